What follows belongs to an exercise in optimizing a design on an open flow for small area; a production flow would make more cautious choices. In this exercise RTL edits were held to simulation tests only and were not proved equivalent to the original. Runs are listed by start time; runs that overlapped did not see each other's results, and the first one shown may already differ from the original design. Some runs may be left out. An edit can pass the tests and still lose a function that they never use. Power is estimated from default activity; no workload was simulated.

===== flow/config.mk =====
export PLATFORM = sky130hd
export DESIGN_NAME = datapath
export DESIGN_NICKNAME = datapath
export VERILOG_FILES = /design/flow/design.v
export SDC_FILE = /design/flow/constraint.sdc
export NUM_CORES = 8
export LEC_CHECK = 0
export CAP_MARGIN = 20
export CORE_MARGIN = 2
export CORE_UTILIZATION = 30
export SLEW_MARGIN = 20

===== flow/constraint.sdc =====
create_clock -name core_clock -period 12.0 [get_ports {clk}]
set_input_delay 2.4000 -clock core_clock [delete_from_list [all_inputs] [get_ports {clk}]]
set_output_delay 2.4000 -clock core_clock [all_outputs]
set_load 0.01 [all_outputs]

===== flow/design.v =====
`default_nettype none
package datapath_pkg;
    localparam logic [1:0]  c_OP_DP  = 2'b00;
    localparam logic [1:0]  c_OP_MEM = 2'b01;
    localparam logic [1:0]  c_OP_BR  = 2'b10;
    localparam logic [3:0]  c_CMD_AND = 4'b0000;
    localparam logic [3:0]  c_CMD_SUB = 4'b0010;
    localparam logic [3:0]  c_CMD_ADD = 4'b0100;
    localparam logic [3:0]  c_CMD_ORR = 4'b1100;
    localparam logic [3:0]  c_CMD_MOV = 4'b1101;
    localparam logic [31:0] c_RESET_PC = 32'h0000_0000;
    localparam int          c_NUM_REGS = 15;
endpackage
`default_nettype wire
`default_nettype none
module datapath_regfile
(
    input  logic        clk,
    input  logic        rst,
    input  logic        i_we,
    input  logic [3:0]  i_waddr,
    input  logic [31:0] i_wdata,
    input  logic [3:0]  i_raddr_a,
    input  logic [3:0]  i_raddr_b,
    input  logic [3:0]  i_raddr_c,
    output logic [31:0] o_rdata_a,
    output logic [31:0] o_rdata_b,
    output logic [31:0] o_rdata_c
);
    logic [31:0] w_regs [datapath_pkg::c_NUM_REGS];
    for (genvar i = 0; i < datapath_pkg::c_NUM_REGS; i++) begin : g_reg
        logic [31:0] r_q;
        always_ff @(posedge clk) begin
            if (rst) begin
                r_q <= '0;
            end else if (i_we && (i_waddr == 4'(i))) begin
                r_q <= i_wdata;
            end
        end
        assign w_regs[i] = r_q;
    end
    function automatic logic [31:0] f_read(input logic [3:0] addr);
        f_read = (addr == 4'd15) ? 32'h0 : w_regs[addr];
    endfunction
    assign o_rdata_a = f_read(i_raddr_a);
    assign o_rdata_b = f_read(i_raddr_b);
    assign o_rdata_c = f_read(i_raddr_c);
endmodule
`default_nettype wire
`default_nettype none
module datapath
#(
    parameter logic [31:0] RESET_PC = datapath_pkg::c_RESET_PC
)
(
    input  logic        clk,
    input  logic        reset,
    input  logic [31:0] instr,
    input  logic [31:0] read_data,
    output logic [31:0] pc,
    output logic [31:0] addr_data,
    output logic [31:0] write_data,
    output logic        we
);
    logic [31:0] r_pc;
    logic [1:0]  w_op;
    logic        w_imm;
    logic [3:0]  w_cmd;
    logic [3:0]  w_rn;
    logic [3:0]  w_rd;
    logic [3:0]  w_rm;
    logic        w_up;
    logic        w_load;
    logic        w_unused_cond;
    assign w_op          = instr[27:26];
    assign w_imm         = instr[25];
    assign w_cmd         = instr[24:21];
    assign w_up          = instr[23];
    assign w_load        = instr[20];
    assign w_rn          = instr[19:16];
    assign w_rd          = instr[15:12];
    assign w_rm          = instr[3:0];
    assign w_unused_cond = &instr[31:28];
    logic [31:0] w_pc_plus4;
    logic [31:0] w_pc_plus8;
    assign w_pc_plus4 = r_pc + 32'd4;
    assign w_pc_plus8 = r_pc + 32'd8;
    logic [31:0] w_rf_rn;
    logic [31:0] w_rf_rd;
    logic [31:0] w_rf_rm;
    logic        w_reg_we;
    logic        w_wen;
    logic [31:0] w_wval;
    datapath_regfile u_regfile (
        .clk       (clk),
        .rst       (reset),
        .i_we      (w_reg_we),
        .i_waddr   (w_rd),
        .i_wdata   (w_wval),
        .i_raddr_a (w_rn),
        .i_raddr_b (w_rd),
        .i_raddr_c (w_rm),
        .o_rdata_a (w_rf_rn),
        .o_rdata_b (w_rf_rd),
        .o_rdata_c (w_rf_rm)
    );
    logic [31:0] w_src1;
    logic [31:0] w_rd_val;
    logic [31:0] w_rm_val;
    logic [31:0] w_src2;
    assign w_src1   = (w_rn == 4'd15) ? w_pc_plus8 : w_rf_rn;
    assign w_rd_val = (w_rd == 4'd15) ? w_pc_plus8 : w_rf_rd;
    assign w_rm_val = (w_rm == 4'd15) ? w_pc_plus8 : w_rf_rm;
    assign w_src2   = w_imm ? {24'h0, instr[7:0]} : w_rm_val;
    logic [31:0] w_alu_result;
    logic        w_alu_valid;
    always_comb begin
        w_alu_result = '0;
        w_alu_valid  = 1'b0;
        case (w_cmd)
            datapath_pkg::c_CMD_ADD: begin w_alu_result = w_src1 + w_src2; w_alu_valid = 1'b1; end
            datapath_pkg::c_CMD_SUB: begin w_alu_result = w_src1 - w_src2; w_alu_valid = 1'b1; end
            datapath_pkg::c_CMD_AND: begin w_alu_result = w_src1 & w_src2; w_alu_valid = 1'b1; end
            datapath_pkg::c_CMD_ORR: begin w_alu_result = w_src1 | w_src2; w_alu_valid = 1'b1; end
            datapath_pkg::c_CMD_MOV: begin w_alu_result = w_src2;          w_alu_valid = 1'b1; end
            default:   begin w_alu_result = '0;              w_alu_valid = 1'b0; end
        endcase
    end
    logic [31:0] w_mem_offset;
    logic [31:0] w_mem_addr;
    logic [31:0] w_br_offset;
    logic [31:0] w_br_target;
    assign w_mem_offset = {20'h0, instr[11:0]};
    assign w_mem_addr   = w_up ? (w_src1 + w_mem_offset) : (w_src1 - w_mem_offset);
    assign w_br_offset  = {{6{instr[23]}}, instr[23:0], 2'b00};
    assign w_br_target  = w_pc_plus8 + w_br_offset;
    logic [31:0] w_addr;
    logic        w_we_raw;
    logic [31:0] w_next_pc;
    always_comb begin
        w_addr    = '0;
        w_we_raw  = 1'b0;
        w_wen     = 1'b0;
        w_wval    = w_alu_result;
        w_next_pc = w_pc_plus4;
        case (w_op)
            datapath_pkg::c_OP_DP: begin
                w_addr = w_alu_result;
                w_wen  = w_alu_valid;
            end
            datapath_pkg::c_OP_MEM: begin
                w_addr   = w_mem_addr;
                w_we_raw = ~w_load;
                w_wen    = w_load;
                w_wval   = read_data;
            end
            datapath_pkg::c_OP_BR: begin
                w_addr    = w_br_target;
                w_next_pc = w_br_target;
            end
            default: begin
                w_addr = '0;
            end
        endcase
    end
    assign w_reg_we = w_wen & ~reset & (w_rd != 4'd15);
    always_ff @(posedge clk) begin
        if (reset) begin
            r_pc <= RESET_PC;
        end else begin
            r_pc <= w_next_pc;
        end
    end
    assign pc         = r_pc;
    assign addr_data  = w_addr;
    assign write_data = w_rd_val;
    assign we         = w_we_raw & ~reset;
endmodule
`default_nettype wire

===== flow/run.sh =====
#!/bin/bash
# synth_recipe.tcl (not shown) runs the flow's synth.tcl, then flattens the netlist and writes it again
# the make line also repeats each setting of config.mk as NAME=value (left out here)
make -C /OpenROAD-flow-scripts/flow DESIGN_CONFIG=/design/flow/config.mk WORK_HOME=/design/flow/orfs CLKGATE_MAP_FILE= SYNTH_SCRIPT=/design/flow/synth_recipe.tcl finish

==> run_results.csv, run 1 <==
group,metric,value,unit
outcome,status,"finished clean",
synthesis,ys_seq_elements,510,
setup_path,r2r_start,"r_pc[3]",
synthesis,yosysUniqueCellTypes,118,
setup_path,r2r_slack,4.77,ns
setup_path,critPathMostFrequentCell,"buf_4",
synthesis,synthSimpleGateAreaFrac,0.2332,
setup_path,crit_slowest_cell,"clkdlybuf4s50_1",
placed_design,post-dp-hpwl,135.2,mm
setup_path,cp.arrival,9.40,ns
clock_network,cts_num_sinks,510,
grt,antenna_found_initial,10,
min_path,hold_end,"u_regfile.g_reg[9].r_q[28]",
timing,worst_slack,0.2006,ns
synthesis,syn_area,36250,um^2
synthesis,synth_edf_count,0,
setup_path,critPathCaptureType,"primary output",
timing,setup_viol,0,
timing,worst_pin_slew,1.299,ns
grt,grt_overflow_total,0,
run,cap_violations,0,
floorplan,die_h,351.6,um
setup_path,r2r.worst_path.cells,25,
clock_network,path_clk_slew,0.06,ns
min_path,hold_class,"reg2reg",
timing,hold_viol_final,0,
setup_path,crit_required,9.60,ns
clock_network,insertion_delay,0.68,ns
routing,avgRoutedWirePerCell,31.03,um
placed_design,pre_cts_slack,-0.1258,ns
finish,fin_nets,5251,
floorplan,dieArea,123600,um^2
floorplan,row_count,127,
routing,num_vias,44105,
synthesis,synth_comb_area_leader,"compound AO/OA/AOI/OAI gates",
setup_path,critPathMaxStageDelay,0.51,ns
clock_network,cts_max_level,2,
clock_network,cts_tree,"built",
setup_path,r2r_end,"u_regfile.g_reg[2].r_q[23]",
grt,grt_usage,0.3230,
pwr,peakVddDrop,0.1157,mV
timing,relSlewSlack,0.1321,
floorplan,die_x,351.6,um
clock_network,cts-root-buf,"clkbuf_16",
routing,drtAntennaViolNets,0,
placed_design,gp_congestion,1.016,
clock_network,postCtsHoldBufs,0,
setup_path,crit_path_max_fanout,18,
synthesis,seq_area_frac_synth,0.2816,
routing,drtIter0Drc,8884,
grt,grt_pass1_wl,291.8,mm
grt,grt_max_degree,207,
floorplan,core-area,120000,um^2
synthesis,ys.flop_type,"dfxtp_1",
timing,slew_violations,0,
grt,grt_pass1_vias,40682,
synthesis,synth_mux_area_frac,0.01829,
timing,rsz0062_at_grt,"true",
clock_network,clockBufferDepth,3,
pwr,leakagePower,0.01518,uW
setup_path,worst-setup-path-type,"in2out",
synthesis,synth_cells,4989,
timing,max_freq,84.75,MHz
synthesis,post_synth_xor_area_fraction,0.03865,
placed_design,portBuffers,156,
timing,whs,0.4938,ns
routing,routed_wl,209.2,mm
min_path,holdPathStages,2,
clock_network,cts_made_buffers,57,
synthesis,synth_compound_area_frac,0.3279,
min_path,worstHoldStart,"u_regfile.g_reg[9].r_q[28]",
routing,drc,0,
timing,period_share,0.9833,
finish,areaGrowthSynthToFinish,18.18,%
routing,routed_via_density,6.540,
floorplan,num_io_pins,163,
finish,drive_gt1_frac,0.1207,
timing,fin_skew,0.03000,ns
setup_path,cp-start-kind,"input port",
pwr,power_density,109.0,nW/um^2
timing,period_needed,11.80,ns
synthesis,synthAdderAreaFrac,0.03651,
synthesis,async_flop_share,0,
routing,drtPass1Iterations,14,
floorplan,start_util,0.3022,
synthesis,ys_warn_count,3,
synthesis,synth_area_per_cell,7.267,um^2
## synthesized netlist by cell type, drive strengths merged (13+ instances only)
master / n / area, um^2
o21a: 39 / 300.3
o21ai: 196 / 992.2
a222oi: 91 / 910.9
mux2: 18 / 202.7
mux2i: 37 / 370.4
dfxtp: 510 / 10210
o22ai: 70 / 437.9
buf: 157 / 822.0
nand3: 252 / 1279
and2: 15 / 95.09
a21o: 56 / 420.4
a31oi: 38 / 267.8
a311oi: 16 / 202.7
nand2: 1028 / 3864
clkbuf: 294 / 1226
o211ai: 14 / 105.1
nand4: 86 / 559.3
xor2: 73 / 639.4
o221ai: 17 / 148.9
nor2b: 21 / 131.4
a22o: 33 / 297.8
nor3: 53 / 280.3
a22oi: 368 / 2768
nor4: 15 / 115.1
nand2b: 30 / 187.7
a21oi: 589 / 2948
xnor2: 87 / 762.0
inv: 67 / 251.5
nor2: 232 / 875.8
a211oi: 41 / 312.8
ha: 101 / 1264
or3: 31 / 204.0
o221a: 13 / 146.4
and3: 35 / 220.2
a221oi: 73 / 675.7
## through the flow
step	power, uW	util	cells	TNS [ns]	area [um^2]
floorplan	2302	-	4990	0	36260
global placement	2715	0.3391	6630	-0.2745	40680
detailed placement	2721	0.3392	6630	-0.2879	40690
CTS	4618	0.3559	6735	0	42700
global route	4766	0.3570	6739	-0.03732	42830
finish	4670	0.3571	6744	0	42840
## cells by family after synthesis
kind of cell	count (synthesis)
flops	510
compound gates	1762
mux	59
other cells	1
fa+ha+maj	104
simple gates	1874
buf+inv	519
xor+xnor	160
## cell type report
class,instances,area (um^2)
fill,12546,77130
tap,1612,2017
sequential,510,10210
antenna,5,12.51
inverter,67,254.0
multi-input combinational,3961,24130
clock buffer,74,1632
timing repair buffer,484,4224
clock inverter,31,370.4
## what timing repair did
action,in CTS,in global routing
endpoints found under the setup margin,5,12
resized for setup,2,22
pin swaps,0,2
setup buffers,0,2
## worst max-delay path by stage
stage / start / slack (ns) / depth (start not counted) / endpoint
5_1_grt: instr[1] / -0.04 / 30 / addr_data[27]
3_5_place_dp: instr[0] / -0.13 / 28 / addr_data[31]
4_1_cts: instr[0] / 0.06 / 29 / addr_data[31]
6_report: instr[1] / 0.20 / 30 / addr_data[27]
3_3_place_gp: instr[0] / -0.12 / 28 / addr_data[31]
2_1_floorplan: instr[1] / 1.54 / 28 / addr_data[31]
## report_power, final
group          total (uW)  switching [uW]  internal, uW  leakage [uW]
registers            1730            24.0          1710       0.00411
logic                1010             668           342        0.0101
clock network        1930             837          1090      0.000982
total                4670            1530          3140        0.0152
## registers in the layout, summed over array words and instances, names as in the netlist
name	flops
u_regfile.g.r_q	480
r_pc	30
## routing by layer
layer  track usage  vias up  routed length (um)
met3        0.1200     1087               30800
met1        0.3966    20536               76630
met2        0.4687     3826               84090
li1              -    18644                   -
met4        0.2161       12               17620
met5             0        -                  94
## worst max-delay path, delay by kind of cell
| family | cells | cell delay (ns) |
|---|---|---|
| adder cells (fa/ha/maj) | 2 | 0.50 |
| AO/OA/AOI/OAI | 12 | 2.66 |
| XOR/XNOR | 1 | 0.15 |
| AND/OR/NAND/NOR | 7 | 1.61 |
| buffers and inverters | 8 | 2.06 |
## placed cells by master, fill, tap and decap left out, types with 13 or more instances in the layout
cell	instances
clkbuf_16	58
o21ai_0	186
o221ai_1	16
inv_1	65
a22o_1	32
a221oi_1	67
nor2_1	217
clkdlybuf4s50_1	148
xnor2_1	87
o21a_1	38
nor3_1	43
nand2_2	17
nand3_1	250
dfxtp_1	510
a31oi_1	34
a22oi_1	366
and3_1	24
nand2b_1	29
a222oi_1	91
nand2_1	1011
buf_4	312
xor2_1	73
o221a_2	13
o211ai_1	14
or3_1	26
mux2_2	18
a21o_1	56
o22ai_1	70
mux2i_1	36
ha_1	97
nor2b_1	21
buf_12	15
nand4_1	84
a21oi_1	583
a211oi_1	39
==> inputs of run 2 (changes only) <==
==> flow/design.v (replaced) <==
`default_nettype none
package datapath_pkg;
    localparam logic [1:0]  c_OP_DP  = 2'b00;
    localparam logic [1:0]  c_OP_MEM = 2'b01;
    localparam logic [1:0]  c_OP_BR  = 2'b10;
    localparam logic [3:0]  c_CMD_AND = 4'b0000;
    localparam logic [3:0]  c_CMD_SUB = 4'b0010;
    localparam logic [3:0]  c_CMD_ADD = 4'b0100;
    localparam logic [3:0]  c_CMD_ORR = 4'b1100;
    localparam logic [3:0]  c_CMD_MOV = 4'b1101;
    localparam logic [31:0] c_RESET_PC = 32'h0000_0000;
    localparam int          c_NUM_REGS = 15;
endpackage
`default_nettype wire
`default_nettype none
module datapath_regfile
(
    input  logic        clk,
    input  logic [14:0] i_we,       
    input  logic [31:0] i_wdata,    
    output logic [479:0] o_q        
);
    for (genvar i = 0; i < datapath_pkg::c_NUM_REGS; i++) begin : g_reg
        logic [31:0] r_q;
        always_ff @(posedge clk) begin
            if (i_we[i]) begin
                r_q <= i_wdata;
            end
        end
        assign o_q[32*i +: 32] = r_q;
    end
endmodule
module datapath_aoi222
(
    input  logic a1, a2, b1, b2, c1, c2,
    output logic y
);
    assign y = ~((a1 & a2) | (b1 & b2) | (c1 & c2));
endmodule
module datapath_aoi22
(
    input  logic a1, a2, b1, b2,
    output logic y
);
    assign y = ~((a1 & a2) | (b1 & b2));
endmodule
module datapath_rmux
#(
    parameter int N   = 16,
    parameter bit INV = 1'b0
)
(
    input  logic [N-1:0] i_sel,
    input  logic [N-1:0] i_d,
    input  logic         i_inv,
    output logic         o_q
);
    localparam int G3 = N / 3;
    localparam int R  = N - 3 * G3;
    localparam int NG = G3 + ((R != 0) ? 1 : 0);
    logic [NG-1:0] w_n;
    for (genvar g = 0; g < G3; g++) begin : g_aoi
        datapath_aoi222 u_aoi (
            .a1(i_sel[3*g]),   .a2(i_d[3*g]),
            .b1(i_sel[3*g+1]), .b2(i_d[3*g+1]),
            .c1(i_sel[3*g+2]), .c2(i_d[3*g+2]),
            .y (w_n[g])
        );
    end
    if (R == 2) begin : g_r2
        datapath_aoi22 u_aoi (
            .a1(i_sel[3*G3]),   .a2(i_d[3*G3]),
            .b1(i_sel[3*G3+1]), .b2(i_d[3*G3+1]),
            .y (w_n[G3])
        );
    end else if (R == 1) begin : g_r1
        assign w_n[G3] = ~(i_sel[3*G3] & i_d[3*G3]);
    end
    if (INV) begin : g_inv
        assign o_q = (~&w_n) ^ i_inv;
    end else begin : g_noinv
        assign o_q = ~&w_n;
    end
endmodule
`default_nettype wire
`default_nettype none
module datapath
#(
    parameter logic [31:0] RESET_PC = datapath_pkg::c_RESET_PC
)
(
    input  logic        clk,
    input  logic        reset,
    input  logic [31:0] instr,
    input  logic [31:0] read_data,
    output logic [31:0] pc,
    output logic [31:0] addr_data,
    output logic [31:0] write_data,
    output logic        we
);
    logic [1:0]  w_op;
    logic        w_imm;
    logic [3:0]  w_cmd;
    logic [3:0]  w_rn;
    logic [3:0]  w_rd;
    logic [3:0]  w_rm;
    logic        w_up;
    logic        w_load;
    assign w_op   = instr[27:26];
    assign w_imm  = instr[25];
    assign w_cmd  = instr[24:21];
    assign w_up   = instr[23];
    assign w_load = instr[20];
    assign w_rn   = instr[19:16];
    assign w_rd   = instr[15:12];
    assign w_rm   = instr[3:0];
    logic w_is_dp, w_is_mem, w_is_br;
    assign w_is_dp  = (w_op == datapath_pkg::c_OP_DP);
    assign w_is_mem = (w_op == datapath_pkg::c_OP_MEM);
    assign w_is_br  = (w_op == datapath_pkg::c_OP_BR);
    logic w_cmd_add, w_cmd_sub, w_cmd_and, w_cmd_orr, w_cmd_mov;
    assign w_cmd_add = (w_cmd == datapath_pkg::c_CMD_ADD);
    assign w_cmd_sub = (w_cmd == datapath_pkg::c_CMD_SUB);
    assign w_cmd_and = (w_cmd == datapath_pkg::c_CMD_AND);
    assign w_cmd_orr = (w_cmd == datapath_pkg::c_CMD_ORR);
    assign w_cmd_mov = (w_cmd == datapath_pkg::c_CMD_MOV);
    logic w_dp_arith, w_dp_logic, w_dp_valid;
    assign w_dp_arith = w_is_dp & (w_cmd_add | w_cmd_sub);
    assign w_dp_logic = w_is_dp & (w_cmd_and | w_cmd_orr);
    assign w_dp_valid = w_is_dp & (w_cmd_add | w_cmd_sub | w_cmd_and | w_cmd_orr | w_cmd_mov);
    logic w_a_en;
    assign w_a_en = w_dp_arith | w_dp_logic | w_is_mem;
    logic w_b_reg_en, w_b_imm_lo_en, w_b_imm_hi_en;
    assign w_b_reg_en    = w_dp_valid & ~w_imm;
    assign w_b_imm_lo_en = (w_dp_valid & w_imm) | w_is_mem;
    assign w_b_imm_hi_en = w_is_mem;
    logic w_sub;
    assign w_sub = (w_is_dp & w_cmd_sub) | (w_is_mem & ~w_up);
    logic [31:2] r_pc;
    logic [31:3] w_pc_inc;       
    logic [31:0] w_pc_plus8;
    assign w_pc_inc   = r_pc[31:3] + 29'd1;
    assign w_pc_plus8 = {w_pc_inc, r_pc[2], RESET_PC[1:0]};
    logic [15:0] w_dec_rn, w_dec_rd, w_dec_rm;
    always_comb begin
        for (int k = 0; k < 16; k++) begin
            w_dec_rn[k] = (w_rn == 4'(k));
            w_dec_rd[k] = (w_rd == 4'(k));
            w_dec_rm[k] = (w_rm == 4'(k));
        end
    end
    logic [15:0] w_sel_a, w_sel_b, w_sel_d;
    assign w_sel_a = {(w_dec_rn[15] & w_a_en) | w_is_br, w_dec_rn[14:0] & {15{w_a_en}}};
    assign w_sel_b = w_dec_rm & {16{w_b_reg_en}};
    assign w_sel_d = w_dec_rd;
    logic        w_reg_wen;
    logic [14:0] w_we;
    logic [31:0] w_wdata;
    logic [479:0] w_regs;
    datapath_regfile u_regfile (
        .clk     (clk),
        .i_we    (w_we),
        .i_wdata (w_wdata),
        .o_q     (w_regs)
    );
    logic [31:0] w_a;
    logic [31:0] w_bx;       
    logic [31:0] w_rd_val;
    for (genvar b = 0; b < 32; b++) begin : g_bit
        logic [15:0] w_col;
        for (genvar k = 0; k < 15; k++) begin : g_col
            assign w_col[k] = w_regs[32*k + b];
        end
        assign w_col[15] = w_pc_plus8[b];
        datapath_rmux #(.N(16)) u_ma (.i_sel(w_sel_a), .i_d(w_col), .i_inv(1'b0), .o_q(w_a[b]));
        datapath_rmux #(.N(16)) u_md (.i_sel(w_sel_d), .i_d(w_col), .i_inv(1'b0), .o_q(w_rd_val[b]));
        if (b < 2) begin : g_b_lo
            datapath_rmux #(.N(17), .INV(1'b1)) u_mb (
                .i_sel ({w_b_imm_lo_en, w_sel_b}),
                .i_d   ({instr[b], w_col}),
                .i_inv (w_sub),
                .o_q   (w_bx[b])
            );
        end else if (b < 12) begin : g_b_mid
            datapath_rmux #(.N(18), .INV(1'b1)) u_mb (
                .i_sel ({w_is_br, (b < 8) ? w_b_imm_lo_en : w_b_imm_hi_en, w_sel_b}),
                .i_d   ({instr[b-2], instr[b], w_col}),
                .i_inv (w_sub),
                .o_q   (w_bx[b])
            );
        end else begin : g_b_hi
            datapath_rmux #(.N(17), .INV(1'b1)) u_mb (
                .i_sel ({w_is_br, w_sel_b}),
                .i_d   ({instr[(b < 26) ? b-2 : 23], w_col}),
                .i_inv (w_sub),
                .o_q   (w_bx[b])
            );
        end
    end
    logic [31:0] w_c, w_g, w_p;
    datapath_adder u_adder (.i_a(w_a), .i_b(w_bx), .i_cin(w_sub), .o_c(w_c), .o_g(w_g), .o_p(w_p));
    logic w_s_c, w_s_g, w_s_p;
    assign w_s_c = ~w_dp_logic;
    assign w_s_g = w_dp_logic;
    assign w_s_p = w_dp_logic & ~w_cmd[3];
    logic [31:0] w_cx_n;
    logic [31:0] w_result;
    for (genvar b = 0; b < 32; b++) begin : g_res
        datapath_aoi222 u_aoi (
            .a1(w_s_c), .a2(w_c[b]),
            .b1(w_s_g), .b2(w_g[b]),
            .c1(w_s_p), .c2(w_p[b]),
            .y (w_cx_n[b])
        );
    end
    for (genvar b = 0; b < 32; b++) begin : g_sum
        datapath_xnor2 u_x (.a(w_p[b]), .b(w_cx_n[b]), .y(w_result[b]));
    end
    logic [31:0] w_sum;
    assign w_sum = w_result;      
    assign w_reg_wen = w_dp_valid | (w_is_mem & w_load);
    logic w_s_ld, w_s_res;
    assign w_s_ld  = w_is_mem & ~reset;
    assign w_s_res = ~w_is_mem & ~reset;
    for (genvar b = 0; b < 32; b++) begin : g_wd
        datapath_ao22 u_ao (.a1(w_s_ld), .a2(read_data[b]), .b1(w_s_res), .b2(w_result[b]), .y(w_wdata[b]));
    end
    assign w_we      = {15{reset}} | (w_dec_rd[14:0] & {15{w_reg_wen}});
    logic w_s_br, w_s_inc, w_s_hold;
    assign w_s_br   = w_is_br & ~reset;
    assign w_s_inc  = ~w_is_br & ~reset & r_pc[2];
    assign w_s_hold = ~w_is_br & ~reset & ~r_pc[2];
    logic [31:2] w_next_pc_n;
    for (genvar b = 3; b < 32; b++) begin : g_npc
        datapath_aoi222 u_aoi (
            .a1(w_s_br),   .a2(w_sum[b]),
            .b1(w_s_inc),  .b2(w_pc_plus8[b]),
            .c1(w_s_hold), .c2(r_pc[b]),
            .y (w_next_pc_n[b])
        );
    end
    assign w_next_pc_n[2] = ~((w_s_br & w_sum[2]) | (w_s_inc | w_s_hold) & ~r_pc[2]);
    always_ff @(posedge clk) begin
        r_pc <= ~w_next_pc_n | ({30{reset}} & RESET_PC[31:2]);
    end
    assign pc         = {r_pc, RESET_PC[1:0]};
    assign addr_data  = w_result;
    assign write_data = w_rd_val;
    assign we         = w_is_mem & ~w_load & ~reset;
endmodule
module datapath_xnor2
(
    input  logic a, b,
    output logic y
);
    assign y = ~(a ^ b);
endmodule
module datapath_ao22
(
    input  logic a1, a2, b1, b2,
    output logic y
);
    assign y = (a1 & a2) | (b1 & b2);
endmodule
module datapath_ha
(
    input  logic a, b,
    output logic g, p
);
    assign g = a & b;
    assign p = a ^ b;
endmodule
module datapath_adder
(
    input  logic [31:0] i_a,
    input  logic [31:0] i_b,
    input  logic        i_cin,
    output logic [31:0] o_c,        
    output logic [31:0] o_g,
    output logic [31:0] o_p
);
    logic [31:0] w_g, w_p;
    for (genvar i = 0; i < 32; i++) begin : g_ha
        datapath_ha u_ha (.a(i_a[i]), .b(i_b[i]), .g(w_g[i]), .p(w_p[i]));
    end
    assign o_g = w_g;
    assign o_p = w_p;
    logic [31:0] w_pg_g, w_pg_p;    
    always_comb begin
        w_pg_g = w_g;
        w_pg_p = w_p;
        w_pg_g[0] = w_g[0] | (w_p[0] & i_cin);
        for (int d = 1; d < 32; d = d * 2) begin
            for (int i = 2 * d - 1; i < 32; i = i + 2 * d) begin
                w_pg_g[i] = w_pg_g[i] | (w_pg_p[i] & w_pg_g[i-d]);
                w_pg_p[i] = w_pg_p[i] & w_pg_p[i-d];
            end
        end
        for (int d = 8; d >= 1; d = d / 2) begin
            for (int i = 3 * d - 1; i < 32; i = i + 2 * d) begin
                w_pg_g[i] = w_pg_g[i] | (w_pg_p[i] & w_pg_g[i-d]);
                w_pg_p[i] = w_pg_p[i] & w_pg_p[i-d];
            end
        end
    end
    assign o_c = {w_pg_g[30:0], i_cin};
endmodule
`default_nettype wire
==> flow/flow/run.sh (new file) <==
#!/bin/bash
# Own layout flow: the standard ORFS flow (standard.sh), with two changes
# to how the layout is made:
#  - the port buffers are buf_1 instead of the default delay-cell buffer,
#  - the clock tree uses clkbuf_4 buffers on small sink clusters and no
#    dummy loads.
# Synthesis, floorplan, tap cells, power grid, placement, routing and
# finishing are the standard flow's. Each ORFS step writes its own log under
# orfs/logs/; make's own output goes to flow_make.log here.
set -euo pipefail
export BUFFER_PORTS_ARGS="-buffer_cell sky130_fd_sc_hd__buf_1"
export CTS_ARGS="-sink_clustering_enable -repair_clock_nets -dont_use_dummy_load -buf_list sky130_fd_sc_hd__clkbuf_4 -sink_clustering_size 8 -sink_clustering_max_diameter 50"
bash standard.sh > flow_make.log 2>&1
==> flow/standard.sh (new file) <==
#!/bin/bash
# synth_recipe.tcl (not shown) runs the flow's synth.tcl, then flattens the netlist and writes it again
# the make line also repeats each setting of config.mk as NAME=value (left out here)
make -C /OpenROAD-flow-scripts/flow DESIGN_CONFIG=/design/flow/config.mk WORK_HOME=/design/flow/orfs CLKGATE_MAP_FILE= SYNTH_SCRIPT=/design/flow/synth_recipe.tcl "${@:-finish}"
--- a/flow/config.mk
+++ b/flow/config.mk
@@ -9,3 +9,4 @@
 export CORE_MARGIN = 2
-export CORE_UTILIZATION = 30
+export CORE_UTILIZATION = 40
 export SLEW_MARGIN = 20
+export SYNTH_HIERARCHICAL = 1
removed: flow/run.sh
==> run 2 against run 1 <==
  * Still clean
  * Via count shrank 44%
  * Cell count shrank 55%
  * Combinational power shrank 29%
  * Maximum frequency grew 6.2%
  * Worst setup slack gained 0.69 ns
  * Sequential share of layout area grew 28 points
  * Design area shrank 32%
  * Utilization grew 10 points
  * Clock skew grew 0.083 ns
  * Critical endpoint is now addr_data[23]
  * Largest power group is now sequential cells
==> run_results.csv, run 2 <==
group,metric,value,unit
timing,setup_viol,0,
pwr,seqPwrFrac,0.595,
clock_network,cts_resized,0,
routing,drtAntennaViolNets,0,
clock_network,cts_setup_buffers,0,
setup_path,cp.arrival,8.71,ns
synthesis,synth_area_per_cell,13.91,um^2
setup_path,r2r_slack,5.42,ns
routing,wl_met3,21.76,mm
placed_design,gp_congestion,0.9945,
finish,fin_nets,2282,
routing,routed_via_density,8.099,
min_path,holdPathStages,2,
synthesis,netlist_top_cells_area,"edfxtp_1 56%, a222oi_1 22%, xnor2_1 2.8%",
outcome,status,"finished clean",
clock_network,cts_made_buffers,79,
min_path,worstHoldStart,"r_pc[31]",
floorplan,start_util,0.4048,
clock_network,insertion_delay,0.91,ns
finish,largest_reg_flops,480,
timing,max_freq,90.02,MHz
finish,top_register,"u_regfile.g.r_q",
floorplan,num_io_pins,163,
routing,avgRoutedWirePerCell,40.43,um
pwr,power_density,139.0,nW/um^2
timing,worst_pin_slew,1.092,ns
synthesis,synth_edf_count,480,
placed_design,portBuffers,156,
grt,antenna_found_initial,6,
placed_design,post-dp-hpwl,77.48,mm
routing,wl_met2,50.75,mm
timing,fin_skew,0.1128,ns
placed_design,postPlaceCellArea,28430,um^2
synthesis,ys_warn_count,9,
floorplan,die_x,256.9,um
grt,grt_pass1_wl,168.7,mm
routing,wl_met1,39.56,mm
synthesis,async_flop_share,0,
run,cap_violations,0,
setup_path,crit_required,9.60,ns
finish,areaGrowthSynthToFinish,13.54,%
routing,drtIter0Drc,7099,
timing,relSlewSlack,0.2701,
timing,period_share,0.9257,
setup_path,r2r.worst_path.cells,18,
grt,grt_max_degree,33,
synthesis,seq_area_frac_synth,0.5869,
synthesis,ys_seq_elements,510,
clock_network,cts-root-buf,"clkbuf_4",
clock_network,clockBufferDepth,3,
routing,num_vias,24524,
synthesis,synth_common_cells,"551 x a222oi_1, 480 x edfxtp_1, 121 x nand2_1",
setup_path,worst-setup-path-type,"in2out",
synthesis,yosysUniqueCellTypes,55,
pwr,combPwrFrac,0.178,
setup_path,critPathCaptureType,"primary output",
finish,final_cell_mix,"551 x a222oi_1, 480 x edfxtp_1, 156 x buf_1, 121 x nand2_1, 107 x buf_4",
pwr,peakVddDrop,0.07098,mV
pwr,p_clk_frac,0.227,
pwr,switching_share,0.3200,
routing,drtPass1Iterations,14,
finish,fill_cells,5732,
clock_network,path_clk_slew,0.09,ns
synthesis,yosysMostFrequentCell,"a222oi_1",
setup_path,r2r_end,"u_regfile.g_reg[13].r_q[31]",
pwr,p_switching,1292,uW
floorplan,die_h,256.9,um
pwr,p_int,2745,uW
setup_path,cp-start-kind,"input port",
finish,drive_gt1_frac,0.1518,
grt,grt_usage,0.3585,
grt,grt_overflow_total,0,
floorplan,core-area,63200,um^2
floorplan,row_count,92,
clock_network,cts_max_level,3,
floorplan,dieArea,66000,um^2
timing,slew_violations,0,
synthesis,synth_top_area_share,0.5634,
pwr,leakagePower,0.009688,uW
min_path,hold_class,"reg2reg",
timing,period_needed,11.11,ns
setup_path,crit_path_max_fanout,16,
timing,hold_viol_final,0,
finish,final_common_cell,"a222oi_1",
pwr,fin_total_pwr,4037,uW
clock_network,cts_num_sinks,510,
synthesis,synth_top_cell_by_area,"edfxtp_1",
finish,top_regs,"u_regfile.g.r_q x480, r_pc x30",
synthesis,ys.flop_type,"edfxtp_1",
routing,drc,0,
finish,multiInputGateArea,10750,um^2
routing,routed_wl,122.4,mm
grt,grt_pass1_vias,23274,
finish,fin_area,29050,um^2
clock_network,cts_tree,"built",
finish,seq_area,15010,um^2
setup_path,r2r_start,"r_pc[12]",
clock_network,postCtsHoldBufs,0,
synthesis,synth_cells,1839,
min_path,hold_end,"r_pc[31]",
timing,rsz0062_at_grt,"false",
synthesis,syn_area,25580,um^2
timing,fin_tns_setup,0,ns
routing,top_layer,"met5",
## run 2: power by group through the flow
stage	Sequential (uW)	Combinational (uW)	Clock [uW]
global route	2420	747	983
global placement	2410	681	0
CTS	2390	692	919
finish	2400	719	916
floorplan	2390	390	0
detailed placement	2430	690	0
## run 2: cells by family after synthesis
group / synth area share
flops: 0.5869
xor+xnor: 0.03149
compound gates: 0.2604
simple gates: 0.09561
buf+inv: 0.008998
mux: 0.0003913
other cells: 0.0001466
fa+ha+maj: 0.01614
## run 2: final cells by class
class,instances,share of cell area
clock buffers,79,0.02042
diodes,1,0.00008615
well taps,846,0.03644
flip-flops and latches,510,0.5169
multi-input cells,1279,0.3702
repair buffers,266,0.04988
inverters,47,0.006073
## run 2: layer usage
layer | vias up | track usage
li1 | 9507 | -
met1 | 11657 | 0.4549
met2 | 2682 | 0.5256
met3 | 668 | 0.1063
met4 | 10 | 0.2506
met5 | - | 0
## run 2: stage by stage
step,hold WS [ns],setup WS (ns),utilization,instances
after floorplan,0.5673,1.322,-,1846
after global placement,0.5343,1.163,0.4499,2947
after detailed placement,0.5481,1.129,0.4499,2947
after CTS,0.5637,1.114,0.4593,3026
after global routing,0.6115,0.7386,0.4597,3028
final,0.5676,0.8911,0.4597,3028
## run 2: worst max-delay path, cell delays in order
cell and delay (ns):
buf_1 0.29, mux2i_1 0.42, nand3_1 0.40, or4_1 0.67, nor2_4 0.62, a222oi_1 0.28, nand4_1 0.17, nor2_2 0.05
xnor2_1 0.12, ha_1 0.39, a21oi_1 0.26, o21ai_0 0.29, a221oi_2 0.40, o41ai_4 0.23, a21oi_1 0.62, o21ai_0 0.20
a222oi_1 0.41, xnor2_1 0.28, buf_1 0.20
## run 2: how the worst max path moves through the flow
stage,endpoint,start,slack [ns],cells past startpoint
5_1_grt,addr_data[23],instr[23],0.74,19
3_5_place_dp,addr_data[28],instr[23],1.13,19
3_3_place_gp,addr_data[28],instr[23],1.16,19
2_1_floorplan,addr_data[31],instr[23],1.32,16
4_1_cts,addr_data[28],instr[23],1.11,19
6_report,addr_data[23],instr[23],0.89,19
## run 2: per-module statistics from Yosys, one instance, submodules excluded, excerpt
module,cell area (um^2),times used,flip-flops and latches,cells inside
datapath_ha,12.51,32,0,1
datapath_regfile,14410,1,480,480
datapath_adder,615.6,1,0,99
datapath_xnor2,8.758,32,0,1
datapath_aoi222,10.01,551,0,1
datapath,1962,1,30,271
datapath_ao22,8.758,32,0,1
datapath_aoi22,12.51,22,0,1
==> inputs of run 3 (changes only) <==
--- a/flow/design.v
+++ b/flow/design.v
@@ -174,5 +174,17 @@
         assign w_col[15] = w_pc_plus8[b];
-        datapath_rmux #(.N(16)) u_ma (.i_sel(w_sel_a), .i_d(w_col), .i_inv(1'b0), .o_q(w_a[b]));
-        datapath_rmux #(.N(16)) u_md (.i_sel(w_sel_d), .i_d(w_col), .i_inv(1'b0), .o_q(w_rd_val[b]));
-        if (b < 2) begin : g_b_lo
+        if (b < 2 && !RESET_PC[b]) begin : g_lo0
+            datapath_rmux #(.N(15)) u_ma (.i_sel(w_sel_a[14:0]), .i_d(w_col[14:0]), .i_inv(1'b0), .o_q(w_a[b]));
+            datapath_rmux #(.N(15)) u_md (.i_sel(w_sel_d[14:0]), .i_d(w_col[14:0]), .i_inv(1'b0), .o_q(w_rd_val[b]));
+        end else begin : g_r15
+            datapath_rmux #(.N(16)) u_ma (.i_sel(w_sel_a), .i_d(w_col), .i_inv(1'b0), .o_q(w_a[b]));
+            datapath_rmux #(.N(16)) u_md (.i_sel(w_sel_d), .i_d(w_col), .i_inv(1'b0), .o_q(w_rd_val[b]));
+        end
+        if (b < 2 && !RESET_PC[b]) begin : g_b_lo0
+            datapath_rmux #(.N(16), .INV(1'b1)) u_mb (
+                .i_sel ({w_b_imm_lo_en, w_sel_b[14:0]}),
+                .i_d   ({instr[b], w_col[14:0]}),
+                .i_inv (w_sub),
+                .o_q   (w_bx[b])
+            );
+        end else if (b < 2) begin : g_b_lo
             datapath_rmux #(.N(17), .INV(1'b1)) u_mb (
--- a/flow/flow/run.sh
+++ b/flow/flow/run.sh
@@ -11,3 +11,3 @@
 export BUFFER_PORTS_ARGS="-buffer_cell sky130_fd_sc_hd__buf_1"
-export CTS_ARGS="-sink_clustering_enable -repair_clock_nets -dont_use_dummy_load -buf_list sky130_fd_sc_hd__clkbuf_4 -sink_clustering_size 8 -sink_clustering_max_diameter 50"
+export CTS_ARGS="-sink_clustering_enable -repair_clock_nets -dont_use_dummy_load -buf_list sky130_fd_sc_hd__clkbuf_4 -sink_clustering_size 9 -sink_clustering_max_diameter 55"
 bash standard.sh > flow_make.log 2>&1
--- a/flow/config.mk
+++ b/flow/config.mk
@@ -7,6 +7,6 @@
 export LEC_CHECK = 0
-export CAP_MARGIN = 20
+export CAP_MARGIN = 0
 export CORE_MARGIN = 2
 export CORE_UTILIZATION = 40
-export SLEW_MARGIN = 20
+export SLEW_MARGIN = 0
 export SYNTH_HIERARCHICAL = 1
==> run 3 against run 2 <==
  * Worst setup slack lost 0.023 ns
  * Critical path depth grew 1
  * Highest routed layer unchanged
  * Still clean
  * Die area shrank 0.14%
  * Count of clock-buffer cells in the layout shrank 9
==> run_results.csv, run 3 <==
group,metric,value,unit
outcome,status,"finished clean",
synthesis,synth_common_cells,"551 x a222oi_1, 480 x edfxtp_1, 117 x nand2_1",
clock_network,cts_resized,0,
grt,grt_pass1_vias,23447,
placed_design,portBuffers,156,
placed_design,post-dp-hpwl,76.91,mm
finish,fill_cells,5779,
floorplan,num_io_pins,163,
finish,top_register,"u_regfile.g.r_q",
routing,drtAntennaViolNets,0,
synthesis,yosysUniqueCellTypes,56,
timing,period_share,0.9277,
synthesis,synth_area_per_cell,13.94,um^2
timing,hold_viol_final,0,
synthesis,synth_top_area_share,0.5642,
synthesis,synth_mux_area_frac,0.0003918,
routing,routed_wl,121.2,mm
floorplan,core-area,63080,um^2
routing,num_vias,24572,
timing,max_freq,89.83,MHz
placed_design,pre_cts_slack,1.209,ns
finish,areaGrowthSynthToFinish,12.82,%
routing,drc,0,
timing,worst_pin_slew,1.390,ns
grt,antenna_found_initial,8,
synthesis,syn_area,25550,um^2
timing,fin_tns_setup,0,ns
finish,fin_nets,2248,
min_path,hold_class,"reg2reg",
finish,final_common_cell,"a222oi_1",
clock_network,cts_num_sinks,510,
synthesis,synth_top_cell_by_area,"edfxtp_1",
clock_network,cts_max_level,3,
floorplan,dieArea,65910,um^2
run,cap_violations,0,
finish,top_regs,"u_regfile.g.r_q x480, r_pc x30",
setup_path,crit_required,9.60,ns
floorplan,start_util,0.4050,
setup_path,worst-setup-path-type,"in2out",
clock_network,cts_made_buffers,70,
pwr,power_density,138.0,nW/um^2
timing,slew_violations,0,
timing,relSlewSlack,0.07139,
clock_network,clockBufferDepth,3,
grt,grt_max_degree,33,
synthesis,seq_area_frac_synth,0.5877,
synthesis,synth_cells,1833,
placed_design,gp_congestion,0.9642,
synthesis,synthAdderAreaFrac,0.01616,
finish,largest_reg_flops,480,
synthesis,ys_seq_elements,510,
synthesis,ys.flop_type,"edfxtp_1",
timing,setup_viol,0,
clock_network,insertion_delay,0.88,ns
synthesis,ys_warn_count,9,
grt,grt_pass1_wl,166.1,mm
clock_network,cts-root-buf,"clkbuf_4",
routing,drtPass1Iterations,15,
finish,drive_gt1_frac,0.1430,
synthesis,netlist_top_cells_area,"edfxtp_1 56%, a222oi_1 22%, xnor2_1 2.8%",
floorplan,die_h,256.7,um
timing,rsz0062_at_grt,"false",
grt,grt_usage,0.3513,
clock_network,path_clk_slew,0.10,ns
setup_path,crit_path_max_fanout,12,
setup_path,cp-start-kind,"input port",
clock_network,cts_setup_buffers,0,
synthesis,yosysMostFrequentCell,"a222oi_1",
routing,routed_via_density,8.182,
pwr,peakVddDrop,0.08537,mV
floorplan,row_count,92,
setup_path,cp.arrival,8.73,ns
synthesis,synth_edf_count,480,
synthesis,post_synth_xor_area_fraction,0.03154,
timing,fin_skew,0.06180,ns
pwr,leakagePower,0.009570,uW
synthesis,async_flop_share,0,
clock_network,postCtsHoldBufs,0,
finish,final_cell_mix,"551 x a222oi_1, 480 x edfxtp_1, 156 x buf_1, 117 x nand2_1, 99 x nand4_1",
floorplan,die_x,256.7,um
routing,avgRoutedWirePerCell,40.35,um
synthesis,synth_comb_area_leader,"compound AO/OA/AOI/OAI gates",
timing,worst_slack,0.8676,ns
routing,drtIter0Drc,6540,
timing,period_needed,11.13,ns
synthesis,synthSimpleGateAreaFrac,0.09437,
clock_network,cts_tree,"built",
synthesis,synth_compound_area_frac,0.2607,
grt,grt_overflow_total,0,
setup_path,critPathCaptureType,"primary output",
-- run 3: per-stage QoR --
stage	hold slack, ns	cell area [um^2]	instances	power (uW)	utilization
after global placement	0.5488	28270	2923	3074	0.4482
after CTS	0.5836	28800	2993	3939	0.4566
after detailed placement	0.5582	28270	2923	3104	0.4482
final	0.5831	28830	3003	3977	0.4570
after floorplan	0.5673	25550	1834	2767	-
after global routing	0.6248	28820	3001	4088	0.4569
-- run 3: cell families after synthesis --
family                     after synthesis
DFF                                    510
AOI/OAI and AO/OA                      688
and+or+nand+nor                        451
other                                    1
muxes                                    1
adders and majority gates               33
xor gates and xnor gates                92
buffers and inverters                   57
-- run 3: Yosys stat by module (local to each module, per instance), a selection --
module	flip-flops and latches	area (um^2)
datapath_xnor2	0	8.758
datapath	30	1962
datapath_adder	0	615.6
datapath_aoi222	0	10.01
datapath_ha	0	12.51
datapath_regfile	480	14410
datapath_ao22	0	8.758
datapath_aoi22	0	12.51
-- run 3: final timing paths --
path | cells after the start | endpoint | startpoint | slack (ns)
setup reg to reg | 16 | u_regfile.g_reg[7].r_q[28] | r_pc[6] | 4.81
setup / recovery | 20 | addr_data[28] | instr[23] | 0.87
hold reg to reg | 2 | r_pc[11] | r_pc[11] | 0.58
hold / removal | 2 | r_pc[11] | r_pc[11] | 0.58
-- run 3: per-layer routing --
layer	vias up	part of all wire	track usage
met5	-	0.00076	0.005117
li1	9441	-	-
met3	552	0.18	0.1242
met1	11870	0.33	0.4403
met2	2699	0.42	0.5229
met4	10	0.066	0.2072
-- run 3: final cells by class --
| cell class | count | area, um^2 | share of cell area |
|---|---|---|---|
| timing repair buffer | 253 | 1314 | 0.04558 |
| sequential | 510 | 15010 | 0.5209 |
| multi-input combinational | 1267 | 10710 | 0.3716 |
| tap | 846 | 1059 | 0.03672 |
| antenna | 10 | 25.02 | 0.0008681 |
| clock buffer | 70 | 525.5 | 0.01823 |
| inverter | 47 | 176.4 | 0.006120 |
-- run 3: where the power goes --
part	switching [uW]	internal, uW	leakage (uW)
combinational	501	206	0.00408
clock	607	268	0.000322
sequential	166	2230	0.00517
total	1270	2700	0.00957
-- run 3: worst max-delay path, stage by stage --
cell      delay, ns
buf_1          0.29
mux2i_1        0.46
nand3_1        0.38
or4_1          0.65
nor2_4         0.44
buf_4          0.37
a222oi_1       0.18
nand3_1        0.16
a211oi_2       0.06
xnor2_1        0.18
ha_1           0.39
nand2_1        0.08
o21ai_2        0.17
a21oi_2        0.12
o41ai_4        0.93
a21oi_1        0.35
o21ai_0        0.25
a222oi_1       0.14
xnor2_1        0.50
buf_1          0.21
==> inputs of run 4 (changes only) <==
--- a/flow/flow/run.sh
+++ b/flow/flow/run.sh
@@ -11,3 +11,3 @@
 export BUFFER_PORTS_ARGS="-buffer_cell sky130_fd_sc_hd__buf_1"
-export CTS_ARGS="-sink_clustering_enable -repair_clock_nets -dont_use_dummy_load -buf_list sky130_fd_sc_hd__clkbuf_4 -sink_clustering_size 9 -sink_clustering_max_diameter 55"
+export CTS_ARGS="-sink_clustering_enable -repair_clock_nets -dont_use_dummy_load -buf_list sky130_fd_sc_hd__clkbuf_4 -sink_clustering_size 8 -sink_clustering_max_diameter 50"
 bash standard.sh > flow_make.log 2>&1
==> run 4 against run 3 <==
  * Still clean
  * Highest routed layer unchanged
  * Combinational power hardly changed
  * Non-clock buffer count stayed put
  * Utilization is 0.11 points higher
==> run_results.csv, run 4 <==
group,metric,value,unit
outcome,status,"finished clean",
timing,hold_viol_final,0,
floorplan,start_util,0.4050,
synthesis,synth_area_per_cell,13.94,um^2
timing,max_freq,90.40,MHz
clock_network,cts_tree,"built",
synthesis,syn_area,25550,um^2
setup_path,critPathCaptureType,"primary output",
finish,fin_nets,2256,
timing,period_share,0.9219,
routing,routed_wl,121.4,mm
synthesis,yosysMostFrequentCell,"a222oi_1",
synthesis,async_flop_share,0,
timing,worst_pin_slew,1.404,ns
floorplan,core-area,63080,um^2
routing,drtAntennaViolNets,0,
finish,fin_area,28890,um^2
grt,grt_pass1_vias,23389,
grt,grt_overflow_total,0,
synthesis,ys_seq_elements,510,
clock_network,postCtsHoldBufs,0,
timing,slew_violations,0,
finish,top_register,"u_regfile.g.r_q",
timing,setup_viol,0,
finish,top_regs,"u_regfile.g.r_q x480, r_pc x30",
grt,grt_usage,0.3520,
timing,whs,0.5819,ns
placed_design,post-dp-hpwl,76.91,mm
grt,grt_pass1_wl,166.1,mm
grt,antenna_found_initial,8,
run,cap_violations,0,
synthesis,seq_area_frac_synth,0.5877,
timing,fin_tns_setup,0,ns
clock_network,clockBufferDepth,3,
synthesis,ys.flop_type,"edfxtp_1",
routing,drc,0,
floorplan,die_x,256.7,um
floorplan,die_h,256.7,um
synthesis,synth_top_area_share,0.5642,
placed_design,portBuffers,156,
timing,period_needed,11.06,ns
synthesis,synth_edf_count,480,
floorplan,row_count,92,
clock_network,cts-root-buf,"clkbuf_4",
routing,drtIter0Drc,6707,
timing,relSlewSlack,0.06194,
synthesis,ys_warn_count,9,
timing,fin_skew,0.08433,ns
min_path,worstHoldStart,"r_pc[31]",
placed_design,gp_congestion,0.9642,
floorplan,num_io_pins,163,
clock_network,path_clk_slew,0.08,ns
setup_path,r2r_start,"r_pc[6]",
pwr,peakVddDrop,0.08418,mV
routing,drtPass1Iterations,17,
finish,final_common_cell,"a222oi_1",
finish,largest_reg_flops,480,
synthesis,synth_common_cells,"551 x a222oi_1, 480 x edfxtp_1, 117 x nand2_1",
floorplan,dieArea,65910,um^2
routing,num_vias,24490,
grt,grt_max_degree,33,
routing,routed_via_density,8.125,
clock_network,cts_max_level,3,
setup_path,cp-start-kind,"input port",
setup_path,cp-startpoint,"instr[23]",
clock_network,cts_made_buffers,78,
clock_network,insertion_delay,0.90,ns
setup_path,crit_required,9.60,ns
finish,drive_gt1_frac,0.1462,
synthesis,netlist_top_cells_area,"edfxtp_1 56%, a222oi_1 22%, xnor2_1 2.8%",
finish,areaGrowthSynthToFinish,13.09,%
synthesis,synth_top_cell_by_area,"edfxtp_1",
finish,final_cell_mix,"551 x a222oi_1, 480 x edfxtp_1, 156 x buf_1, 117 x nand2_1, 99 x nand4_1",
setup_path,worst-setup-path-type,"in2out",
clock_network,cts_resized,0,
pwr,leakagePower,0.009607,uW
timing,rsz0062_at_grt,"false",
setup_path,cp.arrival,8.66,ns
setup_path,crit_path_max_fanout,12,
min_path,hold_class,"reg2reg",
synthesis,yosysUniqueCellTypes,56,
clock_network,cts_num_sinks,510,
clock_network,cts_setup_buffers,0,
synthesis,synth_cells,1833,
placed_design,postPlaceCellArea,28270,um^2
routing,avgRoutedWirePerCell,40.29,um
pwr,power_density,139.0,nW/um^2
-- run 4: cell counts after synthesis --
Identical to the previous run, type by type.
-- run 4: logic make-up after synthesis --
| kind of cell | Yosys count | share of synthesized area |
|---|---|---|
| fa+ha+maj | 33 | 0.01616 |
| xor+xnor | 92 | 0.03154 |
| buf+inv | 57 | 0.009011 |
| simple gates | 451 | 0.09437 |
| compound gates | 688 | 0.2607 |
| flops | 510 | 0.5877 |
| mux | 1 | 0.0003918 |
| other cells | 1 | 0.0001468 |
-- run 4: routing by layer --
metal / share of wire / wire length [um] / GRT usage
met1: 0.33 / 40170 / 0.4414
met2: 0.42 / 51140 / 0.5184
met3: 0.18 / 21980 / 0.1292
met4: 0.067 / 8099 / 0.2119
met5: 0.00035 / 42 / 0
-- run 4: worst paths after layout --
path / end / slack (ns) / cells after the start
worst max-delay path: addr_data[28] / 0.94 / 20
worst min-delay path: r_pc[31] / 0.58 / 2
worst max register to register: u_regfile.g_reg[3].r_q[28] / 4.89 / 16
worst min register to register: r_pc[31] / 0.58 / 2
-- run 4: final cells by class --
class	instances	area [um^2]
fillers	5774	34190
flip-flops and latches	510	15010
multi-input cells	1267	10710
repair buffers	253	1314
well taps	846	1059
clock buffers	78	585.6
inverters	47	176.4
diodes	13	32.53
-- run 4: Yosys stat by module, one instance, submodules excluded, a selection --
module	times used	cells	area [um^2]	flip-flops and latches
datapath	1	271	1962	30
datapath_aoi22	20	1	12.51	0
datapath_xnor2	32	1	8.758	0
datapath_regfile	1	480	14410	480
datapath_ha	32	1	12.51	0
datapath_ao22	32	1	8.758	0
datapath_adder	1	99	615.6	0
datapath_aoi222	551	1	10.01	0
-- run 4: power breakdown --
part	internal [uW]	switching, uW	leakage (uW)	total (uW)
clock	297	615	0.000359	912
sequential	2230	167	0.00517	2400
combinational	206	501	0.00408	707
total	2730	1280	0.00961	4020
-- run 4: worst max-delay path, cell delays in order --
cell and delay, ns:
buf_1 0.28, mux2i_1 0.43, nand3_1 0.36, or4_1 0.64, nor2_4 0.43, buf_4 0.36
a222oi_1 0.18, nand3_1 0.15, a211oi_2 0.06, xnor2_1 0.18, ha_1 0.39, nand2_1 0.09
o21ai_2 0.17, a21oi_2 0.12, o41ai_4 0.93, a21oi_1 0.35, o21ai_0 0.27, a222oi_1 0.15
xnor2_1 0.48, buf_1 0.21
-- run 4: stage by stage --
step | utilization | setup WS (ns) | cells | total power [uW]
floorplan | - | 1.326 | 1834 | 2767
global placement | 0.4482 | 1.267 | 2923 | 3074
detailed placement | 0.4482 | 1.209 | 2923 | 3104
CTS | 0.4575 | 1.189 | 3001 | 3978
global route | 0.4578 | 0.8064 | 3009 | 4135
finish | 0.4580 | 0.9377 | 3014 | 4015
==> inputs of run 5 (changes only) <==
==> flow/flow/run.sh (replaced) <==
#!/bin/bash
# Own layout flow: the standard ORFS flow (standard.sh), with three changes
# to how the layout is made:
#  - after floorplanning, combinational cells that synthesis upsized go back
#    to drive strength 1 (flow/downsize.tcl); placement's repair then resizes
#    or buffers where a net needs it,
#  - the port buffers are buf_1 instead of the default delay-cell buffer,
#  - the clock tree uses clkbuf_4 buffers on small sink clusters and no
#    dummy loads.
# Synthesis, floorplan, tap cells, power grid, placement, routing and
# finishing are otherwise the standard flow's. Each ORFS step writes its own
# log under orfs/logs/; make's own output goes to flow_make.log here.
set -euo pipefail
export POST_FLOORPLAN_TCL="$PWD/flow/downsize.tcl"
export BUFFER_PORTS_ARGS="-buffer_cell sky130_fd_sc_hd__buf_1"
export CTS_ARGS="-sink_clustering_enable -repair_clock_nets -dont_use_dummy_load -buf_list sky130_fd_sc_hd__clkbuf_4 -sink_clustering_size 8 -sink_clustering_max_diameter 50"
bash standard.sh > flow_make.log 2>&1
==> flow/flow/downsize.tcl (new file) <==
# Swap every combinational cell that synthesis gave a drive strength above 1
# for the drive-1 cell of the same function; the placement-stage repair
# resizes or buffers again where a net needs the drive.
set db [ord::get_db]
set n 0
foreach inst [[ord::get_db_block] getInsts] {
  set m [[$inst getMaster] getName]
  if {![regexp {^(sky130_fd_sc_hd__[a-z0-9]+)_([0-9]+)$} $m -> base drv]} { continue }
  if {$drv <= 1} { continue }
  if {[regexp {df|dl|edf|sdf|conb|tap|fill|decap|clk|diode} $base]} { continue }
  set new "${base}_1"
  if {[$db findMaster $new] == "NULL"} { continue }
  if {[catch {replace_cell [$inst getName] $new}]} { continue }
  incr n
}
puts "downsize hook: swapped $n cells to drive 1"
==> run 5 against run 4 <==
  * Synthesized area unchanged
  * Synthesized cell count unchanged
  * Via count grew 0.95%
==> run_results.csv, run 5 <==
group,metric,value,unit
setup_path,crit_chain,"buf_1, mux2i_1, nand3_1, or4_1, nor2_4, buf_4, a222oi_1, nand4_1, nor2_1, xnor2_1, ha_1, a21oi_1, o21ai_1, a21oi_1, buf_4, o41ai_2, buf_4, a21oi_1, inv_1, a21o_1, a222oi_1, xnor2_1, buf_1",
clock_network,postCtsHoldBufs,0,
floorplan,dieArea,65910,um^2
synthesis,yosysUniqueCellTypes,56,
synthesis,yosysMostFrequentCell,"a222oi_1",
timing,rsz0062_at_grt,"false",
pwr,peakVddDrop,0.07669,mV
finish,areaGrowthSynthToFinish,12.64,%
floorplan,num_io_pins,163,
run,cap_violations,0,
placed_design,pre_cts_slack,1.353,ns
pwr,p_switching,1274,uW
clock_network,cts_max_level,3,
routing,avgRoutedWirePerCell,40.85,um
finish,fin_nets,2273,
timing,hold_viol_final,0,
grt,grt_max_degree,33,
synthesis,post_synth_xor_area_fraction,0.03154,
setup_path,worst-setup-path-type,"in2out",
floorplan,start_util,0.4050,
pwr,combPwrFrac,0.176,
pwr,leakagePower,0.009619,uW
placed_design,gp_congestion,0.9738,
grt,grt_pass1_vias,23473,
routing,drtPass1Iterations,22,
setup_path,crit_family,"simple AND/OR/NAND/NOR gates",
setup_path,critPathCaptureType,"primary output",
synthesis,synth_top_cell_by_area,"edfxtp_1",
routing,drtAntennaViolNets,0,
synthesis,ys.flop_type,"edfxtp_1",
timing,period_share,0.9107,
synthesis,ys_warn_count,9,
floorplan,core-area,63080,um^2
timing,relSlewSlack,0.1632,
grt,grt_pass1_wl,169.6,mm
pwr,p_clk_frac,0.225,
synthesis,synth_comb_area_leader,"compound AO/OA/AOI/OAI gates",
clock_network,cts_num_sinks,510,
setup_path,crit_required,9.60,ns
setup_path,cp.arrival,8.53,ns
clock_network,cts_tree,"built",
synthesis,synth_common_cells,"551 x a222oi_1, 480 x edfxtp_1, 117 x nand2_1",
synthesis,seq_area_frac_synth,0.5877,
timing,fin_skew,0.1125,ns
synthesis,synthSimpleGateAreaFrac,0.09437,
setup_path,cp-start-kind,"input port",
synthesis,ys_seq_elements,510,
min_path,hold_class,"reg2reg",
outcome,status,"finished clean",
finish,final_common_cell,"a222oi_1",
pwr,seqPwrFrac,0.598,
floorplan,die_x,256.7,um
clock_network,insertion_delay,0.93,ns
routing,drtIter0Drc,7615,
timing,period_needed,10.93,ns
synthesis,async_flop_share,0,
routing,routed_via_density,8.167,
finish,fill_cells,5719,
clock_network,path_clk_slew,0.09,ns
finish,drive_gt1_frac,0.1211,
setup_path,critPathMaxStageDelay,0.69,ns
finish,largest_reg_flops,480,
synthesis,synthAdderAreaFrac,0.01616,
clock_network,clockBufferDepth,3,
finish,top_register,"u_regfile.g.r_q",
pwr,p_int,2733,uW
timing,setup_viol,0,
routing,drc,0,
clock_network,cts_resized,0,
timing,worst_pin_slew,1.255,ns
setup_path,crit_slowest_cell,"nor2_4",
pwr,power_density,139.2,nW/um^2
synthesis,synth_top_area_share,0.5642,
clock_network,cts_setup_buffers,0,
synthesis,synth_area_per_cell,13.94,um^2
placed_design,post-dp-hpwl,77.36,mm
routing,num_vias,24722,
pwr,switching_share,0.3180,
grt,grt_overflow_total,0,
synthesis,synth_cells,1833,
timing,max_freq,91.50,MHz
setup_path,path_buf_inv,6,
timing,slew_violations,0,
finish,top_regs,"u_regfile.g.r_q x480, r_pc x30",
routing,routed_wl,123.6,mm
synthesis,syn_area,25550,um^2
synthesis,synth_edf_count,480,
synthesis,synth_compound_area_frac,0.2607,
grt,antenna_found_initial,8,
floorplan,die_h,256.7,um
placed_design,portBuffers,156,
clock_network,cts-root-buf,"clkbuf_4",
setup_path,crit_path_max_fanout,17,
timing,fin_tns_setup,0,ns
synthesis,synth_mux_area_frac,0.0003918,
timing,worst_slack,1.071,ns
floorplan,row_count,92,
finish,final_cell_mix,"551 x a222oi_1, 480 x edfxtp_1, 156 x buf_1, 117 x nand2_1, 113 x buf_4",
synthesis,netlist_top_cells_area,"edfxtp_1 56%, a222oi_1 22%, xnor2_1 2.8%",
clock_network,cts_made_buffers,78,
grt,grt_usage,0.3616,
[run 5: path summary, 6_finish.rpt]
| kind | start | endpoint | slack [ns] | cells after the start |
|---|---|---|---|---|
| hold reg to reg | r_pc[25] | r_pc[25] | 0.59 | 2 |
| setup / recovery | instr[23] | addr_data[21] | 1.07 | 23 |
| setup reg to reg | r_pc[6] | u_regfile.g_reg[13].r_q[30] | 5.61 | 19 |
| hold / removal | r_pc[25] | r_pc[25] | 0.59 | 2 |
[run 5: through the flow]
| stage | utilization | power [uW] | instances | cell area, um^2 | hold WS, ns |
|---|---|---|---|---|---|
| 5_1_grt | 0.4561 | 4122 | 3024 | 28770 | 0.6347 |
| 6_report | 0.4562 | 4007 | 3027 | 28780 | 0.5865 |
| 2_1_floorplan | - | 2767 | 1834 | 25550 | 0.5673 |
| 3_5_place_dp | 0.4466 | 3105 | 2940 | 28170 | 0.5550 |
| 4_1_cts | 0.4559 | 3973 | 3018 | 28760 | 0.5789 |
| 3_3_place_gp | 0.4466 | 3077 | 2940 | 28170 | 0.5433 |
[run 5: modules after synthesis, one instance, submodules excluded, excerpt]
module,flip-flops and latches,copies in the design,cells inside,cell area (um^2)
datapath_aoi22,0,20,1,12.51
datapath_adder,0,1,99,615.6
datapath_regfile,480,1,480,14410
datapath_ha,0,32,1,12.51
datapath_aoi222,0,551,1,10.01
datapath_xnor2,0,32,1,8.758
datapath_ao22,0,32,1,8.758
datapath,30,1,271,1962
[run 5: worst reg2reg max path: stages, from the launching register on]
cell	delay [ns]
dfxtp_1	0.59
nand4_1	0.31
or4_1	0.93
nor2_1	0.24
xor2_1	0.55
a22oi_1	0.22
nand4_1	0.12
nor2_1	0.07
xnor2_1	0.31
ha_1	0.37
nand2_1	0.09
o21ai_0	0.14
a221oi_1	0.35
o21ai_0	0.13
a41o_1	0.29
a21o_1	0.21
a222oi_1	0.35
xnor2_1	0.16
buf_4	0.16
a22o_1	0.48
[run 5: area by class of cell]
class | instances | area [um^2] | area share
tap | 846 | 1059 | 0.03678
sequential | 510 | 15010 | 0.5217
timing repair buffer | 270 | 1454 | 0.05052
clock buffer | 78 | 585.6 | 0.02035
multi-input combinational | 1267 | 10470 | 0.3637
antenna | 9 | 22.52 | 0.0007826
inverter | 47 | 176.4 | 0.006130
[run 5: power groups by stage]
stage                     clock (uW)  sequential [uW]  combinational, uW
after floorplan                    0             2380                384
after global placement             0             2410                669
after detailed placement           0             2430                679
after CTS                        906             2390                681
after global routing             972             2420                733
final                            903             2400                706
[run 5: metal layers]
| metal | track usage | vias to the layer above | wire length, um |
|---|---|---|---|
| met5 | 0.006579 | - | 59 |
| met4 | 0.2046 | 10 | 9127 |
| met3 | 0.1467 | 650 | 23320 |
| met2 | 0.5306 | 2779 | 51070 |
| met1 | 0.4508 | 11800 | 40060 |
| li1 | - | 9483 | - |
[run 5: cells by family (layout without fill, tap and decap cells)]
logic type	Yosys count	after routing
DFF	510	510
muxes	1	1
xor gates and xnor gates	92	92
AOI/OAI and AO/OA	688	688
buffers and inverters	57	395
and+or+nand+nor	451	451
other	1	11
adders and majority gates	33	33
==> inputs of run 6 (changes only) <==
--- a/flow/design.v
+++ b/flow/design.v
@@ -18,3 +18,3 @@
     input  logic        clk,
-    input  logic [14:0] i_we,       
+    input  logic [1:0][14:0] i_we,  
     input  logic [31:0] i_wdata,    
@@ -25,4 +25,9 @@
         always_ff @(posedge clk) begin
-            if (i_we[i]) begin
-                r_q <= i_wdata;
+            if (i_we[0][i]) begin
+                r_q[15:0] <= i_wdata[15:0];
+            end
+        end
+        always_ff @(posedge clk) begin
+            if (i_we[1][i]) begin
+                r_q[31:16] <= i_wdata[31:16];
             end
@@ -138,2 +143,4 @@
     assign w_sub = (w_is_dp & w_cmd_sub) | (w_is_mem & ~w_up);
+    logic [1:0][3:0] w_bctl;     
+    datapath_split #(.W(4)) u_sp_b (.i_n(~{w_sub, w_is_br, w_b_imm_hi_en, w_b_imm_lo_en}), .o(w_bctl));
     logic [31:2] r_pc;
@@ -151,8 +158,16 @@
     end
-    logic [15:0] w_sel_a, w_sel_b, w_sel_d;
-    assign w_sel_a = {(w_dec_rn[15] & w_a_en) | w_is_br, w_dec_rn[14:0] & {15{w_a_en}}};
-    assign w_sel_b = w_dec_rm & {16{w_b_reg_en}};
-    assign w_sel_d = w_dec_rd;
+    logic [15:0] w_sel_a_n, w_sel_b_n, w_sel_d_n;
+    assign w_sel_a_n = ~{(w_dec_rn[15] & w_a_en) | w_is_br, w_dec_rn[14:0] & {15{w_a_en}}};
+    assign w_sel_b_n = ~(w_dec_rm & {16{w_b_reg_en}});
+    assign w_sel_d_n = ~w_dec_rd;
+    logic [1:0][15:0] w_sel_a, w_sel_b, w_sel_d;
+    for (genvar h = 0; h < 2; h++) begin : g_seldrv
+        for (genvar k = 0; k < 16; k++) begin : g_k
+            datapath_inv u_ia (.a(w_sel_a_n[k]), .y(w_sel_a[h][k]));
+            datapath_inv u_ib (.a(w_sel_b_n[k]), .y(w_sel_b[h][k]));
+            datapath_inv u_id (.a(w_sel_d_n[k]), .y(w_sel_d[h][k]));
+        end
+    end
     logic        w_reg_wen;
-    logic [14:0] w_we;
+    logic [1:0][14:0] w_we;    
     logic [31:0] w_wdata;
@@ -175,7 +190,7 @@
         if (b < 2 && !RESET_PC[b]) begin : g_lo0
-            datapath_rmux #(.N(15)) u_ma (.i_sel(w_sel_a[14:0]), .i_d(w_col[14:0]), .i_inv(1'b0), .o_q(w_a[b]));
-            datapath_rmux #(.N(15)) u_md (.i_sel(w_sel_d[14:0]), .i_d(w_col[14:0]), .i_inv(1'b0), .o_q(w_rd_val[b]));
+            datapath_rmux #(.N(15)) u_ma (.i_sel(w_sel_a[b/16][14:0]), .i_d(w_col[14:0]), .i_inv(1'b0), .o_q(w_a[b]));
+            datapath_rmux #(.N(15)) u_md (.i_sel(w_sel_d[b/16][14:0]), .i_d(w_col[14:0]), .i_inv(1'b0), .o_q(w_rd_val[b]));
         end else begin : g_r15
-            datapath_rmux #(.N(16)) u_ma (.i_sel(w_sel_a), .i_d(w_col), .i_inv(1'b0), .o_q(w_a[b]));
-            datapath_rmux #(.N(16)) u_md (.i_sel(w_sel_d), .i_d(w_col), .i_inv(1'b0), .o_q(w_rd_val[b]));
+            datapath_rmux #(.N(16)) u_ma (.i_sel(w_sel_a[b/16]), .i_d(w_col), .i_inv(1'b0), .o_q(w_a[b]));
+            datapath_rmux #(.N(16)) u_md (.i_sel(w_sel_d[b/16]), .i_d(w_col), .i_inv(1'b0), .o_q(w_rd_val[b]));
         end
@@ -183,5 +198,5 @@
             datapath_rmux #(.N(16), .INV(1'b1)) u_mb (
-                .i_sel ({w_b_imm_lo_en, w_sel_b[14:0]}),
+                .i_sel ({w_bctl[b/16][0], w_sel_b[b/16][14:0]}),
                 .i_d   ({instr[b], w_col[14:0]}),
-                .i_inv (w_sub),
+                .i_inv (w_bctl[b/16][3]),
                 .o_q   (w_bx[b])
@@ -190,5 +205,5 @@
             datapath_rmux #(.N(17), .INV(1'b1)) u_mb (
-                .i_sel ({w_b_imm_lo_en, w_sel_b}),
+                .i_sel ({w_bctl[b/16][0], w_sel_b[b/16]}),
                 .i_d   ({instr[b], w_col}),
-                .i_inv (w_sub),
+                .i_inv (w_bctl[b/16][3]),
                 .o_q   (w_bx[b])
@@ -197,5 +212,5 @@
             datapath_rmux #(.N(18), .INV(1'b1)) u_mb (
-                .i_sel ({w_is_br, (b < 8) ? w_b_imm_lo_en : w_b_imm_hi_en, w_sel_b}),
+                .i_sel ({w_bctl[b/16][2], (b < 8) ? w_bctl[b/16][0] : w_bctl[b/16][1], w_sel_b[b/16]}),
                 .i_d   ({instr[b-2], instr[b], w_col}),
-                .i_inv (w_sub),
+                .i_inv (w_bctl[b/16][3]),
                 .o_q   (w_bx[b])
@@ -204,5 +219,5 @@
             datapath_rmux #(.N(17), .INV(1'b1)) u_mb (
-                .i_sel ({w_is_br, w_sel_b}),
+                .i_sel ({w_bctl[b/16][2], w_sel_b[b/16]}),
                 .i_d   ({instr[(b < 26) ? b-2 : 23], w_col}),
-                .i_inv (w_sub),
+                .i_inv (w_bctl[b/16][3]),
                 .o_q   (w_bx[b])
@@ -217,2 +232,4 @@
     assign w_s_p = w_dp_logic & ~w_cmd[3];
+    logic [1:0][2:0] w_rctl;     
+    datapath_split #(.W(3)) u_sp_r (.i_n(~{w_s_p, w_s_g, w_s_c}), .o(w_rctl));
     logic [31:0] w_cx_n;
@@ -221,5 +238,5 @@
         datapath_aoi222 u_aoi (
-            .a1(w_s_c), .a2(w_c[b]),
-            .b1(w_s_g), .b2(w_g[b]),
-            .c1(w_s_p), .c2(w_p[b]),
+            .a1(w_rctl[b/16][0]), .a2(w_c[b]),
+            .b1(w_rctl[b/16][1]), .b2(w_g[b]),
+            .c1(w_rctl[b/16][2]), .c2(w_p[b]),
             .y (w_cx_n[b])
@@ -236,6 +253,14 @@
     assign w_s_res = ~w_is_mem & ~reset;
+    logic [1:0][1:0] w_wctl;     
+    datapath_split #(.W(2)) u_sp_w (.i_n(~{w_s_res, w_s_ld}), .o(w_wctl));
     for (genvar b = 0; b < 32; b++) begin : g_wd
-        datapath_ao22 u_ao (.a1(w_s_ld), .a2(read_data[b]), .b1(w_s_res), .b2(w_result[b]), .y(w_wdata[b]));
+        datapath_ao22 u_ao (.a1(w_wctl[b/16][0]), .a2(read_data[b]), .b1(w_wctl[b/16][1]), .b2(w_result[b]), .y(w_wdata[b]));
+    end
+    logic [14:0] w_we_n;
+    assign w_we_n = ~({15{reset}} | (w_dec_rd[14:0] & {15{w_reg_wen}}));
+    for (genvar h = 0; h < 2; h++) begin : g_wedrv
+        for (genvar k = 0; k < 15; k++) begin : g_k
+            datapath_inv u_iw (.a(w_we_n[k]), .y(w_we[h][k]));
+        end
     end
-    assign w_we      = {15{reset}} | (w_dec_rd[14:0] & {15{w_reg_wen}});
     logic w_s_br, w_s_inc, w_s_hold;
@@ -244,2 +269,4 @@
     assign w_s_hold = ~w_is_br & ~reset & ~r_pc[2];
+    logic [1:0][2:0] w_pctl;     
+    datapath_split #(.W(3)) u_sp_p (.i_n(~{w_s_hold, w_s_inc, w_s_br}), .o(w_pctl));
     logic [31:2] w_next_pc_n;
@@ -247,5 +274,5 @@
         datapath_aoi222 u_aoi (
-            .a1(w_s_br),   .a2(w_sum[b]),
-            .b1(w_s_inc),  .b2(w_pc_plus8[b]),
-            .c1(w_s_hold), .c2(r_pc[b]),
+            .a1(w_pctl[b/16][0]), .a2(w_sum[b]),
+            .b1(w_pctl[b/16][1]), .b2(w_pc_plus8[b]),
+            .c1(w_pctl[b/16][2]), .c2(r_pc[b]),
             .y (w_next_pc_n[b])
@@ -262,2 +289,23 @@
 endmodule
+module datapath_split
+#(
+    parameter int W = 1
+)
+(
+    input  logic [W-1:0]      i_n,      
+    output logic [1:0][W-1:0] o         
+);
+    for (genvar h = 0; h < 2; h++) begin : g_h
+        for (genvar k = 0; k < W; k++) begin : g_k
+            datapath_inv u_i (.a(i_n[k]), .y(o[h][k]));
+        end
+    end
+endmodule
+module datapath_inv
+(
+    input  logic a,
+    output logic y
+);
+    assign y = ~a;
+endmodule
 module datapath_xnor2
--- a/flow/config.mk
+++ b/flow/config.mk
@@ -7,6 +7,6 @@
 export LEC_CHECK = 0
-export CAP_MARGIN = 0
+export CAP_MARGIN = 5
 export CORE_MARGIN = 2
 export CORE_UTILIZATION = 40
-export SLEW_MARGIN = 0
+export SLEW_MARGIN = 5
 export SYNTH_HIERARCHICAL = 1
==> run 6 against run 5 <==
  * Non-clock buffer count shrank 79
  * Sequential share of layout area grew 0.85 points
  * Die area grew 2.2%
  * Via count shrank 2.1%
  * Critical path type unchanged
  * Largest cell class unchanged
==> run_results.csv, run 6 <==
group,metric,value,unit
grt,grt_overflow_total,0,
setup_path,crit_path_max_fanout,16,
setup_path,cp-endpoint,"addr_data[30]",
clock_network,cts_made_buffers,78,
pwr,p_int,2734,uW
min_path,holdPathStages,2,
grt,grt_pass1_wl,159.0,mm
routing,drtIter0Drc,7345,
finish,largest_reg_flops,480,
finish,top_regs,"u_regfile.g.r_q x480, r_pc x30",
grt,grt_max_degree,21,
clock_network,cts_tree,"built",
clock_network,cts_setup_buffers,0,
clock_network,cts-root-buf,"clkbuf_4",
clock_network,path_clk_slew,0.07,ns
setup_path,cp-startpoint,"instr[23]",
routing,routed_wl,116.0,mm
grt,antenna_found_initial,13,
clock_network,insertion_delay,0.85,ns
routing,routed_via_density,7.801,
pwr,power_density,142.2,nW/um^2
timing,relSlewSlack,0.08121,
pwr,p_clk_frac,0.222,
finish,final_common_cell,"a222oi_1",
routing,drc,0,
timing,fin_tns_setup,0,ns
routing,drtAntennaViolNets,0,
setup_path,r2r_start,"r_pc[7]",
pwr,p_switching,1291,uW
routing,avgRoutedWirePerCell,37.38,um
pwr,combPwrFrac,0.183,
pwr,peakVddDrop,0.04704,mV
clock_network,postCtsHoldBufs,0,
routing,drtPass1Iterations,15,
setup_path,r2r_end,"u_regfile.g_reg[11].r_q[30]",
synthesis,syn_area,26110,um^2
synthesis,synth_cells,1984,
floorplan,core-area,64460,um^2
grt,grt_pass1_vias,21808,
grt,grt_usage,0.3299,
placed_design,gp_congestion,0.9849,
finish,top_register,"u_regfile.g.r_q",
finish,drive_gt1_frac,0.05179,
timing,worst_pin_slew,1.378,ns
synthesis,synth_area_per_cell,13.16,um^2
floorplan,num_io_pins,163,
setup_path,critPathCaptureType,"primary output",
timing,slew_violations,0,
timing,hold_viol_final,0,
pwr,leakagePower,0.01035,uW
outcome,status,"finished clean",
finish,final_cell_mix,"551 x a222oi_1, 480 x edfxtp_1, 196 x inv_1, 156 x buf_1, 138 x nand2_1",
timing,rsz0062_at_grt,"false",
finish,fin_nets,2341,
clock_network,clockBufferDepth,3,
placed_design,portBuffers,156,
floorplan,die_x,259.5,um
finish,seq_area,15010,um^2
setup_path,crit_required,9.60,ns
finish,areaGrowthSynthToFinish,8.453,%
clock_network,cts_max_level,3,
timing,period_needed,11.37,ns
run,cap_violations,0,
setup_path,worst-setup-path-type,"in2out",
clock_network,cts_resized,0,
finish,fill_cells,6014,
pwr,seqPwrFrac,0.595,
setup_path,cp.arrival,8.97,ns
placed_design,post-dp-hpwl,79.88,mm
synthesis,ys_warn_count,9,
timing,period_share,0.9472,
timing,fin_skew,0.06224,ns
setup_path,r2r_slack,5.75,ns
floorplan,start_util,0.4050,
timing,setup_viol,0,
setup_path,cp-start-kind,"input port",
routing,num_vias,24215,
floorplan,dieArea,67340,um^2
pwr,switching_share,0.3208,
timing,max_freq,87.98,MHz
min_path,hold_class,"reg2reg",
floorplan,die_h,259.5,um
clock_network,cts_num_sinks,510,
timing,whs,0.5553,ns
setup_path,r2r.worst_path.cells,20,
floorplan,row_count,93,
finish,multiInputGateArea,10040,um^2
-- run 6: metal layers --
metal / routed length [um] / global-route usage / share of wire / vias up
met4: 3645 / 0.09499 / 0.031 / 16
met5: 225 / 0.01496 / 0.0019 / -
met2: 47600 / 0.4664 / 0.41 / 2384
met3: 22390 / 0.1507 / 0.19 / 275
li1: - / - / - / 9618
met1: 42180 / 0.4510 / 0.36 / 11922
-- run 6: critical path: stages --
cell	delay, ns
buf_1	0.19
mux2i_1	0.50
a21oi_1	0.21
nor4b_1	0.98
nand3_1	0.25
inv_1	0.69
a222oi_1	0.21
and3_1	0.33
nand4_1	0.19
ha_1	0.33
a21oi_1	0.17
o21ai_0	0.19
a221oi_1	0.38
o41ai_2	0.16
buf_4	0.20
a41o_1	0.29
a21o_1	0.20
a222oi_1	0.35
xnor2_1	0.33
buf_4	0.24
buf_1	0.16
-- run 6: worst min path at each step --
| stage | startpoint | end | slack (ns) |
|---|---|---|---|
| 2_1_floorplan | r_pc[31] | r_pc[31] | 0.57 |
| 3_3_place_gp | r_pc[14] | r_pc[14] | 0.53 |
| 3_5_place_dp | r_pc[31] | r_pc[31] | 0.53 |
| 4_1_cts | r_pc[31] | r_pc[31] | 0.55 |
| 5_1_grt | r_pc[31] | r_pc[31] | 0.59 |
| 6_report | r_pc[31] | r_pc[31] | 0.56 |
-- run 6: power groups by stage --
stage,Combinational [uW],Sequential [uW],Clock [uW]
finish,736,2390,896
global route,762,2410,967
CTS,705,2380,906
detailed placement,701,2420,0
global placement,691,2400,0
floorplan,388,2380,0
-- run 6: through the flow --
stage	area (um^2)	instances	setup WS, ns	util	power, uW
after floorplan	26110	1985	3.413	-	2771
after global placement	27710	3017	1.272	0.4298	3094
after detailed placement	27710	3017	1.197	0.4298	3123
after CTS	28290	3095	1.169	0.4389	3992
after global routing	28310	3100	0.6563	0.4391	4143
final	28320	3104	0.6339	0.4393	4026
-- run 6: area by class of cell --
cell class                      count  share of cell area
Sequential cell                   510              0.5302
Multi-Input combinational cell   1265              0.3546
Tap cell                          855             0.03778
Timing Repair Buffer              191             0.02996
Inverter                          196             0.02598
Clock buffer                       78             0.02068
Antenna cell                        9           0.0007953
==> inputs of run 7 (changes only) <==
--- a/flow/design.v
+++ b/flow/design.v
@@ -18,3 +18,3 @@
     input  logic        clk,
-    input  logic [1:0][14:0] i_we,  
+    input  logic [14:0] i_we,       
     input  logic [31:0] i_wdata,    
@@ -25,9 +25,4 @@
         always_ff @(posedge clk) begin
-            if (i_we[0][i]) begin
-                r_q[15:0] <= i_wdata[15:0];
-            end
-        end
-        always_ff @(posedge clk) begin
-            if (i_we[1][i]) begin
-                r_q[31:16] <= i_wdata[31:16];
+            if (i_we[i]) begin
+                r_q <= i_wdata;
             end
@@ -143,4 +138,7 @@
     assign w_sub = (w_is_dp & w_cmd_sub) | (w_is_mem & ~w_up);
-    logic [1:0][3:0] w_bctl;     
-    datapath_split #(.W(4)) u_sp_b (.i_n(~{w_sub, w_is_br, w_b_imm_hi_en, w_b_imm_lo_en}), .o(w_bctl));
+    logic w_sub_x, w_is_br_x, w_b_imm_lo_en_x, w_b_imm_hi_en_x;
+    datapath_drv #(.W(4)) u_drv_bc (
+        .i_n (~{w_sub, w_is_br, w_b_imm_hi_en, w_b_imm_lo_en}),
+        .o   ({w_sub_x, w_is_br_x, w_b_imm_hi_en_x, w_b_imm_lo_en_x})
+    );
     logic [31:2] r_pc;
@@ -158,16 +156,11 @@
     end
-    logic [15:0] w_sel_a_n, w_sel_b_n, w_sel_d_n;
-    assign w_sel_a_n = ~{(w_dec_rn[15] & w_a_en) | w_is_br, w_dec_rn[14:0] & {15{w_a_en}}};
-    assign w_sel_b_n = ~(w_dec_rm & {16{w_b_reg_en}});
-    assign w_sel_d_n = ~w_dec_rd;
-    logic [1:0][15:0] w_sel_a, w_sel_b, w_sel_d;
-    for (genvar h = 0; h < 2; h++) begin : g_seldrv
-        for (genvar k = 0; k < 16; k++) begin : g_k
-            datapath_inv u_ia (.a(w_sel_a_n[k]), .y(w_sel_a[h][k]));
-            datapath_inv u_ib (.a(w_sel_b_n[k]), .y(w_sel_b[h][k]));
-            datapath_inv u_id (.a(w_sel_d_n[k]), .y(w_sel_d[h][k]));
-        end
-    end
+    logic [15:0] w_sel_a, w_sel_b, w_sel_d;
+    datapath_drv #(.W(16)) u_drv_a (
+        .i_n (~{(w_dec_rn[15] & w_a_en) | w_is_br, w_dec_rn[14:0] & {15{w_a_en}}}),
+        .o   (w_sel_a)
+    );
+    datapath_drv #(.W(16)) u_drv_b (.i_n(~(w_dec_rm & {16{w_b_reg_en}})), .o(w_sel_b));
+    datapath_drv #(.W(16)) u_drv_d (.i_n(~w_dec_rd), .o(w_sel_d));
     logic        w_reg_wen;
-    logic [1:0][14:0] w_we;    
+    logic [14:0] w_we;
     logic [31:0] w_wdata;
@@ -190,7 +183,7 @@
         if (b < 2 && !RESET_PC[b]) begin : g_lo0
-            datapath_rmux #(.N(15)) u_ma (.i_sel(w_sel_a[b/16][14:0]), .i_d(w_col[14:0]), .i_inv(1'b0), .o_q(w_a[b]));
-            datapath_rmux #(.N(15)) u_md (.i_sel(w_sel_d[b/16][14:0]), .i_d(w_col[14:0]), .i_inv(1'b0), .o_q(w_rd_val[b]));
+            datapath_rmux #(.N(15)) u_ma (.i_sel(w_sel_a[14:0]), .i_d(w_col[14:0]), .i_inv(1'b0), .o_q(w_a[b]));
+            datapath_rmux #(.N(15)) u_md (.i_sel(w_sel_d[14:0]), .i_d(w_col[14:0]), .i_inv(1'b0), .o_q(w_rd_val[b]));
         end else begin : g_r15
-            datapath_rmux #(.N(16)) u_ma (.i_sel(w_sel_a[b/16]), .i_d(w_col), .i_inv(1'b0), .o_q(w_a[b]));
-            datapath_rmux #(.N(16)) u_md (.i_sel(w_sel_d[b/16]), .i_d(w_col), .i_inv(1'b0), .o_q(w_rd_val[b]));
+            datapath_rmux #(.N(16)) u_ma (.i_sel(w_sel_a), .i_d(w_col), .i_inv(1'b0), .o_q(w_a[b]));
+            datapath_rmux #(.N(16)) u_md (.i_sel(w_sel_d), .i_d(w_col), .i_inv(1'b0), .o_q(w_rd_val[b]));
         end
@@ -198,5 +191,5 @@
             datapath_rmux #(.N(16), .INV(1'b1)) u_mb (
-                .i_sel ({w_bctl[b/16][0], w_sel_b[b/16][14:0]}),
+                .i_sel ({w_b_imm_lo_en_x, w_sel_b[14:0]}),
                 .i_d   ({instr[b], w_col[14:0]}),
-                .i_inv (w_bctl[b/16][3]),
+                .i_inv (w_sub_x),
                 .o_q   (w_bx[b])
@@ -205,5 +198,5 @@
             datapath_rmux #(.N(17), .INV(1'b1)) u_mb (
-                .i_sel ({w_bctl[b/16][0], w_sel_b[b/16]}),
+                .i_sel ({w_b_imm_lo_en_x, w_sel_b}),
                 .i_d   ({instr[b], w_col}),
-                .i_inv (w_bctl[b/16][3]),
+                .i_inv (w_sub_x),
                 .o_q   (w_bx[b])
@@ -212,5 +205,5 @@
             datapath_rmux #(.N(18), .INV(1'b1)) u_mb (
-                .i_sel ({w_bctl[b/16][2], (b < 8) ? w_bctl[b/16][0] : w_bctl[b/16][1], w_sel_b[b/16]}),
+                .i_sel ({w_is_br_x, (b < 8) ? w_b_imm_lo_en_x : w_b_imm_hi_en_x, w_sel_b}),
                 .i_d   ({instr[b-2], instr[b], w_col}),
-                .i_inv (w_bctl[b/16][3]),
+                .i_inv (w_sub_x),
                 .o_q   (w_bx[b])
@@ -219,5 +212,5 @@
             datapath_rmux #(.N(17), .INV(1'b1)) u_mb (
-                .i_sel ({w_bctl[b/16][2], w_sel_b[b/16]}),
+                .i_sel ({w_is_br_x, w_sel_b}),
                 .i_d   ({instr[(b < 26) ? b-2 : 23], w_col}),
-                .i_inv (w_bctl[b/16][3]),
+                .i_inv (w_sub_x),
                 .o_q   (w_bx[b])
@@ -229,7 +222,6 @@
     logic w_s_c, w_s_g, w_s_p;
-    assign w_s_c = ~w_dp_logic;
-    assign w_s_g = w_dp_logic;
-    assign w_s_p = w_dp_logic & ~w_cmd[3];
-    logic [1:0][2:0] w_rctl;     
-    datapath_split #(.W(3)) u_sp_r (.i_n(~{w_s_p, w_s_g, w_s_c}), .o(w_rctl));
+    datapath_drv #(.W(3)) u_drv_r (
+        .i_n (~{w_dp_logic & ~w_cmd[3], w_dp_logic, ~w_dp_logic}),
+        .o   ({w_s_p, w_s_g, w_s_c})
+    );
     logic [31:0] w_cx_n;
@@ -238,5 +230,5 @@
         datapath_aoi222 u_aoi (
-            .a1(w_rctl[b/16][0]), .a2(w_c[b]),
-            .b1(w_rctl[b/16][1]), .b2(w_g[b]),
-            .c1(w_rctl[b/16][2]), .c2(w_p[b]),
+            .a1(w_s_c), .a2(w_c[b]),
+            .b1(w_s_g), .b2(w_g[b]),
+            .c1(w_s_p), .c2(w_p[b]),
             .y (w_cx_n[b])
@@ -251,22 +243,15 @@
     logic w_s_ld, w_s_res;
-    assign w_s_ld  = w_is_mem & ~reset;
-    assign w_s_res = ~w_is_mem & ~reset;
-    logic [1:0][1:0] w_wctl;     
-    datapath_split #(.W(2)) u_sp_w (.i_n(~{w_s_res, w_s_ld}), .o(w_wctl));
+    datapath_drv #(.W(2)) u_drv_w (
+        .i_n (~{~w_is_mem & ~reset, w_is_mem & ~reset}),
+        .o   ({w_s_res, w_s_ld})
+    );
     for (genvar b = 0; b < 32; b++) begin : g_wd
-        datapath_ao22 u_ao (.a1(w_wctl[b/16][0]), .a2(read_data[b]), .b1(w_wctl[b/16][1]), .b2(w_result[b]), .y(w_wdata[b]));
-    end
-    logic [14:0] w_we_n;
-    assign w_we_n = ~({15{reset}} | (w_dec_rd[14:0] & {15{w_reg_wen}}));
-    for (genvar h = 0; h < 2; h++) begin : g_wedrv
-        for (genvar k = 0; k < 15; k++) begin : g_k
-            datapath_inv u_iw (.a(w_we_n[k]), .y(w_we[h][k]));
-        end
+        datapath_ao22 u_ao (.a1(w_s_ld), .a2(read_data[b]), .b1(w_s_res), .b2(w_result[b]), .y(w_wdata[b]));
     end
+    datapath_drv #(.W(15)) u_drv_we (.i_n(~({15{reset}} | (w_dec_rd[14:0] & {15{w_reg_wen}}))), .o(w_we));
     logic w_s_br, w_s_inc, w_s_hold;
-    assign w_s_br   = w_is_br & ~reset;
-    assign w_s_inc  = ~w_is_br & ~reset & r_pc[2];
-    assign w_s_hold = ~w_is_br & ~reset & ~r_pc[2];
-    logic [1:0][2:0] w_pctl;     
-    datapath_split #(.W(3)) u_sp_p (.i_n(~{w_s_hold, w_s_inc, w_s_br}), .o(w_pctl));
+    datapath_drv #(.W(3)) u_drv_p (
+        .i_n (~{~w_is_br & ~reset & ~r_pc[2], ~w_is_br & ~reset & r_pc[2], w_is_br & ~reset}),
+        .o   ({w_s_hold, w_s_inc, w_s_br})
+    );
     logic [31:2] w_next_pc_n;
@@ -274,5 +259,5 @@
         datapath_aoi222 u_aoi (
-            .a1(w_pctl[b/16][0]), .a2(w_sum[b]),
-            .b1(w_pctl[b/16][1]), .b2(w_pc_plus8[b]),
-            .c1(w_pctl[b/16][2]), .c2(r_pc[b]),
+            .a1(w_s_br),   .a2(w_sum[b]),
+            .b1(w_s_inc),  .b2(w_pc_plus8[b]),
+            .c1(w_s_hold), .c2(r_pc[b]),
             .y (w_next_pc_n[b])
@@ -289,3 +274,3 @@
 endmodule
-module datapath_split
+module datapath_drv
 #(
@@ -294,9 +279,7 @@
 (
-    input  logic [W-1:0]      i_n,      
-    output logic [1:0][W-1:0] o         
+    input  logic [W-1:0] i_n,
+    output logic [W-1:0] o
 );
-    for (genvar h = 0; h < 2; h++) begin : g_h
-        for (genvar k = 0; k < W; k++) begin : g_k
-            datapath_inv u_i (.a(i_n[k]), .y(o[h][k]));
-        end
+    for (genvar k = 0; k < W; k++) begin : g_k
+        datapath_inv u_i (.a(i_n[k]), .y(o[k]));
     end
--- a/flow/flow/run.sh
+++ b/flow/flow/run.sh
@@ -4,4 +4,5 @@
 #  - after floorplanning, combinational cells that synthesis upsized go back
-#    to drive strength 1 (flow/downsize.tcl); placement's repair then resizes
-#    or buffers where a net needs it,
+#    to drive strength 1, and inverters become inv_2, which has the same area
+#    (flow/downsize.tcl); placement's repair then resizes or buffers where a
+#    net needs it,
 #  - the port buffers are buf_1 instead of the default delay-cell buffer,
--- a/flow/flow/downsize.tcl
+++ b/flow/flow/downsize.tcl
@@ -1,3 +1,4 @@
 # Swap every combinational cell that synthesis gave a drive strength above 1
-# for the drive-1 cell of the same function; the placement-stage repair
+# for the drive-1 cell of the same function (inverters become inv_2, which has
+# the area of inv_1); the placement-stage repair
 # resizes or buffers again where a net needs the drive.
@@ -5,2 +6,3 @@
 set n 0
+set inv2 [$db findMaster sky130_fd_sc_hd__inv_2]
 foreach inst [[ord::get_db_block] getInsts] {
@@ -8,2 +10,7 @@
   if {![regexp {^(sky130_fd_sc_hd__[a-z0-9]+)_([0-9]+)$} $m -> base drv]} { continue }
+  # inv_2 has the area of inv_1 and twice its drive
+  if {$base eq "sky130_fd_sc_hd__inv"} {
+    if {$drv != 2 && ![catch {replace_cell [$inst getName] sky130_fd_sc_hd__inv_2}]} { incr n }
+    continue
+  }
   if {$drv <= 1} { continue }
==> run 7 against run 6 <==
  * Synthesized cell count decreased by 3.9%
  * Global-route usage up 3.0 points
  * Via count increased by 2.3%
  * Critical path type unchanged
==> run_results.csv, run 7 <==
group,metric,value,unit
placed_design,portBuffers,156,
placed_design,post-dp-hpwl,71.01,mm
clock_network,cts_tree,"built",
finish,multiInputGateArea,10030,um^2
timing,hold_viol_final,0,
synthesis,ys_seq_elements,510,
timing,rsz0062_at_grt,"false",
synthesis,ys_warn_count,9,
clock_network,clockBufferDepth,3,
finish,drive_gt1_frac,0.1197,
setup_path,cp-endpoint,"addr_data[28]",
setup_path,crit_path_max_fanout,26,
grt,grt_pass1_vias,23843,
setup_path,r2r.worst_path.cells,20,
floorplan,core-area,64120,um^2
floorplan,row_count,93,
setup_path,critPathCaptureType,"primary output",
synthesis,yosysUniqueCellTypes,55,
clock_network,cts_max_level,3,
synthesis,ys.flop_type,"edfxtp_1",
setup_path,r2r_start,"r_pc[3]",
timing,fin_skew,0.1001,ns
pwr,peakVddDrop,0.05393,mV
setup_path,crit_chain,"buf_1, mux2i_1, a21oi_1, nor4b_1, nand2_1, inv_2, a222oi_1, and3_1, nand3_1, ha_1, a21oi_1, o21ai_1, a21oi_1, o41ai_2, buf_4, a21oi_1, o21ai_0, a222oi_1, xnor2_1, buf_1",
setup_path,crit_required,9.60,ns
floorplan,dieArea,66570,um^2
finish,fin_area,28210,um^2
synthesis,synth_cells,1907,
clock_network,postCtsHoldBufs,0,
clock_network,cts_setup_buffers,0,
finish,fin_cells,3049,
timing,fin_tns_setup,0,ns
timing,slew_violations,0,
routing,routed_via_density,8.127,
timing,period_needed,10.86,ns
setup_path,path_depth,20,
synthesis,netlist_top_cells_area,"edfxtp_1 56%, a222oi_1 21%, xnor2_1 2.9%",
setup_path,critPathMaxStageDelay,0.79,ns
clock_network,insertion_delay,0.90,ns
min_path,holdPathStages,2,
pwr,fin_total_pwr,4050,uW
grt,grt_usage,0.3598,
setup_path,cp-start-kind,"input port",
finish,seq_area,15010,um^2
synthesis,syn_area,25810,um^2
finish,final_common_cell,"a222oi_1",
finish,areaGrowthSynthToFinish,9.309,%
clock_network,cts_made_buffers,79,
synthesis,synth_area_per_cell,13.53,um^2
synthesis,synth_top_area_share,0.5585,
timing,relSlewSlack,0.07685,
floorplan,num_io_pins,163,
timing,worst_pin_slew,1.383,ns
routing,drc,0,
synthesis,synth_edf_count,480,
pwr,leakagePower,0.009587,uW
min_path,worstHoldStart,"r_pc[19]",
placed_design,gp_congestion,0.9304,
clock_network,path_clk_slew,0.09,ns
setup_path,cp.arrival,8.46,ns
setup_path,crit_slowest_cell,"inv_2",
setup_path,r2r_end,"u_regfile.g_reg[9].r_q[31]",
setup_path,critPathMostFrequentCell,"a21oi_1",
grt,grt_max_degree,33,
placed_design,dp_cells,2964,
routing,routed_wl,124.6,mm
timing,setup_viol,0,
min_path,hold_class,"reg2reg",
placed_design,postPlaceCellArea,27600,um^2
setup_path,r2r_slack,5.89,ns
finish,top_regs,"u_regfile.g.r_q x480, r_pc x30",
floorplan,start_util,0.4025,
setup_path,crit_family,"compound AO/OA/AOI/OAI gates",
timing,period_share,0.9049,
clock_network,cts_resized,0,
timing,max_freq,92.09,MHz
finish,fill_cells,5909,
synthesis,yosysMostFrequentCell,"a222oi_1",
grt,grt_overflow_total,0,
setup_path,worst-setup-path-type,"in2out",
timing,worst_slack,1.141,ns
setup_path,cp-startpoint,"instr[23]",
synthesis,async_flop_share,0,
outcome,status,"finished clean",
synthesis,synth_common_cells,"551 x a222oi_1, 480 x edfxtp_1, 140 x nand2_1",
routing,drtAntennaViolNets,0,
grt,grt_pass1_wl,169.9,mm
clock_network,cts-root-buf,"clkbuf_4",
routing,drtIter0Drc,7694,
routing,drtPass1Iterations,15,
run,cap_violations,0,
clock_network,cts_num_sinks,510,
pwr,power_density,143.6,nW/um^2
placed_design,pre_cts_slack,1.532,ns
finish,largest_reg_flops,480,
routing,avgRoutedWirePerCell,40.86,um
finish,top_register,"u_regfile.g.r_q",
synthesis,synth_top_cell_by_area,"edfxtp_1",
routing,num_vias,24779,
synthesis,seq_area_frac_synth,0.5818,
grt,antenna_found_initial,7,
floorplan,die_x,258.0,um
finish,final_cell_mix,"551 x a222oi_1, 480 x edfxtp_1, 156 x buf_1, 140 x nand2_1, 120 x inv_2",
finish,fin_nets,2289,
setup_path,path_buf_inv,4,
floorplan,die_h,258.0,um
[run 7: cell type report]
| class | count | share of cell area |
|---|---|---|
| flip-flops and latches | 510 | 0.5322 |
| well taps | 855 | 0.03792 |
| repair buffers | 216 | 0.03672 |
| diodes | 6 | 0.0005322 |
| clock buffers | 79 | 0.02102 |
| multi-input cells | 1263 | 0.3556 |
| inverters | 120 | 0.01597 |
[run 7: worst min path at each step]
stage / to
final: r_pc[19]
after global routing: r_pc[19]
after CTS: r_pc[19]
after detailed placement: r_pc[19]
after global placement: r_pc[19]
after floorplan: r_pc[2]
[run 7: worst reg2reg max path: cells and delay by family (launching register included)]
| family | cells | cell delay (ns) |
|---|---|---|
| and+or+nand+nor | 5 | 1.00 |
| adders and majority gates | 2 | 0.63 |
| AOI/OAI and AO/OA | 9 | 2.64 |
| buffers and inverters | 1 | 0.36 |
| DFF | 1 | 0.54 |
| xor gates and xnor gates | 3 | 0.73 |
[run 7: logic make-up after synthesis]
kind of cell | count (synthesis) | share of synthesized area
compound gates | 689 | 0.2567
flops | 510 | 0.5818
simple gates | 446 | 0.09357
buf+inv | 135 | 0.02022
xor+xnor | 92 | 0.03122
fa+ha+maj | 33 | 0.01600
other cells | 1 | 0.0001453
mux | 1 | 0.0003879
[run 7: where the power goes]
| part | switching [uW] | total (uW) | internal (uW) |
|---|---|---|---|
| Combinational | 523 | 724 | 201 |
| Sequential | 173 | 2410 | 2230 |
| Clock | 618 | 919 | 301 |
[run 7: through the flow]
stage / hold WS [ns] / utilization
global route: 0.6029 / 0.4399
global placement: 0.5426 / 0.4305
floorplan: 0.5371 / -
CTS: 0.5744 / 0.4397
finish: 0.5707 / 0.4400
detailed placement: 0.5513 / 0.4305
[run 7: routing by layer]
layer | vias up | global-route usage | share of wire
met5 | - | 0 | 0.00011
met4 | 2 | 0.2410 | 0.080
met3 | 684 | 0.1394 | 0.18
met2 | 2831 | 0.5292 | 0.42
met1 | 11766 | 0.4379 | 0.32
li1 | 9496 | - | -
[run 7: modules after synthesis (local to each module, per instance), a selection]
module            area [um^2]  cells inside  flops+latches  times used
datapath_regfile        14410           480            480           1
datapath                 1938           270             30           1
datapath_adder          615.6            99              0           1
datapath_aoi22          12.51             1              0          20
datapath_ha             12.51             1              0          32
datapath_aoi222         10.01             1              0         551
datapath_ao22           8.758             1              0          32
datapath_xnor2          8.758             1              0          32
datapath_inv            3.754             1              0          75
==> inputs of run 8 (changes only) <==
--- a/flow/flow/run.sh
+++ b/flow/flow/run.sh
@@ -8,3 +8,3 @@
 #  - the port buffers are buf_1 instead of the default delay-cell buffer,
-#  - the clock tree uses clkbuf_4 buffers on small sink clusters and no
+#  - the clock tree uses clkbuf_8 buffers on clusters of up to 16 sinks and no
 #    dummy loads.
@@ -16,3 +16,3 @@
 export BUFFER_PORTS_ARGS="-buffer_cell sky130_fd_sc_hd__buf_1"
-export CTS_ARGS="-sink_clustering_enable -repair_clock_nets -dont_use_dummy_load -buf_list sky130_fd_sc_hd__clkbuf_4 -sink_clustering_size 8 -sink_clustering_max_diameter 50"
+export CTS_ARGS="-sink_clustering_enable -repair_clock_nets -dont_use_dummy_load -buf_list sky130_fd_sc_hd__clkbuf_8 -sink_clustering_size 16 -sink_clustering_max_diameter 100"
 bash standard.sh > flow_make.log 2>&1
==> run 8 against run 7 <==
  * Flip-flop and latch count stayed put
  * Synthesized cell count did not move
  * Global-route usage shrank 0.41 points
  * Utilization down 0.14 points
  * Clock power fell by 7.1%
  * Sequential power is essentially flat
  * Die area did not move
  * Largest power group unchanged
==> run_results.csv, run 8 <==
group,metric,value,unit
setup_path,path_buf_inv,4,
clock_network,insertion_delay,0.68,ns
setup_path,worst-setup-path-type,"in2out",
synthesis,syn_area,25810,um^2
clock_network,cts_resized,0,
synthesis,ys.flop_type,"edfxtp_1",
setup_path,critPathCaptureType,"primary output",
synthesis,synth_area_per_cell,13.53,um^2
routing,routed_via_density,8.236,
routing,avgRoutedWirePerCell,41.26,um
floorplan,dieArea,66570,um^2
clock_network,cts_tree,"built",
grt,grt_overflow_total,0,
finish,areaGrowthSynthToFinish,8.955,%
synthesis,async_flop_share,0,
setup_path,crit_chain,"buf_1, mux2i_1, a21oi_1, nor4b_1, nand2_1, inv_2, a222oi_1, and3_1, nand4_1, ha_1, a21oi_1, o21ai_1, a21oi_1, o41ai_2, buf_4, a21oi_1, o21ai_0, a222oi_1, xnor2_1, buf_1",
synthesis,synth_top_cell_by_area,"edfxtp_1",
clock_network,cts_num_sinks,510,
clock_network,path_clk_slew,0.10,ns
finish,fin_area,28120,um^2
clock_network,cts-root-buf,"clkbuf_8",
synthesis,yosysUniqueCellTypes,55,
finish,fin_cells,3004,
min_path,hold_class,"reg2reg",
run,cap_violations,0,
clock_network,cts_setup_buffers,0,
setup_path,critPathMaxStageDelay,0.78,ns
routing,routed_wl,124.0,mm
timing,period_needed,10.91,ns
setup_path,crit_slowest_cell,"inv_2",
grt,grt_pass1_vias,23456,
timing,period_share,0.9089,
floorplan,start_util,0.4025,
floorplan,die_h,258.0,um
timing,hold_viol_final,0,
setup_path,cp.arrival,8.51,ns
synthesis,synth_common_cells,"551 x a222oi_1, 480 x edfxtp_1, 140 x nand2_1",
placed_design,postPlaceCellArea,27600,um^2
placed_design,gp_congestion,0.9304,
synthesis,seq_area_frac_synth,0.5818,
clock_network,cts_max_level,2,
routing,num_vias,24740,
placed_design,dp_cells,2964,
timing,slew_violations,0,
synthesis,ys_seq_elements,510,
pwr,leakagePower,0.009489,uW
grt,antenna_found_initial,5,
setup_path,critPathMostFrequentCell,"a21oi_1",
pwr,power_density,141.7,nW/um^2
clock_network,cts_made_buffers,37,
synthesis,ys_warn_count,9,
finish,drive_gt1_frac,0.1025,
timing,worst_slack,1.093,ns
routing,drc,0,
setup_path,crit_path_max_fanout,26,
setup_path,crit_family,"compound AO/OA/AOI/OAI gates",
synthesis,synth_edf_count,480,
timing,max_freq,91.68,MHz
clock_network,clockBufferDepth,3,
pwr,peakVddDrop,0.06390,mV
placed_design,post-dp-hpwl,71.01,mm
timing,worst_pin_slew,1.433,ns
synthesis,yosysMostFrequentCell,"a222oi_1",
floorplan,die_x,258.0,um
outcome,status,"finished clean",
floorplan,num_io_pins,163,
timing,relSlewSlack,0.04359,
timing,rsz0062_at_grt,"false",
finish,fin_nets,2247,
timing,fin_tns_setup,0,ns
finish,top_regs,"u_regfile.g.r_q x480, r_pc x30",
finish,final_common_cell,"a222oi_1",
setup_path,crit_required,9.60,ns
finish,top_register,"u_regfile.g.r_q",
floorplan,core-area,64120,um^2
finish,final_cell_mix,"551 x a222oi_1, 480 x edfxtp_1, 156 x buf_1, 140 x nand2_1, 120 x inv_2",
routing,drtAntennaViolNets,0,
grt,grt_pass1_wl,168.5,mm
synthesis,synth_cells,1907,
floorplan,row_count,93,
placed_design,portBuffers,156,
grt,grt_usage,0.3556,
placed_design,pre_cts_slack,1.532,ns
synthesis,netlist_top_cells_area,"edfxtp_1 56%, a222oi_1 21%, xnor2_1 2.9%",
grt,grt_max_degree,33,
routing,drtIter0Drc,7611,
timing,fin_skew,0.04330,ns
routing,drtPass1Iterations,17,
timing,setup_viol,0,
setup_path,cp-start-kind,"input port",
finish,largest_reg_flops,480,
clock_network,postCtsHoldBufs,0,
synthesis,synth_top_area_share,0.5585,
finish,fill_cells,5862,
## run 8: cell counts after synthesis
No cell type changed its count.
## run 8: stage by stage
stage / total power [uW] / hold WS [ns] / utilization
floorplan: 2790 / 0.5371 / -
global placement: 3101 / 0.5426 / 0.4305
detailed placement: 3128 / 0.5513 / 0.4305
CTS: 3934 / 0.5759 / 0.4384
global route: 4080 / 0.6045 / 0.4385
finish: 3985 / 0.5755 / 0.4386
## run 8: area by class of cell
class | count | area, um^2 | area share
Antenna cell | 3 | 7.507 | 0.0002670
Clock buffer | 37 | 509.2 | 0.01811
Inverter | 120 | 450.4 | 0.01602
Multi-Input combinational cell | 1263 | 10030 | 0.3567
Sequential cell | 510 | 15010 | 0.5340
Tap cell | 855 | 1070 | 0.03805
Timing Repair Buffer | 216 | 1036 | 0.03684
## run 8: report_power, final
part / internal (uW) / switching (uW) / total, uW
sequential: 2230 / 173 / 2410
clock: 278 / 575 / 854
combinational: 201 / 522 / 724
## run 8: worst register-to-register path, stage by stage (launching register included)
cell      delay, ns
dfxtp_1        0.55
ha_1           0.26
nand3_1        0.32
nor4_2         0.32
buf_4          0.34
nand2_1        0.12
xnor2_1        0.56
a22oi_1        0.19
nand4_1        0.13
nor2_1         0.07
xnor2_1        0.12
ha_1           0.38
a21oi_1        0.16
o21ai_0        0.16
a221oi_1       0.38
o21ai_0        0.13
a41o_1         0.33
a31o_1         0.27
a222oi_1       0.35
xnor2_1        0.25
a22o_1         0.49
## run 8: per-layer routing
| layer | GRT usage | routed length, um | vias to the layer above |
|---|---|---|---|
| met5 | 0 | 10 | - |
| met1 | 0.4404 | 40330 | 11907 |
| met4 | 0.2306 | 9846 | 2 |
| met3 | 0.1217 | 21870 | 695 |
| li1 | - | - | 9385 |
| met2 | 0.5302 | 51900 | 2751 |
## run 8: final timing paths
| check | slack (ns) | cells after the start | to | from |
|---|---|---|---|---|
| worst min-delay path | 0.58 | 2 | r_pc[19] | r_pc[19] |
| worst max-delay path | 1.09 | 20 | addr_data[28] | instr[23] |
| worst max register to register | 5.85 | 20 | u_regfile.g_reg[0].r_q[31] | r_pc[3] |
| worst min register to register | 0.58 | 2 | r_pc[19] | r_pc[19] |
## run 8: cells by family (layout without fill, tap and decap cells)
| kind of cell | Yosys count | after routing | share of synthesized area |
|---|---|---|---|
| other | 1 | 5 | 0.0001453 |
| AO/OA/AOI/OAI | 689 | 689 | 0.2567 |
| XOR/XNOR | 92 | 92 | 0.03122 |
| adder cells (fa/ha/maj) | 33 | 33 | 0.01600 |
| flip-flops | 510 | 510 | 0.5818 |
| AND/OR/NAND/NOR | 446 | 446 | 0.09357 |
| buffers and inverters | 135 | 373 | 0.02022 |
| multiplexers | 1 | 1 | 0.0003879 |
## run 8: per-module statistics from Yosys (local to each module, per instance), excerpt
| module | flip-flops and latches | cells inside | cell area [um^2] | times used |
|---|---|---|---|---|
| datapath_ao22 | 0 | 1 | 8.758 | 32 |
| datapath_aoi222 | 0 | 1 | 10.01 | 551 |
| datapath_ha | 0 | 1 | 12.51 | 32 |
| datapath_aoi22 | 0 | 1 | 12.51 | 20 |
| datapath | 30 | 270 | 1938 | 1 |
| datapath_adder | 0 | 99 | 615.6 | 1 |
==> inputs of run 9 (changes only) <==
--- a/flow/design.v
+++ b/flow/design.v
@@ -324,27 +324,152 @@
 );
-    logic [31:0] w_g, w_p;
+    logic [31:0] i_g, i_p;
     for (genvar i = 0; i < 32; i++) begin : g_ha
-        datapath_ha u_ha (.a(i_a[i]), .b(i_b[i]), .g(w_g[i]), .p(w_p[i]));
+        datapath_ha u_ha (.a(i_a[i]), .b(i_b[i]), .g(i_g[i]), .p(i_p[i]));
     end
-    assign o_g = w_g;
-    assign o_p = w_p;
-    logic [31:0] w_pg_g, w_pg_p;    
-    always_comb begin
-        w_pg_g = w_g;
-        w_pg_p = w_p;
-        w_pg_g[0] = w_g[0] | (w_p[0] & i_cin);
-        for (int d = 1; d < 32; d = d * 2) begin
-            for (int i = 2 * d - 1; i < 32; i = i + 2 * d) begin
-                w_pg_g[i] = w_pg_g[i] | (w_pg_p[i] & w_pg_g[i-d]);
-                w_pg_p[i] = w_pg_p[i] & w_pg_p[i-d];
-            end
-        end
-        for (int d = 8; d >= 1; d = d / 2) begin
-            for (int i = 3 * d - 1; i < 32; i = i + 2 * d) begin
-                w_pg_g[i] = w_pg_g[i] | (w_pg_p[i] & w_pg_g[i-d]);
-                w_pg_p[i] = w_pg_p[i] & w_pg_p[i-d];
-            end
-        end
-    end
-    assign o_c = {w_pg_g[30:0], i_cin};
+    assign o_g = i_g;
+    assign o_p = i_p;
+    logic w_g1, w_g2, w_g3, w_p4, w_g5, w_p6, w_g7, w_p8, w_g9, w_p10, w_g11, w_p12, w_g13, w_p14, w_g15, w_p16, w_g17, w_p18, w_g19, w_p20, w_g21, w_p22, w_g23, w_p24, w_g25, w_p26, w_g27, w_p28, w_g29, w_p30, w_g31, w_p32, w_g33, w_g34, w_p35, w_g36, w_p37, w_g38, w_p39, w_g40, w_p41, w_g42, w_p43, w_g44, w_p45, w_g46, w_p47, w_g48, w_g49, w_p50, w_g51, w_p52, w_g53, w_p54, w_g55, w_g56, w_p57, w_g58, w_i59, w_g60, w_i61, w_g62, w_g63, w_g64, w_i65, w_g66, w_g67, w_g68, w_i69, w_g70, w_g71, w_i72, w_g73, w_g74, w_i75, w_g76, w_g77, w_g78, w_i79, w_g80, w_g81, w_i82, w_g83, w_g84, w_g85, w_g86, w_i87, w_g88, w_g89, w_g90, w_g91, w_i92, w_g93, w_g94, w_i95, w_i96, w_i97, w_i98, w_i99, w_i100, w_i101, w_i102, w_i103, w_i104, w_i105, w_i106, w_i107, w_i108, w_i109, w_i110, w_i111, w_i112, w_i113, w_i114;
+    assign w_g1 = i_g[0] | (i_p[0] & i_cin);
+    datapath_aoi21 u_w_g2 (.a1(i_p[1]), .a2(w_g1), .b1(i_g[1]), .y(w_g2));
+    datapath_aoi21 u_w_g3 (.a1(i_p[3]), .a2(i_g[2]), .b1(i_g[3]), .y(w_g3));
+    datapath_nand2 u_w_p4 (.a(i_p[3]), .b(i_p[2]), .y(w_p4));
+    datapath_aoi21 u_w_g5 (.a1(i_p[5]), .a2(i_g[4]), .b1(i_g[5]), .y(w_g5));
+    datapath_nand2 u_w_p6 (.a(i_p[5]), .b(i_p[4]), .y(w_p6));
+    datapath_aoi21 u_w_g7 (.a1(i_p[7]), .a2(i_g[6]), .b1(i_g[7]), .y(w_g7));
+    datapath_nand2 u_w_p8 (.a(i_p[7]), .b(i_p[6]), .y(w_p8));
+    datapath_aoi21 u_w_g9 (.a1(i_p[9]), .a2(i_g[8]), .b1(i_g[9]), .y(w_g9));
+    datapath_nand2 u_w_p10 (.a(i_p[9]), .b(i_p[8]), .y(w_p10));
+    datapath_aoi21 u_w_g11 (.a1(i_p[11]), .a2(i_g[10]), .b1(i_g[11]), .y(w_g11));
+    datapath_nand2 u_w_p12 (.a(i_p[11]), .b(i_p[10]), .y(w_p12));
+    datapath_aoi21 u_w_g13 (.a1(i_p[13]), .a2(i_g[12]), .b1(i_g[13]), .y(w_g13));
+    datapath_nand2 u_w_p14 (.a(i_p[13]), .b(i_p[12]), .y(w_p14));
+    datapath_aoi21 u_w_g15 (.a1(i_p[15]), .a2(i_g[14]), .b1(i_g[15]), .y(w_g15));
+    datapath_nand2 u_w_p16 (.a(i_p[15]), .b(i_p[14]), .y(w_p16));
+    datapath_aoi21 u_w_g17 (.a1(i_p[17]), .a2(i_g[16]), .b1(i_g[17]), .y(w_g17));
+    datapath_nand2 u_w_p18 (.a(i_p[17]), .b(i_p[16]), .y(w_p18));
+    datapath_aoi21 u_w_g19 (.a1(i_p[19]), .a2(i_g[18]), .b1(i_g[19]), .y(w_g19));
+    datapath_nand2 u_w_p20 (.a(i_p[19]), .b(i_p[18]), .y(w_p20));
+    datapath_aoi21 u_w_g21 (.a1(i_p[21]), .a2(i_g[20]), .b1(i_g[21]), .y(w_g21));
+    datapath_nand2 u_w_p22 (.a(i_p[21]), .b(i_p[20]), .y(w_p22));
+    datapath_aoi21 u_w_g23 (.a1(i_p[23]), .a2(i_g[22]), .b1(i_g[23]), .y(w_g23));
+    datapath_nand2 u_w_p24 (.a(i_p[23]), .b(i_p[22]), .y(w_p24));
+    datapath_aoi21 u_w_g25 (.a1(i_p[25]), .a2(i_g[24]), .b1(i_g[25]), .y(w_g25));
+    datapath_nand2 u_w_p26 (.a(i_p[25]), .b(i_p[24]), .y(w_p26));
+    datapath_aoi21 u_w_g27 (.a1(i_p[27]), .a2(i_g[26]), .b1(i_g[27]), .y(w_g27));
+    datapath_nand2 u_w_p28 (.a(i_p[27]), .b(i_p[26]), .y(w_p28));
+    datapath_aoi21 u_w_g29 (.a1(i_p[29]), .a2(i_g[28]), .b1(i_g[29]), .y(w_g29));
+    datapath_nand2 u_w_p30 (.a(i_p[29]), .b(i_p[28]), .y(w_p30));
+    datapath_aoi21 u_w_g31 (.a1(i_p[31]), .a2(i_g[30]), .b1(i_g[31]), .y(w_g31));
+    datapath_nand2 u_w_p32 (.a(i_p[31]), .b(i_p[30]), .y(w_p32));
+    datapath_oai21 u_w_g33 (.a1(w_p4), .a2(w_g2), .b1(w_g3), .y(w_g33));
+    datapath_oai21 u_w_g34 (.a1(w_p8), .a2(w_g5), .b1(w_g7), .y(w_g34));
+    datapath_nor2 u_w_p35 (.a(w_p8), .b(w_p6), .y(w_p35));
+    datapath_oai21 u_w_g36 (.a1(w_p12), .a2(w_g9), .b1(w_g11), .y(w_g36));
+    datapath_nor2 u_w_p37 (.a(w_p12), .b(w_p10), .y(w_p37));
+    datapath_oai21 u_w_g38 (.a1(w_p16), .a2(w_g13), .b1(w_g15), .y(w_g38));
+    datapath_nor2 u_w_p39 (.a(w_p16), .b(w_p14), .y(w_p39));
+    datapath_oai21 u_w_g40 (.a1(w_p20), .a2(w_g17), .b1(w_g19), .y(w_g40));
+    datapath_nor2 u_w_p41 (.a(w_p20), .b(w_p18), .y(w_p41));
+    datapath_oai21 u_w_g42 (.a1(w_p24), .a2(w_g21), .b1(w_g23), .y(w_g42));
+    datapath_nor2 u_w_p43 (.a(w_p24), .b(w_p22), .y(w_p43));
+    datapath_oai21 u_w_g44 (.a1(w_p28), .a2(w_g25), .b1(w_g27), .y(w_g44));
+    datapath_nor2 u_w_p45 (.a(w_p28), .b(w_p26), .y(w_p45));
+    datapath_oai21 u_w_g46 (.a1(w_p32), .a2(w_g29), .b1(w_g31), .y(w_g46));
+    datapath_nor2 u_w_p47 (.a(w_p32), .b(w_p30), .y(w_p47));
+    datapath_aoi21 u_w_g48 (.a1(w_p35), .a2(w_g33), .b1(w_g34), .y(w_g48));
+    datapath_aoi21 u_w_g49 (.a1(w_p39), .a2(w_g36), .b1(w_g38), .y(w_g49));
+    datapath_nand2 u_w_p50 (.a(w_p39), .b(w_p37), .y(w_p50));
+    datapath_aoi21 u_w_g51 (.a1(w_p43), .a2(w_g40), .b1(w_g42), .y(w_g51));
+    datapath_nand2 u_w_p52 (.a(w_p43), .b(w_p41), .y(w_p52));
+    datapath_aoi21 u_w_g53 (.a1(w_p47), .a2(w_g44), .b1(w_g46), .y(w_g53));
+    datapath_nand2 u_w_p54 (.a(w_p47), .b(w_p45), .y(w_p54));
+    datapath_oai21 u_w_g55 (.a1(w_p50), .a2(w_g48), .b1(w_g49), .y(w_g55));
+    datapath_oai21 u_w_g56 (.a1(w_p54), .a2(w_g51), .b1(w_g53), .y(w_g56));
+    datapath_nor2 u_w_p57 (.a(w_p54), .b(w_p52), .y(w_p57));
+    datapath_aoi21 u_w_g58 (.a1(w_p57), .a2(w_g55), .b1(w_g56), .y(w_g58));
+    datapath_inv u_w_i59 (.a(w_g55), .y(w_i59));
+    datapath_oai21 u_w_g60 (.a1(w_p52), .a2(w_i59), .b1(w_g51), .y(w_g60));
+    datapath_inv u_w_i61 (.a(w_g48), .y(w_i61));
+    datapath_aoi21 u_w_g62 (.a1(w_p37), .a2(w_i61), .b1(w_g36), .y(w_g62));
+    datapath_aoi21 u_w_g63 (.a1(w_p41), .a2(w_g55), .b1(w_g40), .y(w_g63));
+    datapath_aoi21 u_w_g64 (.a1(w_p45), .a2(w_g60), .b1(w_g44), .y(w_g64));
+    datapath_inv u_w_i65 (.a(w_g33), .y(w_i65));
+    datapath_oai21 u_w_g66 (.a1(w_p6), .a2(w_i65), .b1(w_g5), .y(w_g66));
+    datapath_oai21 u_w_g67 (.a1(w_p10), .a2(w_g48), .b1(w_g9), .y(w_g67));
+    datapath_oai21 u_w_g68 (.a1(w_p14), .a2(w_g62), .b1(w_g13), .y(w_g68));
+    datapath_inv u_w_i69 (.a(w_g55), .y(w_i69));
+    datapath_oai21 u_w_g70 (.a1(w_p18), .a2(w_i69), .b1(w_g17), .y(w_g70));
+    datapath_oai21 u_w_g71 (.a1(w_p22), .a2(w_g63), .b1(w_g21), .y(w_g71));
+    datapath_inv u_w_i72 (.a(w_g60), .y(w_i72));
+    datapath_oai21 u_w_g73 (.a1(w_p26), .a2(w_i72), .b1(w_g25), .y(w_g73));
+    datapath_oai21 u_w_g74 (.a1(w_p30), .a2(w_g64), .b1(w_g29), .y(w_g74));
+    datapath_inv u_w_i75 (.a(w_g2), .y(w_i75));
+    datapath_aoi21 u_w_g76 (.a1(i_p[2]), .a2(w_i75), .b1(i_g[2]), .y(w_g76));
+    datapath_aoi21 u_w_g77 (.a1(i_p[4]), .a2(w_g33), .b1(i_g[4]), .y(w_g77));
+    datapath_aoi21 u_w_g78 (.a1(i_p[6]), .a2(w_g66), .b1(i_g[6]), .y(w_g78));
+    datapath_inv u_w_i79 (.a(w_g48), .y(w_i79));
+    datapath_aoi21 u_w_g80 (.a1(i_p[8]), .a2(w_i79), .b1(i_g[8]), .y(w_g80));
+    datapath_aoi21 u_w_g81 (.a1(i_p[10]), .a2(w_g67), .b1(i_g[10]), .y(w_g81));
+    datapath_inv u_w_i82 (.a(w_g62), .y(w_i82));
+    datapath_aoi21 u_w_g83 (.a1(i_p[12]), .a2(w_i82), .b1(i_g[12]), .y(w_g83));
+    datapath_aoi21 u_w_g84 (.a1(i_p[14]), .a2(w_g68), .b1(i_g[14]), .y(w_g84));
+    datapath_aoi21 u_w_g85 (.a1(i_p[16]), .a2(w_g55), .b1(i_g[16]), .y(w_g85));
+    datapath_aoi21 u_w_g86 (.a1(i_p[18]), .a2(w_g70), .b1(i_g[18]), .y(w_g86));
+    datapath_inv u_w_i87 (.a(w_g63), .y(w_i87));
+    datapath_aoi21 u_w_g88 (.a1(i_p[20]), .a2(w_i87), .b1(i_g[20]), .y(w_g88));
+    datapath_aoi21 u_w_g89 (.a1(i_p[22]), .a2(w_g71), .b1(i_g[22]), .y(w_g89));
+    datapath_aoi21 u_w_g90 (.a1(i_p[24]), .a2(w_g60), .b1(i_g[24]), .y(w_g90));
+    datapath_aoi21 u_w_g91 (.a1(i_p[26]), .a2(w_g73), .b1(i_g[26]), .y(w_g91));
+    datapath_inv u_w_i92 (.a(w_g64), .y(w_i92));
+    datapath_aoi21 u_w_g93 (.a1(i_p[28]), .a2(w_i92), .b1(i_g[28]), .y(w_g93));
+    datapath_aoi21 u_w_g94 (.a1(i_p[30]), .a2(w_g74), .b1(i_g[30]), .y(w_g94));
+    datapath_inv u_w_i95 (.a(w_g2), .y(w_i95));
+    datapath_inv u_w_i96 (.a(w_g76), .y(w_i96));
+    datapath_inv u_w_i97 (.a(w_g77), .y(w_i97));
+    datapath_inv u_w_i98 (.a(w_g78), .y(w_i98));
+    datapath_inv u_w_i99 (.a(w_g48), .y(w_i99));
+    datapath_inv u_w_i100 (.a(w_g80), .y(w_i100));
+    datapath_inv u_w_i101 (.a(w_g81), .y(w_i101));
+    datapath_inv u_w_i102 (.a(w_g62), .y(w_i102));
+    datapath_inv u_w_i103 (.a(w_g83), .y(w_i103));
+    datapath_inv u_w_i104 (.a(w_g84), .y(w_i104));
+    datapath_inv u_w_i105 (.a(w_g85), .y(w_i105));
+    datapath_inv u_w_i106 (.a(w_g86), .y(w_i106));
+    datapath_inv u_w_i107 (.a(w_g63), .y(w_i107));
+    datapath_inv u_w_i108 (.a(w_g88), .y(w_i108));
+    datapath_inv u_w_i109 (.a(w_g89), .y(w_i109));
+    datapath_inv u_w_i110 (.a(w_g90), .y(w_i110));
+    datapath_inv u_w_i111 (.a(w_g91), .y(w_i111));
+    datapath_inv u_w_i112 (.a(w_g64), .y(w_i112));
+    datapath_inv u_w_i113 (.a(w_g93), .y(w_i113));
+    datapath_inv u_w_i114 (.a(w_g94), .y(w_i114));
+    assign o_c = {w_i114, w_g74, w_i113, w_i112, w_i111, w_g73, w_i110, w_g60, w_i109, w_g71, w_i108, w_i107, w_i106, w_g70, w_i105, w_g55, w_i104, w_g68, w_i103, w_i102, w_i101, w_g67, w_i100, w_i99, w_i98, w_g66, w_i97, w_g33, w_i96, w_i95, w_g1, i_cin};
+endmodule
+module datapath_aoi21
+(
+    input  logic a1, a2, b1,
+    output logic y
+);
+    assign y = ~((a1 & a2) | b1);
+endmodule
+module datapath_oai21
+(
+    input  logic a1, a2, b1,
+    output logic y
+);
+    assign y = ~((a1 | a2) & b1);
+endmodule
+module datapath_nand2
+(
+    input  logic a, b,
+    output logic y
+);
+    assign y = ~(a & b);
+endmodule
+module datapath_nor2
+(
+    input  logic a, b,
+    output logic y
+);
+    assign y = ~(a | b);
 endmodule
==> run 9 against run 8 <==
  * Still clean
  * Synthesized area up 0.93%
  * Critical path depth up 5
  * Synthesized cell count up 2.1%
  * Critical path type unchanged
  * Critical endpoint is now addr_data[31]
==> run_results.csv, run 9 <==
group,metric,value,unit
synthesis,synth_area_per_cell,13.38,um^2
run,cap_violations,0,
grt,grt_usage,0.3475,
synthesis,ys.flop_type,"edfxtp_1",
timing,setup_viol,0,
synthesis,synth_top_area_share,0.5534,
synthesis,ys_warn_count,8,
synthesis,async_flop_share,0,
routing,routed_via_density,8.110,
finish,fill_cells,6039,
clock_network,clockBufferDepth,3,
synthesis,yosysUniqueCellTypes,45,
synthesis,synth_compound_area_frac,0.2530,
synthesis,yosysMostFrequentCell,"a222oi_1",
clock_network,cts_made_buffers,37,
setup_path,r2r.worst_path.cells,22,
synthesis,synthSimpleGateAreaFrac,0.09098,
finish,top_regs,"u_regfile.g.r_q x480, r_pc x30",
floorplan,start_util,0.4041,
finish,top_register,"u_regfile.g.r_q",
setup_path,cp-endpoint,"addr_data[31]",
clock_network,postCtsHoldBufs,0,
clock_network,cts_tree,"built",
timing,slew_violations,0,
routing,drc,0,
floorplan,dieArea,67180,um^2
floorplan,row_count,93,
setup_path,r2r_start,"r_pc[3]",
clock_network,cts-root-buf,"clkbuf_8",
synthesis,ys_seq_elements,510,
placed_design,portBuffers,156,
setup_path,worst-setup-path-type,"in2out",
routing,avgRoutedWirePerCell,40.26,um
finish,fin_nets,2254,
clock_network,cts_setup_buffers,0,
grt,grt_max_degree,33,
routing,routed_wl,121.2,mm
synthesis,post_synth_xor_area_fraction,0.03093,
finish,final_common_cell,"a222oi_1",
setup_path,r2r_slack,5.10,ns
setup_path,critPathCaptureType,"primary output",
pwr,leakagePower,0.009421,uW
setup_path,crit_required,9.60,ns
timing,hold_viol_final,0,
floorplan,core-area,64460,um^2
finish,multiInputGateArea,9846,um^2
finish,fin_util,0.4344,
timing,rsz0062_at_grt,"false",
synthesis,synth_top_cell_by_area,"edfxtp_1",
synthesis,synth_mux_area_frac,0.0003843,
grt,grt_pass1_wl,165.2,mm
synthesis,synth_edf_count,480,
synthesis,seq_area_frac_synth,0.5764,
finish,largest_reg_flops,480,
grt,grt_pass1_vias,23121,
floorplan,die_x,259.2,um
routing,drtAntennaViolNets,0,
finish,drive_gt1_frac,0.1115,
timing,max_freq,86.41,MHz
finish,areaGrowthSynthToFinish,7.503,%
timing,relSlewSlack,0.08972,
grt,grt_overflow_total,0,
routing,drtIter0Drc,7350,
setup_path,crit_path_max_fanout,15,
finish,seq_area,15010,um^2
setup_path,cp.arrival,9.17,ns
setup_path,cp-startpoint,"instr[23]",
clock_network,insertion_delay,0.68,ns
clock_network,cts_num_sinks,510,
clock_network,cts_max_level,2,
floorplan,num_io_pins,163,
floorplan,die_h,259.2,um
synthesis,syn_area,26050,um^2
routing,drtPass1Iterations,15,
synthesis,synth_common_cells,"551 x a222oi_1, 480 x edfxtp_1, 145 x nand2_1",
grt,antenna_found_initial,2,
timing,fin_tns_setup,0,ns
setup_path,r2r_end,"u_regfile.g_reg[0].r_q[31]",
timing,period_share,0.9644,
pwr,peakVddDrop,0.09390,mV
synthesis,synth_cells,1947,
pwr,power_density,142.4,nW/um^2
clock_network,path_clk_slew,0.11,ns
finish,final_cell_mix,"551 x a222oi_1, 480 x edfxtp_1, 156 x buf_1, 145 x nand2_1, 143 x inv_2",
placed_design,post-dp-hpwl,70.84,mm
min_path,hold_class,"reg2reg",
synthesis,netlist_top_cells_area,"edfxtp_1 55%, a222oi_1 21%, xnor2_1 2.9%",
outcome,status,"finished clean",
placed_design,gp_congestion,0.9692,
routing,num_vias,24410,
timing,worst_pin_slew,1.363,ns
timing,fin_skew,0.06522,ns
clock_network,cts_resized,0,
timing,period_needed,11.57,ns
synthesis,synth_comb_area_leader,"compound AO/OA/AOI/OAI gates",
setup_path,cp-start-kind,"input port",
synthesis,synthAdderAreaFrac,0.01585,
## run 9: area by class of cell
type | instances | area share
Sequential cell | 510 | 0.5362
Multi-Input combinational cell | 1249 | 0.3516
Tap cell | 855 | 0.03820
Timing Repair Buffer | 214 | 0.03646
Inverter | 143 | 0.01917
Clock buffer | 37 | 0.01819
Antenna cell | 2 | 0.0001787
## run 9: report_power, final
group	switching [uW]	leakage [uW]	internal (uW)
sequential	174	0.00517	2240
combinational	519	0.00398	206
clock	575	0.000266	279
total	1270	0.00942	2720
## run 9: layer usage
metal	track usage	wire, um	up-vias
met2	0.5148	50810	2760
li1	-	-	9357
met5	0.004986	53	-
met4	0.2235	9083	4
met3	0.1145	21290	574
met1	0.4360	39940	11715
## run 9: cells by family after synthesis
family	Yosys count
AOI/OAI and AO/OA	679
muxes	1
xor gates and xnor gates	92
DFF	510
buffers and inverters	189
adders and majority gates	33
other	1
and+or+nand+nor	442
## run 9: per-stage QoR
step           setup slack [ns]  hold slack [ns]  area, um^2  power [uW]  cells
2_1_floorplan             2.744           0.5371       26050        2810   1948
3_3_place_gp             0.8575           0.5499       27490        3107   2971
3_5_place_dp             0.8702           0.5453       27490        3134   2971
4_1_cts                  0.8432           0.5715       28000        3947   3008
5_1_grt                  0.3972           0.6213       28000        4093   3008
6_report                 0.4278           0.5732       28000        3988   3010
## run 9: worst min-delay path by stage
stage               end     start  cells after the start  slack [ns]
2_1_floorplan   r_pc[2]   r_pc[2]                      1        0.54
3_3_place_gp   r_pc[31]  r_pc[31]                      2        0.55
3_5_place_dp   r_pc[31]  r_pc[31]                      2        0.55
4_1_cts        r_pc[31]  r_pc[31]                      2        0.57
5_1_grt        r_pc[31]  r_pc[31]                      2        0.62
6_report       r_pc[31]  r_pc[31]                      2        0.57
## run 9: critical path, stage by stage
cell      delay [ns]
buf_1           0.39
mux2i_1         0.40
and3_1          0.53
nand4_1         0.19
inv_2           0.57
a222oi_1        0.19
nand2_1         0.15
a211oi_1        0.07
xnor2_1         0.15
ha_1            0.35
a21o_1          0.21
a21oi_1         0.39
o21ai_1         0.29
a21oi_1         0.20
buf_4           0.17
o21ai_1         0.37
inv_2           0.12
o21ai_1         0.20
a21oi_1         0.45
o21ai_1         0.17
a21oi_1         0.31
inv_2           0.04
a222oi_1        0.39
xnor2_1         0.24
buf_1           0.20
## run 9: modules after synthesis (local to each module, per instance), excerpt
module / cells / cell area [um^2] / times used
datapath_xnor2: 1 / 8.758 / 32
datapath_aoi222: 1 / 10.01 / 551
datapath: 272 / 1956 / 1
datapath_nor2: 1 / 3.754 / 6
datapath_aoi22: 1 / 12.51 / 20
datapath_regfile: 480 / 14410 / 1
datapath_adder: 33 / 247.7 / 1
datapath_oai21: 1 / 5.005 / 16
datapath_ha: 1 / 12.51 / 32
datapath_aoi21: 1 / 8.758 / 36
datapath_nand2: 1 / 3.754 / 16
datapath_ao22: 1 / 8.758 / 32
datapath_inv: 1 / 3.754 / 105

static timing again, ports no longer ideal:
Ports are ideal in the flow. The routed layouts listed here were re-timed in OpenROAD. Step 1: set_driving_cell puts a clkbuf_16 on clk and a buf_2 on each other input, an assumption about the parent block. Step 2 moves the port delays by t, midway between the first and last clock arrival at a register: inputs arrive t later, outputs are due t later. That takes back most of the time a late clock gives input paths. a / b / c = ideal / step 1 / step 2; a / b = the first two.
run | shift t [ns] | setup slack, ns | worst setup path at the end | worst data-port slew with drivers (ns) | pins driven straight from the clock port
run 1 | 0.739 | 0.201 / 0.171 / 0.171 | input to output | 0.09 | 1
run 2 | 0.915 | 0.891 / 0.864 / 0.864 | input to output | 0.17 | 1
run 3 | 0.903 | 0.868 / 0.802 / 0.802 | input to output | 0.18 | 1
run 4 | 0.918 | 0.938 / 0.874 / 0.874 | input to output | 0.17 | 1
run 5 | 0.929 | 1.071 / 1.041 / 1.041 | input to output | 0.13 | 1
run 6 | 0.880 | 0.634 / 0.609 / 0.609 | input to output | 0.16 | 1
run 7 | 0.915 | 1.141 / 1.112 / 1.112 | input to output | 0.12 | 1
run 8 | 0.718 | 1.093 / 1.066 / 1.066 | input to output | 0.12 | 1
run 9 | 0.704 | 0.428 / 0.399 / 0.399 | input to output | 0.10 | 1
After both steps every run listed still meets setup and hold. For run 3, which loses most, drivers alone change the setup slack by -0.066 ns; drivers and shift together by -0.066 ns.
